From an optimization exercise on the open Yosys and OpenROAD flow, aimed at small area; shortcuts taken in it are not production practice. Function was checked by simulation only, so behaviour that the tests miss may differ from the original. The runs stand in the order in which they began. Some may have run side by side, so a run need not build on the results above it, and the first need not be the original design. The series may have gaps, and a smaller design here may also do less where the tests do not look. Power figures rest on the tool's default switching activity, not on a simulated workload. No driver is modelled on the clock port, so clocking that relies on it looks cheaper here than on a real chip.

==> flow/design.v <==
`timescale 1ns/100ps
`default_nettype none
package rbcpRegPkg;
  localparam int rbcpAddrWidth = 32;                     
  localparam int dataWidth     = 8;                      
  localparam int bankCount     = 8;
  localparam int bankDepth     = 16;                     
  localparam int regCount      = bankCount * bankDepth;  
  localparam int idxWidth      = $clog2(bankDepth);      
  localparam int bankWidth     = $clog2(bankCount);
  localparam int regAddrWidth  = bankWidth + idxWidth;   
  typedef logic [rbcpAddrWidth-1:0]       rbcpAddrT;
  typedef logic [dataWidth-1:0]           byteT;
  typedef logic [bankCount-1:0]           bankSelT;    
  typedef logic [idxWidth-1:0]            regIdxT;
  typedef logic [bankCount*dataWidth-1:0] bankRdT;     
  localparam int idRegCount = 5;                       
  localparam logic [(idRegCount-1)*dataWidth-1:0] synDate = 32'h0A1B_2C3D;
  localparam byteT fpgaVer = 8'h01;                     
  localparam logic [regAddrWidth-1:0] dipSwAddr = 7'h05;  
  localparam logic [regAddrWidth-1:0] ledAddr   = 7'h06;  
endpackage
`default_nettype wire
`timescale 1ns/100ps
`default_nettype none
module rbcpDecode (
  input  wire logic                 CLK,
  input  wire logic                 RST,
  input  wire rbcpRegPkg::rbcpAddrT rbcpAddr_i,
  input  wire logic                 rbcpWe_i,    
  input  wire logic                 rbcpRe_i,    
  input  wire rbcpRegPkg::byteT     rbcpWd_i,
  output rbcpRegPkg::bankSelT       bankSel_o,
  output rbcpRegPkg::regIdxT        regIdx_o,
  output logic                      accWe_o,
  output logic                      accRe_o,
  output rbcpRegPkg::byteT          accWd_o
);
  logic                 inRange;
  logic [rbcpRegPkg::bankWidth-1:0] bankIdx;
  rbcpRegPkg::bankSelT              bankSelNext;
  assign inRange = (rbcpAddr_i[rbcpRegPkg::rbcpAddrWidth-1:rbcpRegPkg::regAddrWidth] == '0);  
  assign bankIdx = rbcpAddr_i[rbcpRegPkg::regAddrWidth-1:rbcpRegPkg::idxWidth];               
  always_comb begin
    bankSelNext = '0;
    if (inRange) begin
      bankSelNext[bankIdx] = 1'b1;
    end
  end
  always_ff @(posedge CLK) begin
    if (RST) begin
      bankSel_o <= '0;
      accWe_o   <= 1'b0;
      accRe_o   <= 1'b0;
    end else begin
      bankSel_o <= bankSelNext;
      accWe_o   <= rbcpWe_i;
      accRe_o   <= rbcpRe_i;
    end
  end
  always_ff @(posedge CLK) begin
    regIdx_o <= rbcpAddr_i[rbcpRegPkg::idxWidth-1:0];
    accWd_o  <= rbcpWd_i;
  end
endmodule
`default_nettype wire
`timescale 1ns/100ps
`default_nettype none
module regBank (
  input  wire logic                CLK,
  input  wire logic                RST,
  input  wire rbcpRegPkg::bankSelT bankSel_i,
  input  wire rbcpRegPkg::regIdxT  regIdx_i,
  input  wire logic                accWe_i,
  input  wire rbcpRegPkg::byteT    accWd_i,
  input  wire rbcpRegPkg::byteT    dipSw_i,
  output rbcpRegPkg::bankRdT       bankRd_o,
  output rbcpRegPkg::byteT         led_o
);
  rbcpRegPkg::byteT                    regs [rbcpRegPkg::regCount];      
  logic [rbcpRegPkg::bankWidth-1:0]    wrBank;
  logic [rbcpRegPkg::regAddrWidth-1:0] wrAddr;
  logic                    wrHit;
  always_comb begin
    wrBank = '0;
    for (int b = 0; b < rbcpRegPkg::bankCount; b++) begin
      if (bankSel_i[b]) begin
        wrBank = rbcpRegPkg::bankWidth'(b);
      end
    end
  end
  assign wrAddr = {wrBank, regIdx_i};
  assign wrHit = accWe_i && (|bankSel_i) && (wrAddr >= rbcpRegPkg::ledAddr);
  always_ff @(posedge CLK) begin
    if (RST) begin
      for (int i = 0; i < rbcpRegPkg::regCount; i++) begin
        regs[i] <= '0;
      end
      for (int i = 0; i < rbcpRegPkg::idRegCount - 1; i++) begin
        regs[i] <= rbcpRegPkg::synDate[(rbcpRegPkg::idRegCount-2-i)*rbcpRegPkg::dataWidth +: rbcpRegPkg::dataWidth];
      end
      regs[rbcpRegPkg::idRegCount-1] <= rbcpRegPkg::fpgaVer;
    end else begin
      regs[rbcpRegPkg::dipSwAddr] <= dipSw_i;       
      if (wrHit) begin
        regs[wrAddr] <= accWd_i;
      end
    end
  end
  always_ff @(posedge CLK) begin
    for (int b = 0; b < rbcpRegPkg::bankCount; b++) begin
      bankRd_o[b*rbcpRegPkg::dataWidth +: rbcpRegPkg::dataWidth] <= regs[b*rbcpRegPkg::bankDepth + int'(regIdx_i)];
    end
  end
  assign led_o = regs[rbcpRegPkg::ledAddr];
endmodule
`default_nettype wire
`timescale 1ns/100ps
`default_nettype none
module rbcpResponse (
  input  wire logic                CLK,
  input  wire logic                RST,
  input  wire rbcpRegPkg::bankSelT bankSel_i,
  input  wire logic                accWe_i,
  input  wire logic                accRe_i,
  input  wire rbcpRegPkg::bankRdT  bankRd_i,
  output rbcpRegPkg::byteT         rbcpRd_o,
  output logic                     rbcpAck_o
);
  rbcpRegPkg::bankSelT rdMask;      
  logic    ackPend;
  rbcpRegPkg::byteT    rdMerge;
  always_ff @(posedge CLK) begin
    if (RST) begin
      rdMask  <= '0;
      ackPend <= 1'b0;
    end else begin
      rdMask  <= accRe_i ? bankSel_i : '0;               
      ackPend <= (|bankSel_i) && (accWe_i || accRe_i);   
    end
  end
  always_comb begin
    rdMerge = '0;
    for (int b = 0; b < rbcpRegPkg::bankCount; b++) begin
      rdMerge |= bankRd_i[b*rbcpRegPkg::dataWidth +: rbcpRegPkg::dataWidth] & {rbcpRegPkg::dataWidth{rdMask[b]}};
    end
  end
  always_ff @(posedge CLK) begin
    if (RST) begin
      rbcpAck_o <= 1'b0;
      rbcpRd_o  <= '0;
    end else begin
      rbcpAck_o <= ackPend;
      rbcpRd_o  <= rdMerge;     
    end
  end
endmodule
`default_nettype wire
`timescale 1ns/100ps
`default_nettype none
module rbcpRegTop (
  input  wire logic                 CLK,
  input  wire logic                 RST,
  input  wire rbcpRegPkg::rbcpAddrT rbcpAddr_i,
  input  wire logic                 rbcpWe_i,
  input  wire rbcpRegPkg::byteT     rbcpWd_i,
  input  wire logic                 rbcpRe_i,
  output wire rbcpRegPkg::byteT     rbcpRd_o,
  output wire logic                 rbcpAck_o,
  input  wire rbcpRegPkg::byteT     dipSw_i,
  output wire rbcpRegPkg::byteT     led_o
);
  wire rbcpRegPkg::bankSelT bankSel;
  wire rbcpRegPkg::regIdxT  regIdx;
  wire logic    accWe;
  wire logic    accRe;
  wire rbcpRegPkg::byteT    accWd;
  wire rbcpRegPkg::bankRdT  bankRd;
  rbcpDecode decode_i (
    .CLK        (CLK),
    .RST        (RST),
    .rbcpAddr_i (rbcpAddr_i),
    .rbcpWe_i   (rbcpWe_i),
    .rbcpRe_i   (rbcpRe_i),
    .rbcpWd_i   (rbcpWd_i),
    .bankSel_o  (bankSel),
    .regIdx_o   (regIdx),
    .accWe_o    (accWe),
    .accRe_o    (accRe),
    .accWd_o    (accWd)
  );
  regBank bank_i (
    .CLK       (CLK),
    .RST       (RST),
    .bankSel_i (bankSel),
    .regIdx_i  (regIdx),
    .accWe_i   (accWe),
    .accWd_i   (accWd),
    .dipSw_i   (dipSw_i),
    .bankRd_o  (bankRd),      
    .led_o     (led_o)
  );
  rbcpResponse response_i (
    .CLK       (CLK),
    .RST       (RST),
    .bankSel_i (bankSel),
    .accWe_i   (accWe),
    .accRe_i   (accRe),
    .bankRd_i  (bankRd),
    .rbcpRd_o  (rbcpRd_o),
    .rbcpAck_o (rbcpAck_o)
  );
endmodule
`default_nettype wire
==> flow/run.sh <==
#!/bin/bash
# synth_recipe.tcl (not shown) runs the flow's synth.tcl, then flattens the netlist and writes it again
# the make line also repeats each setting of config.mk as NAME=value (left out here)
make -C /OpenROAD-flow-scripts/flow DESIGN_CONFIG=/design/flow/config.mk WORK_HOME=/design/flow/orfs CLKGATE_MAP_FILE= SYNTH_SCRIPT=/design/flow/synth_recipe.tcl finish
==> flow/config.mk <==
export PLATFORM = sky130hd
export DESIGN_NAME = rbcpRegTop
export DESIGN_NICKNAME = rbcpRegTop
export VERILOG_FILES = /design/flow/design.v
export SDC_FILE = /design/flow/constraint.sdc
export NUM_CORES = 4
export LEC_CHECK = 0
export CAP_MARGIN = 20
export CORE_MARGIN = 2
export CORE_UTILIZATION = 40
export SLEW_MARGIN = 20
==> flow/constraint.sdc <==
create_clock -name core_clock -period 5.0 [get_ports {CLK}]
set_input_delay 1.0000 -clock core_clock [delete_from_list [all_inputs] [get_ports {CLK}]]
set_output_delay 1.0000 -clock core_clock [all_outputs]
set_load 0.01 [all_outputs]
==> impl_metrics.json, run 1 <==
{
  "whs_ns": 0.438,
  "finalHoldViolCount": 0,
  "crit_path_start_kind": "flop",
  "critPathMaxFanout": 37,
  "drcViolationCount": 0,
  "htree_levels": 3,
  "yosys.area.top_type": "edfxtp_1",
  "grt_pass1_wl_um": 251000,
  "syn_avg_cell_area_um2": 12.6,
  "grt_overflow": 0,
  "hp-class": "reg -> reg",
  "max_clock_freq_ghz": 0.267,
  "tns_ns": 0,
  "yosys-top-cells-area": "edfxtp_1, nor2_1, dfxtp_1",
  "core_um2": 120000,
  "antenna_found_initial": 9,
  "vias_per_cell": 6.24,
  "cp-end-kind": "flop",
  "nets": 3885,
  "clock_skew_ns": 0.0319,
  "fin_cells": 5543,
  "synth_edf_count": 1016,
  "drtIter0Drc": 6059,
  "root_buffer": "clkbuf_16",
  "dp_hpwl_um": 112000,
  "antenna_left": 0,
  "r2r_cells": 4,
  "slew-limit-headroom_pct": 16.6,
  "rsz0062_at_grt": "no",
  "grt_pass1_vias": 32293,
  "holdPathStages": 1,
  "arrival_ns": 4.08,
  "dieArea_um2": 123000,
  "io_buffers": 68,
  "combPwrFrac_pct": 6.6,
  "dp.cells": 5325,
  "drt-pass1-iter-count": 9,
  "clkLatencyLatePin_ns": 0.73,
  "clk_pin_slew_ns": 0.06,
  "fin_ws_ns": 1.25,
  "area_growth_pct": 12.5,
  "synth_top_area_share_pct": 63.2,
  "grtUsageTotal_pct": 29.2,
  "maxCapViolCount": 0,
  "routedWlPerCell_um": 33.1,
  "wirelength_um": 183000,
  "power.leakage_uw": 0.0176,
  "post_cts_buffers": 0,
  "tightestPinTransition_ns": 1.25,
  "report.final.slew_viol_count": 0,
  "num_io_pins": 69,
  "seq_power_share_pct": 52.3,
  "crit_type": "reg -> reg",
  "swShare_pct": 23.6,
  "rows": 127,
  "timing.final.crit_share_pct": 74.9,
  "ys_ff_latch": 1128,
  "required_ns": 5.34,
  "initial_core_util_pct": 40.3,
  "finalSetupViolCount": 0,
  "grt_max_degree": 127,
  "postCtsHoldBufs": 0,
  "postLayoutCellArea_um2": 54300,
  "numCtsBuffers": 114,
  "chipWidth_um": 351,
  "yosysSeqAreaShare_pct": 67.9,
  "p_int_uw": 16000,
  "power_density_nw_per_um2": 385,
  "synth_area_um2": 48300,
  "netlist_top_cells_count": "edfxtp_1, nor2_1, nand2_1",
  "cts_max_path_buffers": 3,
  "netSwitchingPower_uw": 4930,
  "vias": 34561,
  "status": "no timing/DRC/antenna violations",
  "synthCells": 3838,
  "layout-drive-gt1-share_pct": 12.0,
  "layout_min_cycle_time_ns": 3.75,
  "vdd_drop_max_uv": 363,
  "yosys_warnings": 3,
  "dominantRegCellSynth": "edfxtp_1",
  "dp_slack_ns": 1.23,
  "cts.sinks": 1128,
  "async_flop_share_pct": 0,
  "yosys.cell_count.top_type": "edfxtp_1",
  "placed_cell_area_um2": 50600,
  "gp_congestion": 0.957,
  "yosysUniqueCellTypes": 68,
  "cts_tree": "done",
  "p_clk_share_pct": 41.2,
  "die_h_um": 351,
  "postCtsResizedCells": 0
}
critical path, cell delays in order, from the launching register on:
cell	delay, ns
dfxtp_1	0.41
or4_4	0.61
nor3_2	0.29
nand3_2	0.76
o21bai_1	1.27
power by group through the flow:
stage	Sequential, uW	Clock [uW]	Combinational, uW
floorplan	11000	0	790
global placement	11100	0	1320
detailed placement	11100	0	1330
CTS	10900	8570	1330
global route	11000	8930	1400
finish	10900	8610	1370
flip-flops by register name, indices dropped and copies added (netlist names):
signal	count
response_i.ackPend	1
decode_i.regIdx_o	4
decode_i.accRe_o	1
decode_i.accWe_o	1
bank_i.bankRd_o	64
response_i.rbcpAck_o	1
response_i.rdMask	8
decode_i.bankSel_o	8
bank_i.regs	1024
decode_i.accWd_o	8
response_i.rbcpRd_o	8
through the flow:
stage                     utilization [%]  total power (uW)
final                                45.3             20900
after global routing                 45.3             21300
after CTS                            45.3             20800
after detailed placement             42.2             12400
after global placement               42.2             12400
after floorplan                         -             11800
cells in the final DEF (no fill, tap or decap), types with 81 or more instances in the layout:
cell / count
a22oi_1: 101
edfxtp_1: 1016
nor2_1: 985
o21ai_0: 81
nand2_1: 245
mux2i_1: 119
o21bai_1: 100
buf_4: 102
dfxtp_1: 107
clkbuf_16: 115
a21oi_1: 95
cell families (layout without fill, tap and decap cells):
logic type / Yosys count / after routing / synth area share, %
and+or+nand+nor: 1438 / 1438 / 12.3
DFF: 1128 / 1128 / 67.9
other: 2 / 44 / 0.0156
AOI/OAI and AO/OA: 684 / 684 / 10.3
muxes: 237 / 237 / 6.27
adders and majority gates: 4 / 4 / 0.104
xor gates and xnor gates: 2 / 2 / 0.0363
buffers and inverters: 343 / 394 / 3.13
worst paths after layout:
check | start | endpoint | slack, ns
hold / removal | response_i.ackPend | response_i.rbcpAck_o | 0.44
setup reg to reg | decode_i.bankSel_o[4] | bank_i.regs[20][4] | 1.25
hold reg to reg | response_i.ackPend | response_i.rbcpAck_o | 0.44
setup / recovery | decode_i.bankSel_o[4] | bank_i.regs[20][4] | 1.25
metal layers:
| layer | share of wire (%) | vias up | track usage (%) |
|---|---|---|---|
| met3 | 14 | 571 | 9.26 |
| met4 | 6.0 | 10 | 14.9 |
| met2 | 43 | 2805 | 42.2 |
| met5 | 0.067 | - | 0.353 |
| met1 | 37 | 17156 | 39.5 |
| li1 | - | 14019 | - |
layout make-up:
class	count	area [um2]
flip-flops and latches	1128	32800
repair buffers	176	1570
inverters	4	16.3
clock buffers	159	3140
diodes	4	10.0
clock inverters	55	532
well taps	1612	2020
fillers	10859	65500
multi-input cells	2405	14300
==> inputs of run 2 (changes only) <==
==> flow/design.v (replaced) <==
`timescale 1ns/100ps
`default_nettype none
package rbcpRegPkg;
  localparam int rbcpAddrWidth = 32;                     
  localparam int dataWidth     = 8;                      
  localparam int bankCount     = 8;
  localparam int bankDepth     = 16;                     
  localparam int regCount      = bankCount * bankDepth;  
  localparam int idxWidth      = $clog2(bankDepth);      
  localparam int bankWidth     = $clog2(bankCount);
  localparam int regAddrWidth  = bankWidth + idxWidth;   
  typedef logic [rbcpAddrWidth-1:0]       rbcpAddrT;
  typedef logic [dataWidth-1:0]           byteT;
  typedef logic [bankCount-1:0]           bankSelT;    
  typedef logic [idxWidth-1:0]            regIdxT;
  typedef logic [bankCount*dataWidth-1:0] bankRdT;     
  localparam int idRegCount = 5;                       
  localparam logic [(idRegCount-1)*dataWidth-1:0] synDate = 32'h0A1B_2C3D;
  localparam byteT fpgaVer = 8'h01;                     
  localparam logic [regAddrWidth-1:0] dipSwAddr = 7'h05;  
  localparam logic [regAddrWidth-1:0] ledAddr   = 7'h06;  
endpackage
`default_nettype wire
`timescale 1ns/100ps
`default_nettype none
module rbcpDecode (
  input  wire logic                 RST,
  input  wire rbcpRegPkg::rbcpAddrT rbcpAddr_i,
  input  wire logic                 rbcpWe_i,
  input  wire logic                 rbcpRe_i,
  output logic [rbcpRegPkg::bankCount-1:0] bankRd_o,   
  output logic [rbcpRegPkg::bankCount-1:0] bankWr_o,   
  output logic [rbcpRegPkg::bankDepth-1:0] idxRd_o,    
  output logic [rbcpRegPkg::bankDepth-1:0] idxWr_o,    
  output logic                      accV_o,     
  output logic                      readV_o     
);
  logic inRange;
  assign inRange = (rbcpAddr_i[rbcpRegPkg::rbcpAddrWidth-1:rbcpRegPkg::regAddrWidth] == '0);
  assign accV_o  = inRange && !RST && (rbcpWe_i || rbcpRe_i);
  assign readV_o = inRange && !RST && rbcpRe_i;
  always_comb begin
    for (int b = 0; b < rbcpRegPkg::bankCount; b++) begin
      bankRd_o[b] = (rbcpAddr_i[rbcpRegPkg::regAddrWidth-1:rbcpRegPkg::idxWidth] == rbcpRegPkg::bankWidth'(b));
      bankWr_o[b] = RST || (rbcpWe_i && inRange && bankRd_o[b]);
    end
    for (int i = 0; i < rbcpRegPkg::bankDepth; i++) begin
      idxRd_o[i] = (rbcpAddr_i[rbcpRegPkg::idxWidth-1:0] == rbcpRegPkg::idxWidth'(i));
      idxWr_o[i] = RST || idxRd_o[i];
    end
  end
endmodule
`default_nettype wire
`timescale 1ns/100ps
`default_nettype none
module regBank (
  input  wire logic                CLK,
  input  wire logic                RST,
  input  wire logic [rbcpRegPkg::bankCount-1:0] bankRd_i,
  input  wire logic [rbcpRegPkg::bankCount-1:0] bankWr_i,
  input  wire logic [rbcpRegPkg::bankDepth-1:0] idxRd_i,
  input  wire logic [rbcpRegPkg::bankDepth-1:0] idxWr_i,
  input  wire rbcpRegPkg::byteT    wd_i,
  input  wire rbcpRegPkg::byteT    dipSw_i,
  output rbcpRegPkg::byteT         rdData_o,    
  output rbcpRegPkg::byteT         led_o
);
  localparam int first = int'(rbcpRegPkg::ledAddr);
  rbcpRegPkg::byteT regs [rbcpRegPkg::regCount];
  rbcpRegPkg::byteT wdata;
  rbcpRegPkg::byteT ledQ;
  assign wdata = wd_i & {rbcpRegPkg::dataWidth{!RST}};
  for (genvar j = first; j < rbcpRegPkg::regCount; j++) begin : g_reg
    always_ff @(posedge CLK) begin
      if (bankWr_i[j / rbcpRegPkg::bankDepth] && idxWr_i[j % rbcpRegPkg::bankDepth]) begin
        regs[j] <= wdata;
      end
    end
  end
  for (genvar j = 0; j < rbcpRegPkg::idRegCount - 1; j++) begin : g_date
    assign regs[j] = rbcpRegPkg::synDate[(rbcpRegPkg::idRegCount-2-j)*rbcpRegPkg::dataWidth +: rbcpRegPkg::dataWidth];
  end
  assign regs[rbcpRegPkg::idRegCount-1] = rbcpRegPkg::fpgaVer;
  assign regs[rbcpRegPkg::dipSwAddr]    = dipSw_i;
  always_comb begin
    rdData_o = '0;
    for (int j = 0; j < rbcpRegPkg::regCount; j++) begin
      rdData_o |= regs[j] & {rbcpRegPkg::dataWidth{bankRd_i[j / rbcpRegPkg::bankDepth] && idxRd_i[j % rbcpRegPkg::bankDepth]}};
    end
  end
  always_ff @(posedge CLK) begin
    ledQ <= regs[first] & {rbcpRegPkg::dataWidth{!RST}};
  end
  assign led_o = ledQ;
endmodule
`default_nettype wire
`timescale 1ns/100ps
`default_nettype none
module rbcpResponse (
  input  wire logic                CLK,
  input  wire logic                RST,
  input  wire logic                accV_i,
  input  wire logic                readV_i,
  input  wire rbcpRegPkg::byteT    rdData_i,
  output rbcpRegPkg::byteT         rbcpRd_o,
  output logic                     rbcpAck_o
);
  rbcpRegPkg::byteT rd1, rd2, rd3;
  logic [2:0] ackP;
  logic [2:0] rdP;
  always_ff @(posedge CLK) begin
    rd1 <= rdData_i;
    rd2 <= rd1;
    rd3 <= rd2;
  end
  always_ff @(posedge CLK) begin
    if (RST) begin
      ackP <= '0;
      rdP  <= '0;
    end else begin
      ackP <= {ackP[1:0], accV_i};
      rdP  <= {rdP[1:0], readV_i};
    end
  end
  assign rbcpAck_o = ackP[2];
  assign rbcpRd_o  = rd3 & {rbcpRegPkg::dataWidth{rdP[2]}};
endmodule
`default_nettype wire
`timescale 1ns/100ps
`default_nettype none
module rbcpRegTop (
  input  wire logic                 CLK,
  input  wire logic                 RST,
  input  wire rbcpRegPkg::rbcpAddrT rbcpAddr_i,
  input  wire logic                 rbcpWe_i,
  input  wire rbcpRegPkg::byteT     rbcpWd_i,
  input  wire logic                 rbcpRe_i,
  output wire rbcpRegPkg::byteT     rbcpRd_o,
  output wire logic                 rbcpAck_o,
  input  wire rbcpRegPkg::byteT     dipSw_i,
  output wire rbcpRegPkg::byteT     led_o
);
  wire logic [rbcpRegPkg::bankCount-1:0] bankRd, bankWr;
  wire logic [rbcpRegPkg::bankDepth-1:0] idxRd, idxWr;
  wire logic             accV, readV;
  wire rbcpRegPkg::byteT rdData;
  rbcpDecode decode_i (
    .RST        (RST),
    .rbcpAddr_i (rbcpAddr_i),
    .rbcpWe_i   (rbcpWe_i),
    .rbcpRe_i   (rbcpRe_i),
    .bankRd_o   (bankRd),
    .bankWr_o   (bankWr),
    .idxRd_o    (idxRd),
    .idxWr_o    (idxWr),
    .accV_o     (accV),
    .readV_o    (readV)
  );
  regBank bank_i (
    .CLK      (CLK),
    .RST      (RST),
    .bankRd_i (bankRd),
    .bankWr_i (bankWr),
    .idxRd_i  (idxRd),
    .idxWr_i  (idxWr),
    .wd_i     (rbcpWd_i),
    .dipSw_i  (dipSw_i),
    .rdData_o (rdData),
    .led_o    (led_o)
  );
  rbcpResponse response_i (
    .CLK       (CLK),
    .RST       (RST),
    .accV_i    (accV),
    .readV_i   (readV),
    .rdData_i  (rdData),
    .rbcpRd_o  (rbcpRd_o),
    .rbcpAck_o (rbcpAck_o)
  );
endmodule
`default_nettype wire
==> run 2 against run 1 <==
  * Still clean on timing, DRC and antenna
  * Hold slack lost 0.11 ns
  * Die area shrank 20%
  * Critical path depth up 4
  * Non-clock buffer count is 285 higher
  * Via count fell by 16%
  * Critical endpoint is now response_i.rd1[3]
  * Largest cell class unchanged
  * Highest routed layer unchanged
==> impl_metrics.json, run 2 <==
{
  "finalHoldViolCount": 0,
  "synth_top_area_share_pct": 76.1,
  "postCtsResizedCells": 0,
  "core_um2": 95200,
  "syn_avg_cell_area_um2": 16.0,
  "critPathMaxFanout": 23,
  "numCtsBuffers": 109,
  "timing.final.crit_share_pct": 81.9,
  "clkLatencyLatePin_ns": 0.73,
  "finalSetupViolCount": 0,
  "area_growth_pct": 24.2,
  "layout_min_cycle_time_ns": 4.09,
  "postCtsHoldBufs": 0,
  "synth_edf_count": 976,
  "layout_commonest_cell": "edfxtp_1",
  "chipWidth_um": 314,
  "initial_core_util_pct": 40.5,
  "n_fill_cell": 8018,
  "grtUsageTotal_pct": 43.9,
  "num_io_pins": 69,
  "max_clock_freq_ghz": 0.244,
  "synthCells": 2412,
  "nets": 2854,
  "rsz0062_at_grt": "no",
  "tns_ns": 0,
  "yosys_warnings": 10,
  "grt_pass1_wl_um": 278000,
  "crit_path_start_kind": "input pin",
  "slew-limit-headroom_pct": 14.3,
  "wirelength_um": 218000,
  "multi_input_area_um2": 7920,
  "layout-drive-gt1-share_pct": 22.3,
  "final_cell_mix": "edfxtp_1, buf_4, nand3_1, a22oi_1, nor2_1",
  "drcViolationCount": 0,
  "cts_tree": "done",
  "clock_skew_ns": 0.0226,
  "dp_slack_ns": 0.376,
  "ys_ff_latch": 1014,
  "yosys-top-cells-area": "edfxtp_1, a22oi_1, nand3_1",
  "clk_pin_slew_ns": 0.06,
  "power.leakage_uw": 0.0154,
  "netlist_top_cells_count": "edfxtp_1, nand3_1, a22oi_1",
  "async_flop_share_pct": 0,
  "rows": 113,
  "synth_area_um2": 38500,
  "post-route-util_pct": 50.3,
  "post_cts_buffers": 0,
  "status": "no timing/DRC/antenna violations",
  "antenna_left": 0,
  "regArea_um2": 30100,
  "routedWlPerCell_um": 52.2,
  "yosys.area.top_type": "edfxtp_1",
  "io_buffers": 68,
  "gp_congestion": 1.05,
  "drtIter0Drc": 6005,
  "report.final.slew_viol_count": 0,
  "vias": 29102,
  "fin_ws_ns": 0.905,
  "grt_max_degree": 123,
  "htree_levels": 3,
  "cp-end-kind": "flop",
  "dieArea_um2": 98800,
  "yosysUniqueCellTypes": 58,
  "power_density_nw_per_um2": 439,
  "vias_per_cell": 6.98,
  "crit_type": "in -> reg",
  "dp_hpwl_um": 150000,
  "hp-class": "reg -> reg",
  "maxCapViolCount": 0,
  "required_ns": 5.54,
  "tightestPinTransition_ns": 1.28,
  "yosysSeqAreaShare_pct": 78.1,
  "cts_max_path_buffers": 3,
  "whs_ns": 0.326,
  "antenna_found_initial": 21,
  "yosys.cell_count.top_type": "edfxtp_1",
  "die_h_um": 314,
  "largest_register_ffs": 976,
  "cts.sinks": 1014,
  "drt-pass1-iter-count": 8,
  "vdd_drop_max_uv": 294,
  "grt_overflow": 0,
  "dominantRegCellSynth": "edfxtp_1",
  "top_register": "bank_i.regs",
  "root_buffer": "clkbuf_16",
  "grt_pass1_vias": 26893,
  "arrival_ns": 4.63
}
run 2: changes by cell type after synthesis, moves of 74 or more:
cell,delta
nand3_1,+257
clkbuf_1,-95
nor2_1,-826
nand2_1,-223
dfxtp_1,-74
mux2i_1,-111
o21bai_1,-101
a22oi_1,+82
run 2: cells by family after synthesis:
logic type	share of synthesized area [%]
compound gates	9.58
buf+inv	2.04
flops	78.1
mux	0.705
simple gates	9.58
run 2: critical path, cell delays in order:
cell and delay [ns]:
buf_2 0.53, and4b_2 0.60, buf_4 0.34, a22o_1 0.27, a221oi_1 0.46, o22ai_1 0.39
nor4_1 0.72, nand4_1 0.28
run 2: cell type report:
type / count / share of cell area (%)
Antenna cell: 10 / 0.0523
Clock buffer: 136 / 6.19
Clock inverter: 70 / 1.95
Inverter: 4 / 0.0314
Multi-Input combinational cell: 1212 / 16.6
Sequential cell: 1014 / 62.9
Tap cell: 1265 / 3.31
Timing Repair Buffer: 461 / 9.03
run 2: through the flow:
stage,total power (uW),instances,area [um2]
final,21000,4172,47800
after global routing,21300,4162,47800
after CTS,20900,4162,47800
after detailed placement,12200,3956,43900
after global placement,12200,3954,43800
after floorplan,10900,2412,38500
run 2: worst paths after layout:
path / slack, ns / end / startpoint / cells past startpoint
hold reg to reg: 0.33 / response_i.rd3[6] / response_i.rd2[6] / 0
hold / removal: 0.33 / response_i.rd3[6] / response_i.rd2[6] / 0
setup / recovery: 0.91 / response_i.rd1[3] / rbcpAddr_i[3] / 8
setup reg to reg: 2.11 / response_i.rd1[5] / bank_i.regs[108][5] / 9
run 2: power by group:
part / leakage, uW / switching (uW) / total (uW) / internal, uW
Clock: 0.00188 / 3640 / 8840 / 5200
Combinational: 0.00466 / 1340 / 1790 / 456
Sequential: 0.00888 / 278 / 10300 / 10100
run 2: routing by layer:
layer,GRT usage (%),share of wire (%),vias up
met3,13.7,13,534
li1,-,-,10701
met5,0,0.045,-
met1,59.3,38,15272
met2,61.7,42,2583
met4,26.9,7.4,12
==> inputs of run 3 (changes only) <==
==> flow/design.v (replaced) <==
`timescale 1ns/100ps
`default_nettype none
package rbcpRegPkg;
  localparam int rbcpAddrWidth = 32;                     
  localparam int dataWidth     = 8;                      
  localparam int bankCount     = 8;
  localparam int bankDepth     = 16;                     
  localparam int regCount      = bankCount * bankDepth;  
  localparam int idxWidth      = $clog2(bankDepth);      
  localparam int bankWidth     = $clog2(bankCount);
  localparam int regAddrWidth  = bankWidth + idxWidth;   
  typedef logic [rbcpAddrWidth-1:0]       rbcpAddrT;
  typedef logic [dataWidth-1:0]           byteT;
  typedef logic [bankCount-1:0]           bankSelT;    
  typedef logic [idxWidth-1:0]            regIdxT;
  typedef logic [bankCount*dataWidth-1:0] bankRdT;     
  localparam int idRegCount = 5;                       
  localparam logic [(idRegCount-1)*dataWidth-1:0] synDate = 32'h0A1B_2C3D;
  localparam byteT fpgaVer = 8'h01;                     
  localparam logic [regAddrWidth-1:0] dipSwAddr = 7'h05;  
  localparam logic [regAddrWidth-1:0] ledAddr   = 7'h06;  
endpackage
`default_nettype wire
`timescale 1ns/100ps
`default_nettype none
module rbcpDecode (
  input  wire logic                 RST,
  input  wire rbcpRegPkg::rbcpAddrT rbcpAddr_i,
  input  wire logic                 rbcpWe_i,
  input  wire logic                 rbcpRe_i,
  input  wire rbcpRegPkg::byteT     rbcpWd_i,
  output logic [rbcpRegPkg::regCount-1:0] rdSel_o,   
  output rbcpRegPkg::byteT          rdId_o,     
  output logic [rbcpRegPkg::regCount-1:0] wrEn_o,    
  output logic [rbcpRegPkg::bankCount*rbcpRegPkg::dataWidth-1:0] wrData_o,   
  output logic                      accV_o,     
  output logic                      readV_o     
);
  logic inRange;
  logic writeV;
  logic [rbcpRegPkg::bankCount-1:0] bankRdN, bankWrN;
  logic [rbcpRegPkg::bankDepth-1:0] idxN, idxWrN;
  logic [rbcpRegPkg::regAddrWidth-1:0] a;
  assign a        = rbcpAddr_i[rbcpRegPkg::regAddrWidth-1:0];
  assign inRange  = (rbcpAddr_i[rbcpRegPkg::rbcpAddrWidth-1:rbcpRegPkg::regAddrWidth] == '0);
  assign accV_o   = inRange && !RST && (rbcpWe_i || rbcpRe_i);
  assign readV_o  = inRange && !RST && rbcpRe_i;
  assign writeV   = inRange && !RST && rbcpWe_i;
  for (genvar k = 0; k < rbcpRegPkg::bankCount*rbcpRegPkg::dataWidth; k++) begin : g_wd
    gAndN wd_i (.a(rbcpWd_i[k % rbcpRegPkg::dataWidth]), .bN(RST), .y(wrData_o[k]));
  end
  logic [rbcpRegPkg::bankCount-1:0] bankRd, bankWr;
  logic [rbcpRegPkg::bankDepth-1:0] idxHit, idxWr;
  always_comb begin
    for (int b = 0; b < rbcpRegPkg::bankCount; b++) begin
      bankRd[b] = a[rbcpRegPkg::regAddrWidth-1:rbcpRegPkg::idxWidth] == rbcpRegPkg::bankWidth'(b);
      bankWr[b] = RST || (writeV && a[rbcpRegPkg::regAddrWidth-1:rbcpRegPkg::idxWidth] == rbcpRegPkg::bankWidth'(b));
    end
    for (int i = 0; i < rbcpRegPkg::bankDepth; i++) begin
      idxHit[i] = a[rbcpRegPkg::idxWidth-1:0] == rbcpRegPkg::idxWidth'(i);
      idxWr[i]  = RST || idxHit[i];
    end
  end
  for (genvar b = 0; b < rbcpRegPkg::bankCount; b++) begin : g_bank
    gInv rd_i (.a(bankRd[b]), .y(bankRdN[b]));
    gInv wr_i (.a(bankWr[b]), .y(bankWrN[b]));
  end
  for (genvar i = 0; i < rbcpRegPkg::bankDepth; i++) begin : g_idx
    gInv rd_i (.a(idxHit[i]), .y(idxN[i]));
    gInv wr_i (.a(idxWr[i]),  .y(idxWrN[i]));
  end
  always_comb begin
    for (int b = 0; b < rbcpRegPkg::dataWidth; b++) begin
      rdId_o[b] = 1'b0;
      for (int j = 0; j < rbcpRegPkg::idRegCount - 1; j++) begin
        if (rbcpRegPkg::synDate[(rbcpRegPkg::idRegCount-2-j)*rbcpRegPkg::dataWidth + b]) begin
          rdId_o[b] = rdId_o[b] || rdSel_o[j];
        end
      end
      if (rbcpRegPkg::fpgaVer[b]) begin
        rdId_o[b] = rdId_o[b] || rdSel_o[rbcpRegPkg::idRegCount-1];
      end
    end
  end
  for (genvar j = 0; j < rbcpRegPkg::regCount; j++) begin : g_sel
    gNor2 rd_i (.a(bankRdN[j / rbcpRegPkg::bankDepth]), .b(idxN[j % rbcpRegPkg::bankDepth]), .y(rdSel_o[j]));
    if (j >= int'(rbcpRegPkg::ledAddr)) begin : g_wr
      gNor2 wr_i (.a(bankWrN[j / rbcpRegPkg::bankDepth]), .b(idxWrN[j % rbcpRegPkg::bankDepth]), .y(wrEn_o[j]));
    end else begin : g_ro
      assign wrEn_o[j] = 1'b0;
    end
  end
endmodule
module gInv (input wire logic a, output logic y);
  assign y = !a;
endmodule
module gAndN (input wire logic a, input wire logic bN, output logic y);
  assign y = a && !bN;
endmodule
module gNor2 (input wire logic a, input wire logic b, output logic y);
  assign y = !(a || b);
endmodule
module gNand2 (input wire logic a, input wire logic b, output logic y);
  assign y = !(a && b);
endmodule
module gNand3 (input wire logic a, input wire logic b, input wire logic c, output logic y);
  assign y = !(a && b && c);
endmodule
module gNor3 (input wire logic a, input wire logic b, input wire logic c, output logic y);
  assign y = !(a || b || c);
endmodule
module gNand4 (input wire logic a, input wire logic b, input wire logic c, input wire logic d, output logic y);
  assign y = !(a && b && c && d);
endmodule
module gNor4 (input wire logic a, input wire logic b, input wire logic c, input wire logic d, output logic y);
  assign y = !(a || b || c || d);
endmodule
module gAoi22 (input wire logic a1, input wire logic a2, input wire logic b1, input wire logic b2, output logic y);
  assign y = !((a1 && a2) || (b1 && b2));
endmodule
module gAoi222 (input wire logic a1, input wire logic a2, input wire logic b1, input wire logic b2,
                input wire logic c1, input wire logic c2, output logic y);
  assign y = !((a1 && a2) || (b1 && b2) || (c1 && c2));
endmodule
module gAoi21 (input wire logic a1, input wire logic a2, input wire logic b1, output logic y);
  assign y = !((a1 && a2) || b1);
endmodule
`default_nettype wire
`timescale 1ns/100ps
`default_nettype none
module regBank (
  input  wire logic                CLK,
  input  wire logic                RST,
  input  wire logic [rbcpRegPkg::regCount-1:0] rdSel_i,
  input  wire rbcpRegPkg::byteT    rdId_i,
  input  wire logic [rbcpRegPkg::regCount-1:0] wrEn_i,
  input  wire logic [rbcpRegPkg::bankCount*rbcpRegPkg::dataWidth-1:0] wrData_i,   
  input  wire rbcpRegPkg::byteT    dipSw_i,
  output rbcpRegPkg::byteT         rdData_o,    
  output rbcpRegPkg::byteT         led_o
);
  localparam int first = int'(rbcpRegPkg::ledAddr);
  localparam int sw    = int'(rbcpRegPkg::dipSwAddr);
  logic [rbcpRegPkg::regCount*rbcpRegPkg::dataWidth-1:0] regs;    
  rbcpRegPkg::byteT ledQ;
  for (genvar j = first; j < rbcpRegPkg::regCount; j++) begin : g_reg
    always_ff @(posedge CLK) begin
      if (wrEn_i[j]) begin
        regs[j*rbcpRegPkg::dataWidth +: rbcpRegPkg::dataWidth] <= wrData_i[(j/rbcpRegPkg::bankDepth)*rbcpRegPkg::dataWidth +: rbcpRegPkg::dataWidth];
      end
    end
  end
  assign regs[sw*rbcpRegPkg::dataWidth +: rbcpRegPkg::dataWidth] = dipSw_i;
  assign regs[sw*rbcpRegPkg::dataWidth-1:0] = '0;    
  for (genvar b = 0; b < rbcpRegPkg::dataWidth; b++) begin : g_bit
    logic [rbcpRegPkg::regCount-sw-1:0] d;
    for (genvar j = sw; j < rbcpRegPkg::regCount; j++) begin : g_d
      assign d[j-sw] = regs[j*rbcpRegPkg::dataWidth + b];
    end
    rdTree #(.HasC(b < 6)) tree_i (
      .sel_i (rdSel_i[rbcpRegPkg::regCount-1:sw]),
      .d_i   (d),
      .c_i   (rdId_i[b]),
      .y_o   (rdData_o[b])
    );
  end
  always_ff @(posedge CLK) begin
    ledQ <= regs[first*rbcpRegPkg::dataWidth +: rbcpRegPkg::dataWidth] & {rbcpRegPkg::dataWidth{!RST}};
  end
  assign led_o = ledQ;
endmodule
module rdTree #(
  parameter bit HasC = 1'b1
) (
  input  wire logic [122:0] sel_i,
  input  wire logic [122:0] d_i,
  input  wire logic         c_i,
  output logic              y_o
);
  logic [40:0] n;     
  logic [11:0] h;     
  logic [2:0]  m;     
  for (genvar t = 0; t < 41; t++) begin : g_tri
    gAoi222 g (.a1(sel_i[3*t]),   .a2(d_i[3*t]),
               .b1(sel_i[3*t+1]), .b2(d_i[3*t+1]),
               .c1(sel_i[3*t+2]), .c2(d_i[3*t+2]), .y(n[t]));
  end
  for (genvar q = 0; q < 8; q++) begin : g_h4
    gNand4 g (.a(n[4*q]), .b(n[4*q+1]), .c(n[4*q+2]), .d(n[4*q+3]), .y(h[q]));
  end
  for (genvar q = 0; q < 3; q++) begin : g_h3
    gNand3 g (.a(n[32+3*q]), .b(n[33+3*q]), .c(n[34+3*q]), .y(h[8+q]));
  end
  gNor4 m0_i (.a(h[0]), .b(h[1]), .c(h[2]),  .d(h[3]),  .y(m[0]));
  gNor4 m1_i (.a(h[4]), .b(h[5]), .c(h[6]),  .d(h[7]),  .y(m[1]));
  if (HasC) begin : g_c
    assign h[11] = c_i;
    gNor4 m2_i (.a(h[8]), .b(h[9]), .c(h[10]), .d(h[11]), .y(m[2]));
  end else begin : g_nc
    assign h[11] = 1'b0;
    gNor3 m2_i (.a(h[8]), .b(h[9]), .c(h[10]), .y(m[2]));
  end
  gNand3 y_i (.a(m[0]), .b(m[1]), .c(m[2]), .y(y_o));
endmodule
`default_nettype wire
`timescale 1ns/100ps
`default_nettype none
module rbcpResponse (
  input  wire logic                CLK,
  input  wire logic                RST,
  input  wire logic                accV_i,
  input  wire logic                readV_i,
  input  wire rbcpRegPkg::byteT    rdData_i,
  output rbcpRegPkg::byteT         rbcpRd_o,
  output logic                     rbcpAck_o
);
  rbcpRegPkg::byteT rd1, rd2, rd3;
  logic ack1, ack2, ack3;
  logic rdV1, rdV2;      
  logic rstQ;      
  logic keep;      
  assign keep = !RST && !rstQ;
  always_ff @(posedge CLK) begin
    rstQ <= RST;
    rd1  <= rdData_i;
    ack1 <= accV_i;
    rdV1 <= readV_i;
    rdV2 <= rdV1;
    rd2  <= rd1;
    ack2 <= ack1;
    rd3  <= rd2 & {rbcpRegPkg::dataWidth{keep && rdV2}};
    ack3 <= ack2 && keep;
  end
  assign rbcpAck_o = ack3;
  assign rbcpRd_o  = rd3;
endmodule
`default_nettype wire
`timescale 1ns/100ps
`default_nettype none
module rbcpRegTop (
  input  wire logic                 CLK,
  input  wire logic                 RST,
  input  wire rbcpRegPkg::rbcpAddrT rbcpAddr_i,
  input  wire logic                 rbcpWe_i,
  input  wire rbcpRegPkg::byteT     rbcpWd_i,
  input  wire logic                 rbcpRe_i,
  output wire rbcpRegPkg::byteT     rbcpRd_o,
  output wire logic                 rbcpAck_o,
  input  wire rbcpRegPkg::byteT     dipSw_i,
  output wire rbcpRegPkg::byteT     led_o
);
  wire logic [rbcpRegPkg::regCount-1:0] rdSel, wrEn;
  wire logic [rbcpRegPkg::bankCount*rbcpRegPkg::dataWidth-1:0] wrData;
  wire logic             accV, readV;
  wire rbcpRegPkg::byteT rdId;
  wire rbcpRegPkg::byteT rdData;
  rbcpDecode decode_i (
    .RST        (RST),
    .rbcpAddr_i (rbcpAddr_i),
    .rbcpWe_i   (rbcpWe_i),
    .rbcpRe_i   (rbcpRe_i),
    .rbcpWd_i   (rbcpWd_i),
    .rdSel_o    (rdSel),
    .rdId_o     (rdId),
    .wrEn_o     (wrEn),
    .wrData_o   (wrData),
    .accV_o     (accV),
    .readV_o    (readV)
  );
  regBank bank_i (
    .CLK      (CLK),
    .RST      (RST),
    .rdSel_i  (rdSel),
    .rdId_i   (rdId),
    .wrEn_i   (wrEn),
    .wrData_i (wrData),
    .dipSw_i  (dipSw_i),
    .rdData_o (rdData),
    .led_o    (led_o)
  );
  rbcpResponse response_i (
    .CLK       (CLK),
    .RST       (RST),
    .accV_i    (accV),
    .readV_i   (readV),
    .rdData_i  (rdData),
    .rbcpRd_o  (rbcpRd_o),
    .rbcpAck_o (rbcpAck_o)
  );
endmodule
`default_nettype wire
==> flow/flow/run.sh (new file) <==
#!/bin/bash
# Layout flow: the standard ORFS flow, with
#  - synthesis mapping only to the smallest drive of each gate (the
#    resizer upsizes later where timing needs it); registers unchanged
#  - port buffers of the smallest buffer
#  - clock tree without dummy loads
# Each step's full output goes to a log file of its own here.
set -uo pipefail
DU_SYN="$(cat flow/dontuse_synth.txt)"
CTS="-sink_clustering_enable -repair_clock_nets -dont_use_dummy_load -sink_clustering_size 24 -sink_clustering_max_diameter 80"
bash standard.sh DONT_USE_CELLS="$DU_SYN" synth > log_synth.txt 2>&1 || exit 1
bash standard.sh BUFFER_PORTS_ARGS="-buffer_cell sky130_fd_sc_hd__buf_1" CTS_ARGS="$CTS" finish > log_layout.txt 2>&1 || exit 1
==> flow/flow/dontuse_synth.txt (new file) <==
sky130_fd_sc_hd__probe_p_8 sky130_fd_sc_hd__probec_p_8 sky130_fd_sc_hd__lpflow_bleeder_1 sky130_fd_sc_hd__lpflow_clkbufkapwr_1 sky130_fd_sc_hd__lpflow_clkbufkapwr_16 sky130_fd_sc_hd__lpflow_clkbufkapwr_2 sky130_fd_sc_hd__lpflow_clkbufkapwr_4 sky130_fd_sc_hd__lpflow_clkbufkapwr_8 sky130_fd_sc_hd__lpflow_clkinvkapwr_1 sky130_fd_sc_hd__lpflow_clkinvkapwr_16 sky130_fd_sc_hd__lpflow_clkinvkapwr_2 sky130_fd_sc_hd__lpflow_clkinvkapwr_4 sky130_fd_sc_hd__lpflow_clkinvkapwr_8 sky130_fd_sc_hd__lpflow_decapkapwr_12 sky130_fd_sc_hd__lpflow_decapkapwr_3 sky130_fd_sc_hd__lpflow_decapkapwr_4 sky130_fd_sc_hd__lpflow_decapkapwr_6 sky130_fd_sc_hd__lpflow_decapkapwr_8 sky130_fd_sc_hd__lpflow_inputiso0n_1 sky130_fd_sc_hd__lpflow_inputiso0p_1 sky130_fd_sc_hd__lpflow_inputiso1n_1 sky130_fd_sc_hd__lpflow_inputiso1p_1 sky130_fd_sc_hd__lpflow_inputisolatch_1 sky130_fd_sc_hd__lpflow_isobufsrc_1 sky130_fd_sc_hd__lpflow_isobufsrc_16 sky130_fd_sc_hd__lpflow_isobufsrc_2 sky130_fd_sc_hd__lpflow_isobufsrc_4 sky130_fd_sc_hd__lpflow_isobufsrc_8 sky130_fd_sc_hd__lpflow_isobufsrckapwr_16 sky130_fd_sc_hd__lpflow_lsbuf_lh_hl_isowell_tap_1 sky130_fd_sc_hd__lpflow_lsbuf_lh_hl_isowell_tap_2 sky130_fd_sc_hd__lpflow_lsbuf_lh_hl_isowell_tap_4 sky130_fd_sc_hd__lpflow_lsbuf_lh_isowell_4 sky130_fd_sc_hd__lpflow_lsbuf_lh_isowell_tap_1 sky130_fd_sc_hd__lpflow_lsbuf_lh_isowell_tap_2 sky130_fd_sc_hd__lpflow_lsbuf_lh_isowell_tap_4 sky130_fd_sc_hd__a2111o_2 sky130_fd_sc_hd__a2111o_4 sky130_fd_sc_hd__a2111oi_2 sky130_fd_sc_hd__a2111oi_4 sky130_fd_sc_hd__a211o_2 sky130_fd_sc_hd__a211o_4 sky130_fd_sc_hd__a211oi_2 sky130_fd_sc_hd__a211oi_4 sky130_fd_sc_hd__a21bo_2 sky130_fd_sc_hd__a21bo_4 sky130_fd_sc_hd__a21boi_2 sky130_fd_sc_hd__a21boi_4 sky130_fd_sc_hd__a21o_2 sky130_fd_sc_hd__a21o_4 sky130_fd_sc_hd__a21oi_2 sky130_fd_sc_hd__a21oi_4 sky130_fd_sc_hd__a221o_2 sky130_fd_sc_hd__a221o_4 sky130_fd_sc_hd__a221oi_2 sky130_fd_sc_hd__a221oi_4 sky130_fd_sc_hd__a22o_2 sky130_fd_sc_hd__a22o_4 sky130_fd_sc_hd__a22oi_2 sky130_fd_sc_hd__a22oi_4 sky130_fd_sc_hd__a2bb2o_2 sky130_fd_sc_hd__a2bb2o_4 sky130_fd_sc_hd__a2bb2oi_2 sky130_fd_sc_hd__a2bb2oi_4 sky130_fd_sc_hd__a311o_2 sky130_fd_sc_hd__a311o_4 sky130_fd_sc_hd__a311oi_2 sky130_fd_sc_hd__a311oi_4 sky130_fd_sc_hd__a31o_2 sky130_fd_sc_hd__a31o_4 sky130_fd_sc_hd__a31oi_2 sky130_fd_sc_hd__a31oi_4 sky130_fd_sc_hd__a32o_2 sky130_fd_sc_hd__a32o_4 sky130_fd_sc_hd__a32oi_2 sky130_fd_sc_hd__a32oi_4 sky130_fd_sc_hd__a41o_2 sky130_fd_sc_hd__a41o_4 sky130_fd_sc_hd__a41oi_2 sky130_fd_sc_hd__a41oi_4 sky130_fd_sc_hd__and2_2 sky130_fd_sc_hd__and2_4 sky130_fd_sc_hd__and2b_2 sky130_fd_sc_hd__and2b_4 sky130_fd_sc_hd__and3_2 sky130_fd_sc_hd__and3_4 sky130_fd_sc_hd__and3b_2 sky130_fd_sc_hd__and3b_4 sky130_fd_sc_hd__and4_2 sky130_fd_sc_hd__and4_4 sky130_fd_sc_hd__and4b_2 sky130_fd_sc_hd__and4b_4 sky130_fd_sc_hd__and4bb_2 sky130_fd_sc_hd__and4bb_4 sky130_fd_sc_hd__buf_12 sky130_fd_sc_hd__buf_16 sky130_fd_sc_hd__buf_2 sky130_fd_sc_hd__buf_6 sky130_fd_sc_hd__buf_8 sky130_fd_sc_hd__bufbuf_16 sky130_fd_sc_hd__bufbuf_8 sky130_fd_sc_hd__bufinv_16 sky130_fd_sc_hd__bufinv_8 sky130_fd_sc_hd__clkbuf_16 sky130_fd_sc_hd__clkbuf_2 sky130_fd_sc_hd__clkbuf_4 sky130_fd_sc_hd__clkbuf_8 sky130_fd_sc_hd__clkdlybuf4s15_2 sky130_fd_sc_hd__clkdlybuf4s18_2 sky130_fd_sc_hd__clkdlybuf4s25_2 sky130_fd_sc_hd__clkdlybuf4s50_2 sky130_fd_sc_hd__clkinv_16 sky130_fd_sc_hd__clkinv_2 sky130_fd_sc_hd__clkinv_4 sky130_fd_sc_hd__clkinv_8 sky130_fd_sc_hd__clkinvlp_2 sky130_fd_sc_hd__clkinvlp_4 sky130_fd_sc_hd__decap_12 sky130_fd_sc_hd__decap_3 sky130_fd_sc_hd__decap_4 sky130_fd_sc_hd__decap_6 sky130_fd_sc_hd__decap_8 sky130_fd_sc_hd__dfbbn_2 sky130_fd_sc_hd__dfrbp_2 sky130_fd_sc_hd__dfrtp_2 sky130_fd_sc_hd__dfrtp_4 sky130_fd_sc_hd__dfsbp_2 sky130_fd_sc_hd__dfstp_2 sky130_fd_sc_hd__dfstp_4 sky130_fd_sc_hd__dfxbp_2 sky130_fd_sc_hd__dfxtp_2 sky130_fd_sc_hd__dfxtp_4 sky130_fd_sc_hd__diode_2 sky130_fd_sc_hd__dlclkp_2 sky130_fd_sc_hd__dlclkp_4 sky130_fd_sc_hd__dlrbn_2 sky130_fd_sc_hd__dlrbp_2 sky130_fd_sc_hd__dlrtn_2 sky130_fd_sc_hd__dlrtn_4 sky130_fd_sc_hd__dlrtp_2 sky130_fd_sc_hd__dlrtp_4 sky130_fd_sc_hd__dlxbn_2 sky130_fd_sc_hd__dlxtn_2 sky130_fd_sc_hd__dlxtn_4 sky130_fd_sc_hd__ebufn_2 sky130_fd_sc_hd__ebufn_4 sky130_fd_sc_hd__ebufn_8 sky130_fd_sc_hd__einvn_2 sky130_fd_sc_hd__einvn_4 sky130_fd_sc_hd__einvn_8 sky130_fd_sc_hd__einvp_2 sky130_fd_sc_hd__einvp_4 sky130_fd_sc_hd__einvp_8 sky130_fd_sc_hd__fa_2 sky130_fd_sc_hd__fa_4 sky130_fd_sc_hd__ha_2 sky130_fd_sc_hd__ha_4 sky130_fd_sc_hd__inv_12 sky130_fd_sc_hd__inv_16 sky130_fd_sc_hd__inv_4 sky130_fd_sc_hd__inv_6 sky130_fd_sc_hd__inv_8 sky130_fd_sc_hd__maj3_2 sky130_fd_sc_hd__maj3_4 sky130_fd_sc_hd__mux2_2 sky130_fd_sc_hd__mux2_4 sky130_fd_sc_hd__mux2_8 sky130_fd_sc_hd__mux2i_2 sky130_fd_sc_hd__mux2i_4 sky130_fd_sc_hd__mux4_2 sky130_fd_sc_hd__mux4_4 sky130_fd_sc_hd__nand2_2 sky130_fd_sc_hd__nand2_4 sky130_fd_sc_hd__nand2_8 sky130_fd_sc_hd__nand2b_2 sky130_fd_sc_hd__nand2b_4 sky130_fd_sc_hd__nand3_2 sky130_fd_sc_hd__nand3_4 sky130_fd_sc_hd__nand3b_2 sky130_fd_sc_hd__nand3b_4 sky130_fd_sc_hd__nand4_2 sky130_fd_sc_hd__nand4_4 sky130_fd_sc_hd__nand4b_2 sky130_fd_sc_hd__nand4b_4 sky130_fd_sc_hd__nand4bb_2 sky130_fd_sc_hd__nand4bb_4 sky130_fd_sc_hd__nor2_2 sky130_fd_sc_hd__nor2_4 sky130_fd_sc_hd__nor2_8 sky130_fd_sc_hd__nor2b_2 sky130_fd_sc_hd__nor2b_4 sky130_fd_sc_hd__nor3_2 sky130_fd_sc_hd__nor3_4 sky130_fd_sc_hd__nor3b_2 sky130_fd_sc_hd__nor3b_4 sky130_fd_sc_hd__nor4_2 sky130_fd_sc_hd__nor4_4 sky130_fd_sc_hd__nor4b_2 sky130_fd_sc_hd__nor4b_4 sky130_fd_sc_hd__nor4bb_2 sky130_fd_sc_hd__nor4bb_4 sky130_fd_sc_hd__o2111a_2 sky130_fd_sc_hd__o2111a_4 sky130_fd_sc_hd__o2111ai_2 sky130_fd_sc_hd__o2111ai_4 sky130_fd_sc_hd__o211a_2 sky130_fd_sc_hd__o211a_4 sky130_fd_sc_hd__o211ai_2 sky130_fd_sc_hd__o211ai_4 sky130_fd_sc_hd__o21a_2 sky130_fd_sc_hd__o21a_4 sky130_fd_sc_hd__o21ai_2 sky130_fd_sc_hd__o21ai_4 sky130_fd_sc_hd__o21ba_2 sky130_fd_sc_hd__o21ba_4 sky130_fd_sc_hd__o21bai_2 sky130_fd_sc_hd__o21bai_4 sky130_fd_sc_hd__o221a_2 sky130_fd_sc_hd__o221a_4 sky130_fd_sc_hd__o221ai_2 sky130_fd_sc_hd__o221ai_4 sky130_fd_sc_hd__o22a_2 sky130_fd_sc_hd__o22a_4 sky130_fd_sc_hd__o22ai_2 sky130_fd_sc_hd__o22ai_4 sky130_fd_sc_hd__o2bb2a_2 sky130_fd_sc_hd__o2bb2a_4 sky130_fd_sc_hd__o2bb2ai_2 sky130_fd_sc_hd__o2bb2ai_4 sky130_fd_sc_hd__o311a_2 sky130_fd_sc_hd__o311a_4 sky130_fd_sc_hd__o311ai_2 sky130_fd_sc_hd__o311ai_4 sky130_fd_sc_hd__o31a_2 sky130_fd_sc_hd__o31a_4 sky130_fd_sc_hd__o31ai_2 sky130_fd_sc_hd__o31ai_4 sky130_fd_sc_hd__o32a_2 sky130_fd_sc_hd__o32a_4 sky130_fd_sc_hd__o32ai_2 sky130_fd_sc_hd__o32ai_4 sky130_fd_sc_hd__o41a_2 sky130_fd_sc_hd__o41a_4 sky130_fd_sc_hd__o41ai_2 sky130_fd_sc_hd__o41ai_4 sky130_fd_sc_hd__or2_2 sky130_fd_sc_hd__or2_4 sky130_fd_sc_hd__or2b_2 sky130_fd_sc_hd__or2b_4 sky130_fd_sc_hd__or3_2 sky130_fd_sc_hd__or3_4 sky130_fd_sc_hd__or3b_2 sky130_fd_sc_hd__or3b_4 sky130_fd_sc_hd__or4_2 sky130_fd_sc_hd__or4_4 sky130_fd_sc_hd__or4b_2 sky130_fd_sc_hd__or4b_4 sky130_fd_sc_hd__or4bb_2 sky130_fd_sc_hd__or4bb_4 sky130_fd_sc_hd__sdfbbn_2 sky130_fd_sc_hd__sdfrbp_2 sky130_fd_sc_hd__sdfrtp_2 sky130_fd_sc_hd__sdfrtp_4 sky130_fd_sc_hd__sdfsbp_2 sky130_fd_sc_hd__sdfstp_2 sky130_fd_sc_hd__sdfstp_4 sky130_fd_sc_hd__sdfxbp_2 sky130_fd_sc_hd__sdfxtp_2 sky130_fd_sc_hd__sdfxtp_4 sky130_fd_sc_hd__sdlclkp_2 sky130_fd_sc_hd__sdlclkp_4 sky130_fd_sc_hd__sedfxbp_2 sky130_fd_sc_hd__sedfxtp_2 sky130_fd_sc_hd__sedfxtp_4 sky130_fd_sc_hd__xnor2_2 sky130_fd_sc_hd__xnor2_4 sky130_fd_sc_hd__xnor3_2 sky130_fd_sc_hd__xnor3_4 sky130_fd_sc_hd__xor2_2 sky130_fd_sc_hd__xor2_4 sky130_fd_sc_hd__xor3_2 sky130_fd_sc_hd__xor3_4
==> flow/standard.sh (new file) <==
#!/bin/bash
# synth_recipe.tcl (not shown) runs the flow's synth.tcl, then flattens the netlist and writes it again
# the make line also repeats each setting of config.mk as NAME=value (left out here)
make -C /OpenROAD-flow-scripts/flow DESIGN_CONFIG=/design/flow/config.mk WORK_HOME=/design/flow/orfs CLKGATE_MAP_FILE= SYNTH_SCRIPT=/design/flow/synth_recipe.tcl "${@:-finish}"
==> flow/config.mk (replaced) <==
export PLATFORM = sky130hd
export DESIGN_NAME = rbcpRegTop
export DESIGN_NICKNAME = rbcpRegTop
export VERILOG_FILES = /design/flow/design.v
export SDC_FILE = /design/flow/constraint.sdc
export NUM_CORES = 4
export LEC_CHECK = 0
export CAP_MARGIN = 5
export CORE_MARGIN = 2
export CORE_UTILIZATION = 65
export GPL_TIMING_DRIVEN = 0
export SETUP_SLACK_MARGIN = 0.2
export SLEW_MARGIN = 5
export SYNTH_HIERARCHICAL = 1
removed: flow/run.sh
==> run 3 against run 2 <==
  * Clock power is 54% lower
  * First-iteration DRC count is 31% lower
  * Die area is 42% lower
  * Utilization is 20 points higher
  * Final area is 19% lower
  * Non-clock buffer count is 384 lower
  * Synthesized cell count is 20% lower
  * Count of clock-buffer cells in the layout is 88 lower
  * Clock skew is 0.011 ns higher
  * Power is 28% lower
  * Fmax is 3.4% lower
  * Combinational power is 59% lower
  * Critical path type unchanged
==> impl_metrics.json, run 3 <==
{
  "status": "no timing/DRC/antenna violations",
  "clock_skew_ns": 0.0340,
  "total_power_uw": 15000,
  "grtUsageTotal_pct": 33.8,
  "combPwrFrac_pct": 4.9,
  "grt_pass1_wl_um": 136000,
  "rsz0062_at_grt": "no",
  "die_h_um": 240,
  "p_int_uw": 11900,
  "layout-drive-gt1-share_pct": 2.92,
  "crit_type": "in -> reg",
  "core_um2": 55100,
  "finalHoldViolCount": 0,
  "vdd_drop_max_uv": 398,
  "r2r_slack_ns": 2.67,
  "maxCapViolCount": 0,
  "critPathMaxFanout": 8,
  "dp_slack_ns": 0.259,
  "r2r_cells": 4,
  "clkLatencyLatePin_ns": 0.62,
  "holdPathEnd": "response_i.rd2[5]",
  "drcViolationCount": 0,
  "swShare_pct": 21.2,
  "chipWidth_um": 240,
  "hp-start": "response_i.rd1[5]",
  "hp-class": "reg -> reg",
  "final_cell_mix": "edfxtp_1, a222oi_1, nor2_1, nor2b_1, buf_1",
  "required_ns": 5.47,
  "reg2reg_to": "response_i.rd1[7]",
  "arrival_ns": 4.71,
  "post_cts_buffers": 0,
  "holdPathStages": 0,
  "tns_ns": 0,
  "report.final.slew_viol_count": 0,
  "yosys_warnings": 11,
  "synthCells": 1935,
  "rows": 86,
  "cts.sinks": 1014,
  "initial_core_util_pct": 65.8,
  "whs_ns": 0.330,
  "cp-end-kind": "flop",
  "antenna_found_initial": 4,
  "timing.rr.start": "bank_i.regs[551]",
  "fin_cells": 2806,
  "nets": 2106,
  "cts_max_path_buffers": 3,
  "timing.final.crit_share_pct": 84.8,
  "clk_pin_slew_ns": 0.09,
  "fin_ws_ns": 0.761,
  "drt-pass1-iter-count": 7,
  "power.leakage_uw": 0.0115,
  "wirelength_um": 97300,
  "seq_power_share_pct": 67.9,
  "routedWlPerCell_um": 34.7,
  "dp.cells": 2752,
  "p_clk_share_pct": 27.2,
  "numCtsBuffers": 48,
  "top_register": "bank_i.regs",
  "grt_max_degree": 39,
  "gp_congestion": 0.899,
  "grt_overflow": 0,
  "postCtsResizedCells": 0,
  "vias": 20890,
  "htree_levels": 2,
  "synth_area_um2": 36300,
  "postCtsHoldBufs": 0,
  "io_buffers": 67,
  "slew-limit-headroom_pct": 4.80,
  "antenna_left": 0,
  "root_buffer": "clkbuf_16",
  "crit_path_start_kind": "input pin",
  "largest_register_ffs": 976,
  "syn_avg_cell_area_um2": 18.7,
  "grt_pass1_vias": 19822,
  "dp_hpwl_um": 62700,
  "drtIter0Drc": 4160,
  "vias_per_cell": 7.44,
  "power_density_nw_per_um2": 388,
  "num_io_pins": 69,
  "finalSetupViolCount": 0,
  "startpoint": "rbcpAddr_i[0]",
  "netSwitchingPower_uw": 3190,
  "tightestPinTransition_ns": 1.43,
  "layout_commonest_cell": "edfxtp_1",
  "area_growth_pct": 6.82,
  "layout_min_cycle_time_ns": 4.24,
  "max_clock_freq_ghz": 0.236,
  "cts_tree": "done",
  "dieArea_um2": 57700
}
## run 3: worst max path at each step
stage,slack [ns],end,depth (start not counted)
2_1_floorplan,2.00,bank_i.regs[1000],5
6_report,0.76,response_i.rd1[7],9
4_1_cts,0.91,bank_i.regs[839],7
5_1_grt,0.80,response_i.rd1[6],9
3_5_place_dp,0.26,bank_i.regs[870],7
3_3_place_gp,-2.16,bank_i.regs[974],6
## run 3: metrics by stage
step                      utilization (%)  area, um2
final                                70.3      38700
after global routing                 70.3      38700
after CTS                            70.3      38700
after detailed placement             68.1      37500
after global placement               68.0      37500
after floorplan                         -      36300
## run 3: area by class of cell
class | instances | area, um2
flip-flops and latches | 1014 | 30100
fillers | 3593 | 16400
multi-input cells | 863 | 6000
clock buffers | 48 | 1200
well taps | 748 | 936
repair buffers | 69 | 293
inverters | 50 | 188
plain buffers | 8 | 37.5
diodes | 6 | 15.0
## run 3: power groups by stage
stage | registers, uW | logic, uW | clock network (uW)
floorplan | 10300 | 356 | 0
global placement | 10400 | 694 | 0
detailed placement | 10400 | 716 | 0
CTS | 10200 | 717 | 4130
global route | 10300 | 766 | 4390
finish | 10200 | 739 | 4100
## run 3: critical path: stages
cell,delay [ns]
buf_1,0.25
nand2b_1,0.35
nor2_1,0.09
inv_1,0.76
nor2_1,0.36
a222oi_1,0.58
nand4_1,0.30
nor4_1,0.87
nand3_1,0.14
## run 3: layer usage
metal	global-route usage, %	vias up	wire (um)
li1	-	8643	-
met3	8.85	205	12200
met2	49.8	1412	43800
met1	48.8	10628	36900
met4	13.9	2	4300
met5	0	-	9
==> inputs of run 4 (changes only) <==
--- a/flow/design.v
+++ b/flow/design.v
@@ -32,7 +32,7 @@
   output logic [rbcpRegPkg::regCount-1:0] rdSel_o,   
   output rbcpRegPkg::byteT          rdId_o,     
   output logic [rbcpRegPkg::regCount-1:0] wrEn_o,    
-  output logic [rbcpRegPkg::bankCount*rbcpRegPkg::dataWidth-1:0] wrData_o,   
+  output logic [rbcpRegPkg::bankCount/2*rbcpRegPkg::dataWidth-1:0] wrData_o,   
   output logic                      accV_o,     
   output logic                      readV_o     
 );
@@ -46,8 +46,12 @@
   assign accV_o   = inRange && !RST && (rbcpWe_i || rbcpRe_i);
   assign readV_o  = inRange && !RST && rbcpRe_i;
   assign writeV   = inRange && !RST && rbcpWe_i;
-  for (genvar k = 0; k < rbcpRegPkg::bankCount*rbcpRegPkg::dataWidth; k++) begin : g_wd
-    gAndN wd_i (.a(rbcpWd_i[k % rbcpRegPkg::dataWidth]), .bN(RST), .y(wrData_o[k]));
+  rbcpRegPkg::byteT wdN;
+  for (genvar k = 0; k < rbcpRegPkg::dataWidth; k++) begin : g_wdn
+    gNandBN wdn_i (.aN(RST), .b(rbcpWd_i[k]), .y(wdN[k]));
+  end
+  for (genvar k = 0; k < rbcpRegPkg::bankCount/2*rbcpRegPkg::dataWidth; k++) begin : g_wd
+    gInv wd_i (.a(wdN[k % rbcpRegPkg::dataWidth]), .y(wrData_o[k]));
   end
   logic [rbcpRegPkg::bankCount-1:0] bankRd, bankWr;
   logic [rbcpRegPkg::bankDepth-1:0] idxHit, idxWr;
@@ -94,8 +98,8 @@
 module gInv (input wire logic a, output logic y);
   assign y = !a;
 endmodule
-module gAndN (input wire logic a, input wire logic bN, output logic y);
-  assign y = a && !bN;
+module gNandBN (input wire logic aN, input wire logic b, output logic y);
+  assign y = !(!aN && b);
 endmodule
 module gNor2 (input wire logic a, input wire logic b, output logic y);
   assign y = !(a || b);
@@ -134,7 +138,7 @@
   input  wire logic [rbcpRegPkg::regCount-1:0] rdSel_i,
   input  wire rbcpRegPkg::byteT    rdId_i,
   input  wire logic [rbcpRegPkg::regCount-1:0] wrEn_i,
-  input  wire logic [rbcpRegPkg::bankCount*rbcpRegPkg::dataWidth-1:0] wrData_i,   
+  input  wire logic [rbcpRegPkg::bankCount/2*rbcpRegPkg::dataWidth-1:0] wrData_i,   
   input  wire rbcpRegPkg::byteT    dipSw_i,
   output rbcpRegPkg::byteT         rdData_o,    
   output rbcpRegPkg::byteT         led_o
@@ -146,7 +150,7 @@
   for (genvar j = first; j < rbcpRegPkg::regCount; j++) begin : g_reg
     always_ff @(posedge CLK) begin
       if (wrEn_i[j]) begin
-        regs[j*rbcpRegPkg::dataWidth +: rbcpRegPkg::dataWidth] <= wrData_i[(j/rbcpRegPkg::bankDepth)*rbcpRegPkg::dataWidth +: rbcpRegPkg::dataWidth];
+        regs[j*rbcpRegPkg::dataWidth +: rbcpRegPkg::dataWidth] <= wrData_i[(j/rbcpRegPkg::bankDepth/2)*rbcpRegPkg::dataWidth +: rbcpRegPkg::dataWidth];
       end
     end
   end
@@ -250,7 +254,7 @@
   output wire rbcpRegPkg::byteT     led_o
 );
   wire logic [rbcpRegPkg::regCount-1:0] rdSel, wrEn;
-  wire logic [rbcpRegPkg::bankCount*rbcpRegPkg::dataWidth-1:0] wrData;
+  wire logic [rbcpRegPkg::bankCount/2*rbcpRegPkg::dataWidth-1:0] wrData;
   wire logic             accV, readV;
   wire rbcpRegPkg::byteT rdId;
   wire rbcpRegPkg::byteT rdData;
--- a/flow/flow/run.sh
+++ b/flow/flow/run.sh
@@ -7,6 +7,6 @@
 # Each step's full output goes to a log file of its own here.
 set -uo pipefail
 DU_SYN="$(cat flow/dontuse_synth.txt)"
-CTS="-sink_clustering_enable -repair_clock_nets -dont_use_dummy_load -sink_clustering_size 24 -sink_clustering_max_diameter 80"
+CTS="-sink_clustering_enable -repair_clock_nets -dont_use_dummy_load -sink_clustering_size 28 -sink_clustering_max_diameter 90"
 bash standard.sh DONT_USE_CELLS="$DU_SYN" synth > log_synth.txt 2>&1 || exit 1
 bash standard.sh BUFFER_PORTS_ARGS="-buffer_cell sky130_fd_sc_hd__buf_1" CTS_ARGS="$CTS" finish > log_layout.txt 2>&1 || exit 1
--- a/flow/config.mk
+++ b/flow/config.mk
@@ -5,10 +5,10 @@
 export SDC_FILE = /design/flow/constraint.sdc
 export NUM_CORES = 4
 export LEC_CHECK = 0
-export CAP_MARGIN = 5
+export CAP_MARGIN = 20
 export CORE_MARGIN = 2
 export CORE_UTILIZATION = 65
 export GPL_TIMING_DRIVEN = 0
 export SETUP_SLACK_MARGIN = 0.2
-export SLEW_MARGIN = 5
+export SLEW_MARGIN = 20
 export SYNTH_HIERARCHICAL = 1
==> run 4 against run 3 <==
  * Clock skew up 0.028 ns
  * Clock power down 5.9%
  * Sequential cell count unchanged
  * Utilization down 0.42 points
  * Global-route usage down 0.91 points
  * Non-clock buffer count up 5
  * Area after synthesis down 0.63%
  * Sequential share of layout area up 0.61 points
  * Routed wire length down 3.7%
  * Die area down 0.62%
==> impl_metrics.json, run 4 <==
{
  "status": "no timing/DRC/antenna violations",
  "drtIter0Drc": 4500,
  "slew-limit-headroom_pct": 22.8,
  "routedWlPerCell_um": 33.8,
  "rsz0062_at_grt": "no",
  "post-route-util_pct": 69.9,
  "numCtsBuffers": 42,
  "dp_hpwl_um": 59400,
  "critPathMaxFanout": 8,
  "tns_ns": 0,
  "nets": 2081,
  "wl_met2_um": 43600,
  "clkLatencyLatePin_ns": 0.62,
  "largest_register_ffs": 976,
  "antenna_found_initial": 4,
  "required_ns": 5.45,
  "drt-pass1-iter-count": 9,
  "multi_input_area_um2": 5630,
  "cts_max_path_buffers": 3,
  "num_io_pins": 69,
  "clock_skew_ns": 0.0621,
  "grtUsageTotal_pct": 32.9,
  "synthCells": 1911,
  "post_cts_buffers": 0,
  "antenna_cells": 0,
  "top_register": "bank_i.regs",
  "power_density_nw_per_um2": 385,
  "power.leakage_uw": 0.0116,
  "vdd_drop_max_uv": 290,
  "rows": 86,
  "holdPathStages": 0,
  "routedLengthMet1_um": 34100,
  "yosys_warnings": 11,
  "syn_avg_cell_area_um2": 18.9,
  "core_um2": 55000,
  "r2r_cells": 4,
  "total_power_uw": 14800,
  "postLayoutCellArea_um2": 38400,
  "root_buffer": "clkbuf_16",
  "p_clk_share_pct": 26.1,
  "placed_cell_area_um2": 37200,
  "tightestPinTransition_ns": 1.15,
  "layout-drive-gt1-share_pct": 2.61,
  "report.final.slew_viol_count": 0,
  "area_growth_pct": 6.66,
  "cts.sinks": 1014,
  "hp-class": "reg -> reg",
  "vias_per_cell": 7.40,
  "regArea_um2": 30100,
  "vias": 20532,
  "arrival_ns": 4.82,
  "seq_power_share_pct": 69.0,
  "cp-end-kind": "flop",
  "cts_tree": "done",
  "postCtsHoldBufs": 0,
  "n_fill_cell": 3532,
  "route.met3.wl_um": 12700,
  "die_h_um": 239,
  "timing.final.crit_share_pct": 87.5,
  "chipWidth_um": 239,
  "antenna_left": 0,
  "finalHoldViolCount": 0,
  "drcViolationCount": 0,
  "grt_max_degree": 36,
  "netSwitchingPower_uw": 3130,
  "crit_type": "in -> reg",
  "layout_commonest_cell": "edfxtp_1",
  "synth_area_um2": 36000,
  "io_buffers": 67,
  "initial_core_util_pct": 65.5,
  "maxCapViolCount": 0,
  "swShare_pct": 21.2,
  "finalSetupViolCount": 0,
  "crit_path_start_kind": "input pin",
  "wirelength_um": 93700,
  "final_cell_mix": "edfxtp_1, a222oi_1, nor2_1, inv_1, buf_1",
  "dr.max_layer_used": "met5",
  "dieArea_um2": 57300,
  "postCtsResizedCells": 0,
  "grt_overflow": 0,
  "grt_pass1_vias": 19281,
  "htree_levels": 2,
  "grt_pass1_wl_um": 132000,
  "gp_congestion": 0.888,
  "layout_min_cycle_time_ns": 4.37,
  "p_int_uw": 11700,
  "max_clock_freq_ghz": 0.229,
  "combPwrFrac_pct": 4.9,
  "clk_pin_slew_ns": 0.11
}
[run 4: changes by cell type in the layout (fill, tap and decap cells not counted), sizes merged, moves of 5 or more]
| cell | before | now |
|---|---|---|
| clkbuf | 53 | 48 |
| clkinv | 0 | 12 |
| nand2b | 4 | 12 |
| diode | 6 | 0 |
| nor2b | 76 | 12 |
| inv | 50 | 70 |
[run 4: path summary, 6_finish.rpt]
path                          start                 to  slack (ns)
setup / recovery      rbcpAddr_i[1]  response_i.rd1[0]        0.63
hold / removal    response_i.rd1[3]  response_i.rd2[3]        0.34
setup reg to reg   bank_i.regs[647]  response_i.rd1[7]        2.43
hold reg to reg   response_i.rd1[3]  response_i.rd2[3]        0.34
[run 4: final cells by class]
cell class                      count  share of cell area, %
Sequential cell                  1014                   78.2
Multi-Input combinational cell    807                   14.6
Clock buffer                       42                   2.73
Tap cell                          748                   2.43
Timing Repair Buffer               74                   1.05
Inverter                           82                  0.801
Buffer                              8                 0.0977
[run 4: routing by layer]
metal / global-route usage [%] / vias up
met5: 0 / -
li1: - / 8517
met3: 7.65 / 191
met1: 47.8 / 10345
met2: 50.5 / 1473
met4: 10.3 / 6
[run 4: per-stage QoR]
stage,hold WS (ns),std cells,setup WS [ns]
2_1_floorplan,0.310,1911,2.00
3_3_place_gp,0.315,2726,0.126
3_5_place_dp,0.312,2726,0.135
4_1_cts,0.336,2768,0.772
5_1_grt,0.341,2775,0.554
6_report,0.336,2775,0.627
[run 4: critical path, stage by stage]
cell and delay, ns:
buf_1 0.22, nand2b_1 0.28, nor2_1 0.08, inv_1 0.77, nor2_1 0.38, a222oi_1 0.60
nand4_1 0.33, nor4_1 1.00, nand3_1 0.17
[run 4: power by group through the flow]
stage | clock network, uW | logic (uW) | registers (uW)
3_5_place_dp | 0 | 687 | 10400
3_3_place_gp | 0 | 671 | 10400
6_report | 3860 | 720 | 10200
5_1_grt | 4160 | 751 | 10300
2_1_floorplan | 0 | 348 | 10300
4_1_cts | 3880 | 688 | 10200
==> inputs of run 5 (changes only) <==
--- a/flow/design.v
+++ b/flow/design.v
@@ -53,25 +53,27 @@
   for (genvar k = 0; k < rbcpRegPkg::bankCount/2*rbcpRegPkg::dataWidth; k++) begin : g_wd
     gInv wd_i (.a(wdN[k % rbcpRegPkg::dataWidth]), .y(wrData_o[k]));
   end
-  logic [rbcpRegPkg::bankCount-1:0] bankRd, bankWr;
-  logic [rbcpRegPkg::bankDepth-1:0] idxHit, idxWr;
-  always_comb begin
-    for (int b = 0; b < rbcpRegPkg::bankCount; b++) begin
-      bankRd[b] = a[rbcpRegPkg::regAddrWidth-1:rbcpRegPkg::idxWidth] == rbcpRegPkg::bankWidth'(b);
-      bankWr[b] = RST || (writeV && a[rbcpRegPkg::regAddrWidth-1:rbcpRegPkg::idxWidth] == rbcpRegPkg::bankWidth'(b));
-    end
-    for (int i = 0; i < rbcpRegPkg::bankDepth; i++) begin
-      idxHit[i] = a[rbcpRegPkg::idxWidth-1:0] == rbcpRegPkg::idxWidth'(i);
-      idxWr[i]  = RST || idxHit[i];
-    end
+  logic [rbcpRegPkg::regAddrWidth-1:0] aN;
+  logic [3:0] lo, hi, loW, hiW;
+  logic rstN;
+  for (genvar k = 0; k < rbcpRegPkg::regAddrWidth; k++) begin : g_lit
+    gInv n_i (.a(a[k]), .y(aN[k]));
+  end
+  gInv rstn_i (.a(RST), .y(rstN));
+  for (genvar l = 0; l < 4; l++) begin : g_lohi
+    gNor2 lo_i (.a(l[1] ? aN[1] : a[1]), .b(l[0] ? aN[0] : a[0]), .y(lo[l]));
+    gNor2 hi_i (.a(l[1] ? aN[3] : a[3]), .b(l[0] ? aN[2] : a[2]), .y(hi[l]));
+    gOai21 low_i (.a1(l[1] ? aN[1] : a[1]), .a2(l[0] ? aN[0] : a[0]), .b1(rstN), .y(loW[l]));
+    gOai21 hiw_i (.a1(l[1] ? aN[3] : a[3]), .a2(l[0] ? aN[2] : a[2]), .b1(rstN), .y(hiW[l]));
+  end
+  for (genvar i = 0; i < rbcpRegPkg::bankDepth; i++) begin : g_idx
+    gNand2 rd_i (.a(lo[i % 4]),  .b(hi[i / 4]),  .y(idxN[i]));
+    gNand2 wr_i (.a(loW[i % 4]), .b(hiW[i / 4]), .y(idxWrN[i]));
   end
   for (genvar b = 0; b < rbcpRegPkg::bankCount; b++) begin : g_bank
-    gInv rd_i (.a(bankRd[b]), .y(bankRdN[b]));
-    gInv wr_i (.a(bankWr[b]), .y(bankWrN[b]));
-  end
-  for (genvar i = 0; i < rbcpRegPkg::bankDepth; i++) begin : g_idx
-    gInv rd_i (.a(idxHit[i]), .y(idxN[i]));
-    gInv wr_i (.a(idxWr[i]),  .y(idxWrN[i]));
+    gNand3 rd_i (.a(b[2] ? a[6] : aN[6]), .b(b[1] ? a[5] : aN[5]), .c(b[0] ? a[4] : aN[4]), .y(bankRdN[b]));
+    gAoi41 wr_i (.a1(writeV), .a2(b[2] ? a[6] : aN[6]), .a3(b[1] ? a[5] : aN[5]), .a4(b[0] ? a[4] : aN[4]),
+                 .b1(RST), .y(bankWrN[b]));
   end
   always_comb begin
     for (int b = 0; b < rbcpRegPkg::dataWidth; b++) begin
@@ -125,6 +127,13 @@
 module gAoi222 (input wire logic a1, input wire logic a2, input wire logic b1, input wire logic b2,
                 input wire logic c1, input wire logic c2, output logic y);
   assign y = !((a1 && a2) || (b1 && b2) || (c1 && c2));
+endmodule
+module gOai21 (input wire logic a1, input wire logic a2, input wire logic b1, output logic y);
+  assign y = !((a1 || a2) && b1);
+endmodule
+module gAoi41 (input wire logic a1, input wire logic a2, input wire logic a3, input wire logic a4,
+               input wire logic b1, output logic y);
+  assign y = !((a1 && a2 && a3 && a4) || b1);
 endmodule
 module gAoi21 (input wire logic a1, input wire logic a2, input wire logic b1, output logic y);
   assign y = !((a1 && a2) || b1);
==> run 5 against run 4 <==
  * Still clean on timing, DRC and antenna
  * Non-clock buffer count rose by 1
  * Fmax decreased by 1.6%
  * Sequential share of layout area is 0.44 points higher
  * First-iteration DRC count decreased by 0.36%
  * Power increased by 0.21%
  * Die area down 0.72%
  * Combinational power grew 5.3%
  * Count of clock-buffer cells in the layout stayed put
==> impl_metrics.json, run 5 <==
{
  "vias": 20404,
  "post-route-util_pct": 70.6,
  "n_fill_cell": 3333,
  "cts_max_path_buffers": 3,
  "layout_min_cycle_time_ns": 4.44,
  "initial_core_util_pct": 66.1,
  "dp_hpwl_um": 58200,
  "fin_ws_ns": 0.556,
  "io_buffers": 68,
  "status": "no timing/DRC/antenna violations",
  "numCtsBuffers": 42,
  "antenna_found_initial": 6,
  "layout_commonest_cell": "edfxtp_1",
  "postCtsResizedCells": 0,
  "grtUsageTotal_pct": 32.4,
  "report.final.slew_viol_count": 0,
  "drt-pass1-iter-count": 10,
  "multi_input_area_um2": 5620,
  "clock_skew_ns": 0.0650,
  "maxCapViolCount": 0,
  "core_um2": 54100,
  "dp.cells": 2633,
  "gp_congestion": 0.878,
  "synthCells": 1862,
  "chipWidth_um": 239,
  "r2r_cells": 4,
  "wirelength_um": 92300,
  "power_density_nw_per_um2": 388,
  "r2r_slack_ns": 2.40,
  "grt_pass1_vias": 19307,
  "clk_pin_slew_ns": 0.10,
  "grt_pass1_wl_um": 131000,
  "vdd_drop_max_uv": 309,
  "rows": 85,
  "reg2reg_to": "response_i.rd1[7]",
  "clkLatencyLatePin_ns": 0.63,
  "cp-end-kind": "flop",
  "max_clock_freq_ghz": 0.225,
  "synth_area_um2": 35800,
  "top_register": "bank_i.regs",
  "dieArea_um2": 56900,
  "antenna_left": 0,
  "drcViolationCount": 0,
  "finalHoldViolCount": 0,
  "crit_type": "in -> reg",
  "syn_avg_cell_area_um2": 19.2,
  "vias_per_cell": 7.60,
  "critPathMaxFanout": 16,
  "finalSetupViolCount": 0,
  "tightestPinTransition_ns": 1.16,
  "timing.rr.start": "bank_i.regs[359]",
  "grt_overflow": 0,
  "cts.sinks": 1014,
  "dp_slack_ns": 0.127,
  "die_h_um": 239,
  "final_cell_mix": "edfxtp_1, a222oi_1, nor2_1, buf_1, nand4_1",
  "postCtsHoldBufs": 0,
  "power.leakage_uw": 0.0113,
  "holdPathEnd": "response_i.rd2[1]",
  "grt_max_degree": 37,
  "required_ns": 5.44,
  "post_cts_buffers": 0,
  "largest_register_ffs": 976,
  "fin_cells": 2683,
  "cts_tree": "done",
  "rsz0062_at_grt": "no",
  "layout-drive-gt1-share_pct": 3.52,
  "hp-class": "reg -> reg",
  "timing.final.crit_share_pct": 88.9,
  "slew-limit-headroom_pct": 22.5,
  "yosys_warnings": 11,
  "holdPathStages": 0,
  "drtIter0Drc": 4484,
  "routedWlPerCell_um": 34.4,
  "hp-start": "response_i.rd1[1]",
  "htree_levels": 2,
  "crit_path_start_kind": "input pin",
  "root_buffer": "clkbuf_16",
  "startpoint": "rbcpAddr_i[4]",
  "area_growth_pct": 6.84,
  "num_io_pins": 69,
  "regArea_um2": 30100,
  "arrival_ns": 4.89,
  "nets": 2040
}
==> run 5: final cells by class <==
class / count / area share [%]
flip-flops and latches: 1014 / 78.7
well taps: 696 / 2.28
clock buffers: 42 / 2.75
multi-input cells: 807 / 14.7
repair buffers: 82 / 1.18
plain buffers: 1 / 0.0196
inverters: 40 / 0.393
diodes: 1 / 0.00655
==> run 5: worst max path at each step <==
stage,end,slack (ns)
6_report,response_i.rd1[0],0.56
4_1_cts,response_i.rd1[0],0.80
2_1_floorplan,bank_i.regs[1000],1.62
5_1_grt,response_i.rd1[4],0.52
3_3_place_gp,bank_i.regs[564],-0.56
3_5_place_dp,response_i.rd1[0],0.13
==> run 5: critical path: stages <==
cell      delay [ns]
buf_1           0.38
inv_1           0.30
nand3_1         0.70
nor2_1          0.34
a222oi_1        0.66
nand4_1         0.29
nor4_1          0.95
nand3_1         0.25
==> run 5: power by group <==
group,internal [uW],switching (uW)
registers,10000,169
logic,114,644
clock network,1520,2350
total,11700,3170
==> run 5: layer usage <==
layer / part of all wire, % / GRT usage (%)
met1: 37 / 46.9
met2: 47 / 50.6
met3: 12 / 6.36
met4: 3.8 / 11.2
met5: 0.057 / 0
==> run 5: stage by stage <==
| stage | power [uW] | setup TNS [ns] | hold slack (ns) | cell area, um2 |
|---|---|---|---|---|
| 3_3_place_gp | 11100 | -364.57 | 0.313 | 36900 |
| 4_1_cts | 14800 | 0 | 0.336 | 38100 |
| 5_1_grt | 15200 | 0 | 0.343 | 38200 |
| 2_1_floorplan | 10700 | 0 | 0.310 | 35800 |
| 6_report | 14800 | 0 | 0.335 | 38200 |
| 3_5_place_dp | 11100 | 0 | 0.312 | 37000 |
==> inputs of run 6 (changes only) <==
--- a/flow/design.v
+++ b/flow/design.v
@@ -72,8 +72,9 @@
   end
   for (genvar b = 0; b < rbcpRegPkg::bankCount; b++) begin : g_bank
     gNand3 rd_i (.a(b[2] ? a[6] : aN[6]), .b(b[1] ? a[5] : aN[5]), .c(b[0] ? a[4] : aN[4]), .y(bankRdN[b]));
-    gAoi41 wr_i (.a1(writeV), .a2(b[2] ? a[6] : aN[6]), .a3(b[1] ? a[5] : aN[5]), .a4(b[0] ? a[4] : aN[4]),
-                 .b1(RST), .y(bankWrN[b]));
+    logic wrN;
+    gNand4 hit_i (.a(writeV), .b(b[2] ? a[6] : aN[6]), .c(b[1] ? a[5] : aN[5]), .d(b[0] ? a[4] : aN[4]), .y(wrN));
+    gAnd2  wr_i  (.a(wrN), .b(rstN), .y(bankWrN[b]));
   end
   always_comb begin
     for (int b = 0; b < rbcpRegPkg::dataWidth; b++) begin
@@ -131,9 +132,11 @@
 module gOai21 (input wire logic a1, input wire logic a2, input wire logic b1, output logic y);
   assign y = !((a1 || a2) && b1);
 endmodule
-module gAoi41 (input wire logic a1, input wire logic a2, input wire logic a3, input wire logic a4,
-               input wire logic b1, output logic y);
-  assign y = !((a1 && a2 && a3 && a4) || b1);
+module gNor3B (input wire logic a, input wire logic b, input wire logic cN, output logic y);
+  assign y = !(a || b || !cN);
+endmodule
+module gAnd2 (input wire logic a, input wire logic b, output logic y);
+  assign y = a && b;
 endmodule
 module gAoi21 (input wire logic a1, input wire logic a2, input wire logic b1, output logic y);
   assign y = !((a1 && a2) || b1);
@@ -233,6 +236,12 @@
   logic rstQ;      
   logic keep;      
   assign keep = !RST && !rstQ;
+  logic keepRd;
+  rbcpRegPkg::byteT rd2Kept;
+  gNor3B keep_i (.a(RST), .b(rstQ), .cN(rdV2), .y(keepRd));
+  for (genvar k = 0; k < rbcpRegPkg::dataWidth; k++) begin : g_keep
+    gAnd2 and_i (.a(rd2[k]), .b(keepRd), .y(rd2Kept[k]));
+  end
   always_ff @(posedge CLK) begin
     rstQ <= RST;
     rd1  <= rdData_i;
@@ -241,7 +250,7 @@
     rdV2 <= rdV1;
     rd2  <= rd1;
     ack2 <= ack1;
-    rd3  <= rd2 & {rbcpRegPkg::dataWidth{keep && rdV2}};
+    rd3  <= rd2Kept;
     ack3 <= ack2 && keep;
   end
   assign rbcpAck_o = ack3;
==> run 6 against run 5 <==
  * Sequential power about the same
  * Die area about the same
  * Hold slack improved by 0.0012 ns
  * Area after synthesis about the same
  * Critical path depth unchanged
  * Cell count increased by 0.15%
  * Sequential share of layout area increased by 0.27 points
  * Non-clock buffer count decreased by 6
  * Count of clock-buffer cells in the layout unchanged
  * Via count about the same
  * Synthesized cell count increased by 0.48%
  * Critical path type unchanged
  * Critical endpoint unchanged
  * Highest routed layer is now met4
==> impl_metrics.json, run 6 <==
{
  "synth_area_um2": 35800,
  "multi_input_area_um2": 5540,
  "htree_levels": 2,
  "finalHoldViolCount": 0,
  "grt_pass1_vias": 19192,
  "power_density_nw_per_um2": 388,
  "cts_max_path_buffers": 3,
  "wirelength_um": 93500,
  "cts.sinks": 1014,
  "antenna_found_initial": 2,
  "grtUsageTotal_pct": 32.9,
  "core_um2": 54100,
  "post_cts_buffers": 0,
  "regArea_um2": 30100,
  "hp-class": "reg -> reg",
  "area_growth_pct": 6.52,
  "rsz0062_at_grt": "no",
  "die_h_um": 239,
  "tns_ns": 0,
  "gp_congestion": 0.900,
  "cp-end-kind": "flop",
  "yosys_warnings": 11,
  "vias": 20393,
  "crit_path_start_kind": "input pin",
  "layout-drive-gt1-share_pct": 2.77,
  "power.leakage_uw": 0.0112,
  "crit_top_cell": "nand3_1",
  "cp_top_family": "simple AND/OR/NAND/NOR gates",
  "grt_pass1_wl_um": 132000,
  "cts_tree": "done",
  "drt-pass1-iter-count": 7,
  "chipWidth_um": 239,
  "whs_ns": 0.336,
  "clk_pin_slew_ns": 0.10,
  "tightestPinTransition_ns": 1.30,
  "routedWlPerCell_um": 34.8,
  "report.final.slew_viol_count": 0,
  "finalSetupViolCount": 0,
  "nets": 2043,
  "layout_commonest_cell": "edfxtp_1",
  "vdd_drop_max_uv": 319,
  "crit_type": "in -> reg",
  "slew-limit-headroom_pct": 12.8,
  "cpPeakStageDelay_ns": 0.86,
  "dp_hpwl_um": 59400,
  "antenna_left": 0,
  "rows": 85,
  "maxCapViolCount": 0,
  "clock_skew_ns": 0.0436,
  "initial_core_util_pct": 66.1,
  "postCtsResizedCells": 0,
  "vias_per_cell": 7.59,
  "top_register": "bank_i.regs",
  "layout_min_cycle_time_ns": 4.04,
  "required_ns": 5.47,
  "status": "no timing/DRC/antenna violations",
  "clkLatencyLatePin_ns": 0.62,
  "synthCells": 1871,
  "cp_cell_sequence": "buf_1, inv_1, nand3_1, nor2_1, a222oi_1, nand4_1, nor4_1, nand3_1",
  "crit_buf_inv": 2,
  "root_buffer": "clkbuf_16",
  "grt_overflow": 0,
  "n_fill_cell": 3372,
  "timing.final.crit_share_pct": 80.8,
  "dieArea_um2": 56900,
  "largest_register_ffs": 976,
  "arrival_ns": 4.51,
  "max_clock_freq_ghz": 0.248,
  "grt_max_degree": 33,
  "critPathMaxFanout": 16,
  "postCtsHoldBufs": 0,
  "io_buffers": 68,
  "cp_slowest_cell": "nor4_1",
  "num_io_pins": 69,
  "syn_avg_cell_area_um2": 19.1,
  "final_cell_mix": "edfxtp_1, a222oi_1, nor2_1, nand4_1, buf_1",
  "drcViolationCount": 0,
  "drtIter0Drc": 4076,
  "numCtsBuffers": 42
}
==> run 6: final timing paths <==
kind                                          end         startpoint  slack [ns]  cells after the start
worst max-delay path            response_i.rd1[0]      rbcpAddr_i[6]        0.96                      8
worst min-delay path            response_i.rd2[0]  response_i.rd1[0]        0.34                      0
worst max register to register  response_i.rd1[0]   bank_i.regs[400]        2.59                      4
worst min register to register  response_i.rd2[0]  response_i.rd1[0]        0.34                      0
==> run 6: per-stage QoR <==
step / area [um2] / std cells / setup slack (ns) / utilization [%] / total power (uW)
2_1_floorplan: 35800 / 1871 / 1.83 / - / 10700
3_3_place_gp: 36900 / 2635 / 0.330 / 68.1 / 11000
3_5_place_dp: 36900 / 2637 / 0.431 / 68.3 / 11100
4_1_cts: 38000 / 2679 / 1.09 / 70.2 / 14800
5_1_grt: 38100 / 2685 / 0.649 / 70.4 / 15200
6_report: 38100 / 2687 / 0.962 / 70.4 / 14800
==> run 6: worst reg2reg max path: cells and delay by family (launching register included) <==
kind,cells,cell delay (ns)
and+or+nand+nor,3,1.38
AOI/OAI and AO/OA,1,0.55
DFF,1,0.37
==> run 6: routing by layer <==
layer | routed length (um) | global-route usage [%] | up-vias
met5 | 0 | 0 | -
met1 | 33500 | 46.4 | 10326
met3 | 11400 | 6.12 | 198
li1 | - | - | 8426
met4 | 4100 | 12.6 | 0
met2 | 44500 | 52.3 | 1443
==> run 6: layout make-up <==
class,instances,share of cell area (%)
Sequential cell,1014,78.9
Multi-Input combinational cell,816,14.5
Clock buffer,42,2.76
Tap cell,696,2.29
Timing Repair Buffer,76,1.05
Inverter,40,0.394
Buffer,1,0.0197
Antenna cell,2,0.0131
==> run 6: report_power, final <==
group	internal (uW)	switching [uW]
sequential	10000	169
combinational	108	630
clock	1520	2340
total	11700	3140
==> inputs of run 7 (changes only) <==
--- a/flow/flow/run.sh
+++ b/flow/flow/run.sh
@@ -7,6 +7,6 @@
 # Each step's full output goes to a log file of its own here.
 set -uo pipefail
 DU_SYN="$(cat flow/dontuse_synth.txt)"
-CTS="-sink_clustering_enable -repair_clock_nets -dont_use_dummy_load -sink_clustering_size 28 -sink_clustering_max_diameter 90"
+CTS="-sink_clustering_enable -repair_clock_nets -dont_use_dummy_load -sink_clustering_size 30 -sink_clustering_max_diameter 80"
 bash standard.sh DONT_USE_CELLS="$DU_SYN" synth > log_synth.txt 2>&1 || exit 1
 bash standard.sh BUFFER_PORTS_ARGS="-buffer_cell sky130_fd_sc_hd__buf_1" CTS_ARGS="$CTS" finish > log_layout.txt 2>&1 || exit 1
==> run 7 against run 6 <==
  * Count of clock-buffer cells in the layout decreased by 2
  * Critical path depth increased by 1
  * Global-route usage about the same
  * First-iteration DRC count decreased by 2.5%
  * Clock skew decreased by 0.012 ns
  * Die area unchanged
  * Setup slack got worse by 0.049 ns
  * Critical path type unchanged
  * Largest cell class unchanged
==> impl_metrics.json, run 7 <==
{
  "finalHoldViolCount": 0,
  "vias_per_cell": 7.62,
  "dp_slack_ns": 0.431,
  "wirelength_um": 93600,
  "arrival_ns": 4.54,
  "critPathMaxFanout": 8,
  "core_um2": 54100,
  "die_h_um": 239,
  "power_density_nw_per_um2": 387,
  "hp-start": "response_i.rd1[0]",
  "reg2reg_to": "response_i.rd1[2]",
  "power.leakage_uw": 0.0111,
  "required_ns": 5.45,
  "synthCells": 1871,
  "total_power_uw": 14700,
  "drt-pass1-iter-count": 12,
  "htree_levels": 2,
  "clkLatencyLatePin_ns": 0.62,
  "cp_slowest_cell": "nor4_1",
  "post-route-util_pct": 70.3,
  "postCtsResizedCells": 0,
  "root_buffer": "clkbuf_16",
  "top_register": "bank_i.regs",
  "cts.sinks": 1014,
  "holdPathEnd": "response_i.rd2[0]",
  "numCtsBuffers": 40,
  "drcViolationCount": 0,
  "rows": 85,
  "r2r_slack_ns": 2.55,
  "postCtsHoldBufs": 0,
  "crit_path_start_kind": "input pin",
  "maxCapViolCount": 0,
  "initial_core_util_pct": 66.1,
  "antenna_found_initial": 2,
  "nets": 2040,
  "layout_min_cycle_time_ns": 4.09,
  "vias": 20447,
  "finalSetupViolCount": 0,
  "synth_area_um2": 35800,
  "clock_skew_ns": 0.0317,
  "tns_ns": 0,
  "grtUsageTotal_pct": 32.9,
  "crit_top_cell": "nor2_1",
  "grt_max_degree": 33,
  "dieArea_um2": 56900,
  "vdd_drop_max_uv": 469,
  "crit_buf_inv": 2,
  "crit_type": "in -> reg",
  "layout-drive-gt1-share_pct": 2.62,
  "area_growth_pct": 6.38,
  "report.final.slew_viol_count": 0,
  "num_io_pins": 69,
  "dp_hpwl_um": 59400,
  "cp_top_family": "simple AND/OR/NAND/NOR gates",
  "gp_congestion": 0.900,
  "timing.final.crit_share_pct": 81.7,
  "cp-end-kind": "flop",
  "cts_max_path_buffers": 3,
  "postLayoutCellArea_um2": 38000,
  "cts_tree": "done",
  "timing.rr.start": "bank_i.regs[330]",
  "max_clock_freq_ghz": 0.245,
  "tightestPinTransition_ns": 1.28,
  "layout_commonest_cell": "edfxtp_1",
  "clk_pin_slew_ns": 0.10,
  "placed_cell_area_um2": 36900,
  "final_cell_mix": "edfxtp_1, a222oi_1, nor2_1, nand4_1, buf_1",
  "drtIter0Drc": 3974,
  "hp-class": "reg -> reg",
  "io_buffers": 68,
  "cpPeakStageDelay_ns": 0.86,
  "fin_ws_ns": 0.913,
  "cp_cell_sequence": "buf_1, inv_1, nor2_1, nand2_1, nor2_1, a222oi_1, nand4_1, nor4_1, nand3_1",
  "status": "no timing/DRC/antenna violations",
  "holdPathStages": 0,
  "r2r_cells": 4,
  "rsz0062_at_grt": "no",
  "grt_overflow": 0,
  "syn_avg_cell_area_um2": 19.1,
  "post_cts_buffers": 0,
  "slew-limit-headroom_pct": 14.5,
  "grt_pass1_vias": 19139,
  "grt_pass1_wl_um": 132000,
  "chipWidth_um": 239,
  "yosys_warnings": 11,
  "antenna_left": 0,
  "largest_register_ffs": 976,
  "routedWlPerCell_um": 34.8
}
==> run 7: worst reg2reg max path, delay by kind of cell (launching register included) <==
family | cells | cell delay (ns)
AO/OA/AOI/OAI | 1 | 0.50
flip-flops | 1 | 0.38
AND/OR/NAND/NOR | 3 | 1.42
==> run 7: worst max-delay path by stage <==
stage / slack [ns] / to / start / cells after the start
3_5_place_dp: 0.43 / response_i.rd1[0] / rbcpAddr_i[2] / 9
4_1_cts: 1.07 / response_i.rd1[0] / rbcpAddr_i[2] / 9
3_3_place_gp: 0.33 / bank_i.regs[167] / RST / 7
5_1_grt: 0.65 / response_i.rd1[0] / rbcpAddr_i[6] / 8
2_1_floorplan: 1.83 / bank_i.regs[1000] / rbcpAddr_i[16] / 6
6_report: 0.91 / response_i.rd1[0] / rbcpAddr_i[2] / 9
==> run 7: layout make-up <==
cell class                      count  area, um2
Clock buffer                       40       1000
Inverter                           40        150
Fill cell                        3386      16100
Buffer                              1       7.51
Tap cell                          696        871
Antenna cell                        3       7.51
Timing Repair Buffer               75        398
Multi-Input combinational cell    816       5540
Sequential cell                  1014      30100
==> run 7: routing by layer <==
layer | up-vias | track usage [%] | wire length [um]
met5 | - | 0 | 0
met1 | 10372 | 46.2 | 33500
met2 | 1451 | 52.2 | 44600
met3 | 198 | 6.57 | 11300
met4 | 0 | 12.6 | 4120
li1 | 8426 | - | -
==> run 7: report_power, final <==
part | internal, uW | switching (uW) | total, uW | leakage, uW
logic | 108 | 631 | 739 | 0.00201
registers | 10000 | 168 | 10200 | 0.00864
clock network | 1450 | 2320 | 3770 | 0.000493
total | 11600 | 3120 | 14700 | 0.0111
==> run 7: per-stage QoR <==
| stage | hold slack [ns] | std cells |
|---|---|---|
| 3_5_place_dp | 0.312 | 2637 |
| 3_3_place_gp | 0.312 | 2635 |
| 4_1_cts | 0.336 | 2677 |
| 6_report | 0.337 | 2685 |
| 5_1_grt | 0.342 | 2682 |
| 2_1_floorplan | 0.310 | 1871 |
==> inputs of run 8 (changes only) <==
--- a/flow/design.v
+++ b/flow/design.v
@@ -30,7 +30,6 @@
   input  wire logic                 rbcpRe_i,
   input  wire rbcpRegPkg::byteT     rbcpWd_i,
   output logic [rbcpRegPkg::regCount-1:0] rdSel_o,   
-  output rbcpRegPkg::byteT          rdId_o,     
   output logic [rbcpRegPkg::regCount-1:0] wrEn_o,    
   output logic [rbcpRegPkg::bankCount/2*rbcpRegPkg::dataWidth-1:0] wrData_o,   
   output logic                      accV_o,     
@@ -76,19 +75,6 @@
     gNand4 hit_i (.a(writeV), .b(b[2] ? a[6] : aN[6]), .c(b[1] ? a[5] : aN[5]), .d(b[0] ? a[4] : aN[4]), .y(wrN));
     gAnd2  wr_i  (.a(wrN), .b(rstN), .y(bankWrN[b]));
   end
-  always_comb begin
-    for (int b = 0; b < rbcpRegPkg::dataWidth; b++) begin
-      rdId_o[b] = 1'b0;
-      for (int j = 0; j < rbcpRegPkg::idRegCount - 1; j++) begin
-        if (rbcpRegPkg::synDate[(rbcpRegPkg::idRegCount-2-j)*rbcpRegPkg::dataWidth + b]) begin
-          rdId_o[b] = rdId_o[b] || rdSel_o[j];
-        end
-      end
-      if (rbcpRegPkg::fpgaVer[b]) begin
-        rdId_o[b] = rdId_o[b] || rdSel_o[rbcpRegPkg::idRegCount-1];
-      end
-    end
-  end
   for (genvar j = 0; j < rbcpRegPkg::regCount; j++) begin : g_sel
     gNor2 rd_i (.a(bankRdN[j / rbcpRegPkg::bankDepth]), .b(idxN[j % rbcpRegPkg::bankDepth]), .y(rdSel_o[j]));
     if (j >= int'(rbcpRegPkg::ledAddr)) begin : g_wr
@@ -148,7 +134,6 @@
   input  wire logic                CLK,
   input  wire logic                RST,
   input  wire logic [rbcpRegPkg::regCount-1:0] rdSel_i,
-  input  wire rbcpRegPkg::byteT    rdId_i,
   input  wire logic [rbcpRegPkg::regCount-1:0] wrEn_i,
   input  wire logic [rbcpRegPkg::bankCount/2*rbcpRegPkg::dataWidth-1:0] wrData_i,   
   input  wire rbcpRegPkg::byteT    dipSw_i,
@@ -168,15 +153,32 @@
   end
   assign regs[sw*rbcpRegPkg::dataWidth +: rbcpRegPkg::dataWidth] = dipSw_i;
   assign regs[sw*rbcpRegPkg::dataWidth-1:0] = '0;    
+  rbcpRegPkg::byteT rdId;
+  always_comb begin
+    for (int b = 0; b < rbcpRegPkg::dataWidth; b++) begin
+      rdId[b] = 1'b0;
+      for (int j = 0; j < rbcpRegPkg::idRegCount - 1; j++) begin
+        if (rbcpRegPkg::synDate[(rbcpRegPkg::idRegCount-2-j)*rbcpRegPkg::dataWidth + b]) begin
+          rdId[b] = rdId[b] || rdSel_i[j];
+        end
+      end
+      if (rbcpRegPkg::fpgaVer[b]) begin
+        rdId[b] = rdId[b] || rdSel_i[rbcpRegPkg::idRegCount-1];
+      end
+    end
+  end
   for (genvar b = 0; b < rbcpRegPkg::dataWidth; b++) begin : g_bit
     logic [rbcpRegPkg::regCount-sw-1:0] d;
     for (genvar j = sw; j < rbcpRegPkg::regCount; j++) begin : g_d
       assign d[j-sw] = regs[j*rbcpRegPkg::dataWidth + b];
     end
-    rdTree #(.HasC(b < 6)) tree_i (
+    localparam logic [(rbcpRegPkg::idRegCount-1)*rbcpRegPkg::dataWidth-1:0] bitMask =
+      {(rbcpRegPkg::idRegCount-1){rbcpRegPkg::byteT'(1 << b)}};
+    localparam bit hasId = ((rbcpRegPkg::synDate & bitMask) != '0) || rbcpRegPkg::fpgaVer[b];
+    rdTree #(.HasC(hasId)) tree_i (
       .sel_i (rdSel_i[rbcpRegPkg::regCount-1:sw]),
       .d_i   (d),
-      .c_i   (rdId_i[b]),
+      .c_i   (rdId[b]),
       .y_o   (rdData_o[b])
     );
   end
@@ -274,7 +276,6 @@
   wire logic [rbcpRegPkg::regCount-1:0] rdSel, wrEn;
   wire logic [rbcpRegPkg::bankCount/2*rbcpRegPkg::dataWidth-1:0] wrData;
   wire logic             accV, readV;
-  wire rbcpRegPkg::byteT rdId;
   wire rbcpRegPkg::byteT rdData;
   rbcpDecode decode_i (
     .RST        (RST),
@@ -283,7 +284,6 @@
     .rbcpRe_i   (rbcpRe_i),
     .rbcpWd_i   (rbcpWd_i),
     .rdSel_o    (rdSel),
-    .rdId_o     (rdId),
     .wrEn_o     (wrEn),
     .wrData_o   (wrData),
     .accV_o     (accV),
@@ -293,7 +293,6 @@
     .CLK      (CLK),
     .RST      (RST),
     .rdSel_i  (rdSel),
-    .rdId_i   (rdId),
     .wrEn_i   (wrEn),
     .wrData_i (wrData),
     .dipSw_i  (dipSw_i),
==> run 8 against run 7 <==
  * Die area is essentially flat
  * Global-route usage hardly changed
  * Power about the same
  * Utilization up 0.11 points
  * Cell count is 0.11% higher
  * Clock power barely moved
  * Combinational power is 2% higher
  * Area after synthesis is essentially flat
  * Clock skew down 0.0022 ns
  * Register-to-register slack lost 0.27 ns
  * First-iteration DRC count rose by 9.2%
  * Largest power group unchanged
==> impl_metrics.json, run 8 <==
{
  "maxCapViolCount": 0,
  "vias_per_cell": 7.56,
  "vias": 20319,
  "synth_area_um2": 35800,
  "drtIter0Drc": 4341,
  "tightestPinTransition_ns": 1.22,
  "crit_type": "in -> reg",
  "synthCells": 1870,
  "drt-pass1-iter-count": 9,
  "power.leakage_uw": 0.0112,
  "nets": 2042,
  "power_density_nw_per_um2": 386,
  "grt_overflow": 0,
  "clkLatencyLatePin_ns": 0.61,
  "core_um2": 54100,
  "hp-class": "reg -> reg",
  "timing.final.crit_share_pct": 90.0,
  "yosys_warnings": 10,
  "dp_hpwl_um": 58200,
  "wirelength_um": 93200,
  "cts.sinks": 1014,
  "postLayoutCellArea_um2": 38100,
  "routedWlPerCell_um": 34.7,
  "report.final.slew_viol_count": 0,
  "cp-end-kind": "flop",
  "r2r_slack_ns": 2.28,
  "postCtsResizedCells": 0,
  "drcViolationCount": 0,
  "rows": 85,
  "final_cell_mix": "edfxtp_1, a222oi_1, nor2_1, nand4_1, buf_1",
  "finalHoldViolCount": 0,
  "htree_levels": 2,
  "numCtsBuffers": 40,
  "placed_cell_area_um2": 36900,
  "gp_congestion": 0.898,
  "required_ns": 5.41,
  "reg2reg_to": "response_i.rd1[0]",
  "timing.rr.start": "bank_i.regs[328]",
  "holdPathStages": 0,
  "io_buffers": 68,
  "critPathMaxFanout": 16,
  "vdd_drop_max_uv": 330,
  "top_register": "bank_i.regs",
  "finalSetupViolCount": 0,
  "layout-drive-gt1-share_pct": 2.67,
  "layout_commonest_cell": "edfxtp_1",
  "arrival_ns": 4.91,
  "n_fill_cell": 3394,
  "cts_max_path_buffers": 3,
  "grt_pass1_wl_um": 132000,
  "post-route-util_pct": 70.4,
  "largest_register_ffs": 976,
  "syn_avg_cell_area_um2": 19.1,
  "tns_ns": 0,
  "cts_tree": "done",
  "hp-start": "response_i.rd1[1]",
  "grt_max_degree": 33,
  "postCtsHoldBufs": 0,
  "antenna_left": 0,
  "slew-limit-headroom_pct": 18.3,
  "dieArea_um2": 56900,
  "area_growth_pct": 6.56,
  "max_clock_freq_ghz": 0.222,
  "grtUsageTotal_pct": 32.9,
  "holdPathEnd": "response_i.rd2[1]",
  "rsz0062_at_grt": "no",
  "antenna_found_initial": 3,
  "initial_core_util_pct": 66.1,
  "post_cts_buffers": 0,
  "die_h_um": 239,
  "r2r_cells": 4,
  "grt_pass1_vias": 19337,
  "layout_min_cycle_time_ns": 4.50,
  "crit_path_start_kind": "input pin",
  "clk_pin_slew_ns": 0.11,
  "clock_skew_ns": 0.0296,
  "chipWidth_um": 239,
  "num_io_pins": 69,
  "root_buffer": "clkbuf_16",
  "status": "no timing/DRC/antenna violations"
}
run 8: metrics by stage:
stage / hold WS, ns / setup slack (ns) / power (uW) / std cells
after floorplan: 0.310 / 1.83 / 10700 / 1870
after global placement: 0.313 / 0.0833 / 11100 / 2634
after detailed placement: 0.313 / 0.0348 / 11100 / 2635
after CTS: 0.338 / 0.658 / 14700 / 2675
after global routing: 0.345 / 0.500 / 15100 / 2684
final: 0.338 / 0.498 / 14700 / 2688
run 8: final cells by class:
type | count | area [um2] | area share, %
antenna | 4 | 10.0 | 0.0263
clock buffer | 40 | 1000 | 2.63
inverter | 40 | 150 | 0.394
multi-input combinational | 816 | 5540 | 14.5
sequential | 1014 | 30100 | 78.9
tap | 696 | 871 | 2.29
timing repair buffer | 78 | 460 | 1.21
run 8: how the worst max path moves through the flow:
stage / start / endpoint
finish: rbcpAddr_i[4] / response_i.rd1[0]
global route: rbcpAddr_i[4] / response_i.rd1[1]
CTS: rbcpAddr_i[4] / response_i.rd1[0]
detailed placement: rbcpAddr_i[4] / response_i.rd1[0]
global placement: rbcpAddr_i[6] / response_i.rd1[0]
floorplan: rbcpAddr_i[16] / bank_i.regs[1000]
run 8: routing by layer:
layer  vias to the layer above  track usage (%)  routed length (um)
li1                       8426                -                   -
met4                         4             11.3                3600
met5                         -                0                  23
met3                       182             7.26               12100
met2                      1434             50.9               43400
met1                     10273             47.4               34100
run 8: worst max-delay path, stage by stage:
cell and delay [ns]:
buf_1 0.41, inv_1 0.28, nand3_1 0.68, nor2_1 0.33, a222oi_1 0.60, nand4_1 0.32, nor4_1 0.95, nand3_1 0.32
run 8: power breakdown:
part / leakage, uW / switching [uW] / internal (uW)
logic: 0.00203 / 644 / 113
clock network: 0.000493 / 2300 / 1450
registers: 0.00864 / 168 / 10000

-- re-timing with driven ports --
Ports are ideal in the flow. The routed layouts listed here were re-timed in OpenROAD.
Step 1, drivers: a clkbuf_16 drives CLK and a buf_2 each remaining input, both assumed.
Step 2, shift: input delay + t, output delay - t, t = (earliest + latest rising clock arrival at the registers) / 2. This alone moves slack from input paths to output paths.
Slacks: no drivers / after step 1 / after step 2; pairs: no drivers / after step 1.
run | shift t [ns] | setup slack, ns | hold WS [ns] | clock arrival spread, ns | worst register clock-pin slew, ns
run 1 | 0.794 | 1.253 / 1.253 / 1.253 | 0.438 / 0.438 / 0.438 | 0.032 / 0.032 | 0.07 / 0.07
run 2 | 0.789 | 0.905 / 0.951 / 0.162 | 0.326 / 0.326 / 0.326 | 0.030 / 0.030 | 0.07 / 0.07
run 3 | 0.669 | 0.761 / 0.772 / 0.103 | 0.330 / 0.330 / 0.330 | 0.039 / 0.039 | 0.09 / 0.09
run 4 | 0.653 | 0.627 / 0.619 / -0.035 | 0.336 / 0.336 / 0.336 | 0.069 / 0.069 | 0.11 / 0.11
run 5 | 0.662 | 0.556 / 0.509 / -0.153 | 0.335 / 0.335 / 0.335 | 0.071 / 0.071 | 0.11 / 0.11
run 6 | 0.663 | 0.962 / 0.910 / 0.246 | 0.336 / 0.336 / 0.336 | 0.049 / 0.049 | 0.11 / 0.11
run 7 | 0.663 | 0.913 / 0.904 / 0.242 | 0.337 / 0.337 / 0.337 | 0.035 / 0.035 | 0.11 / 0.11
run 8 | 0.659 | 0.498 / 0.491 / -0.169 | 0.338 / 0.338 / 0.338 | 0.038 / 0.037 | 0.11 / 0.11
Met with ideal ports but missed after step 2: setup timing in run 4, run 5 and run 8. The setup slack of run 2, which loses most, moves by +0.046 ns with the drivers and by -0.743 ns with both steps.
